This is an optimization exercise on Yosys and OpenROAD, whose aim is a short achievable clock period and few clock cycles, not a production implementation. At most, simulation tests tie the RTL to the original design; equivalence was not proved. The runs stand in the order in which they began. Some may have run side by side, so a run need not build on the results above it, and the first need not be the original design. The series may have gaps, and a smaller design here may also do less where the tests do not look. The RTL of runs 2 to 7 was laid out without a check of its function. Power figures rest on the tool's default switching activity, not on a simulated workload.

`flow/run.sh`:
```
#!/bin/bash
# synth_recipe.tcl (not shown) runs the flow's synth.tcl, then flattens the netlist and writes it again
# the make line also repeats each setting of config.mk as NAME=value (left out here)
make -C /OpenROAD-flow-scripts/flow DESIGN_CONFIG=/design/flow/config.mk WORK_HOME=/design/flow/orfs CLKGATE_MAP_FILE= SYNTH_SCRIPT=/design/flow/synth_recipe.tcl finish
```
`flow/config.mk`:
```
export PLATFORM = sky130hd
export DESIGN_NAME = cpu_core
export DESIGN_NICKNAME = cpu_core
export VERILOG_FILES = /design/flow/design.v
export SDC_FILE = /design/flow/constraint.sdc
export NUM_CORES = 4
export LEC_CHECK = 0
export CAP_MARGIN = 20
export CORE_MARGIN = 2
export CORE_UTILIZATION = 40
export SLEW_MARGIN = 20
```
`flow/constraint.sdc`:
```
create_clock -name core_clock -period 6.5 [get_ports {clk}]
set_input_delay 1.3000 -clock core_clock [delete_from_list [all_inputs] [get_ports {clk}]]
set_output_delay 1.3000 -clock core_clock [all_outputs]
set_load 0.01 [all_outputs]
```
`flow/design.v`:
```
package cpu_pkg;
    localparam int data_w     = 8;     
    localparam int reg_addr_w = 2;     
    localparam int opcode_w   = 4;
    localparam int mem_depth  = 256;   
    localparam logic [opcode_w-1:0] op_nop = 4'd0;
    localparam logic [opcode_w-1:0] op_mov = 4'd1;    
    localparam logic [opcode_w-1:0] op_add = 4'd2;    
    localparam logic [opcode_w-1:0] op_sub = 4'd3;    
    localparam logic [opcode_w-1:0] op_and = 4'd4;    
    localparam logic [opcode_w-1:0] op_or  = 4'd5;    
    localparam logic [opcode_w-1:0] op_out = 4'd7;    
    localparam logic [opcode_w-1:0] op_in  = 4'd8;    
    localparam logic [opcode_w-1:0] op_jz  = 4'd9;    
    localparam logic [opcode_w-1:0] op_jmp = 4'd10;   
    localparam logic [opcode_w-1:0] op_ldm = 4'd11;   
    localparam logic [opcode_w-1:0] op_ldd = 4'd12;   
    localparam logic [opcode_w-1:0] op_std = 4'd13;   
    localparam logic [1:0] wb_sel_alu = 2'd0;
    localparam logic [1:0] wb_sel_mem = 2'd1;
    localparam logic [1:0] fwd_none  = 2'd0;
    localparam logic [1:0] fwd_exmem = 2'd1;
    localparam logic [1:0] fwd_memwb = 2'd2;
    typedef struct packed {
        logic [opcode_w-1:0]   opcode;
        logic [reg_addr_w-1:0] ra;
        logic [reg_addr_w-1:0] rb;
    } instr_fields_t;
    typedef union packed {
        instr_fields_t     fields;
        logic [data_w-1:0] imm;
    } instr_word_t;
endpackage
import cpu_pkg::*;
module fetch_stage (
    input  logic              clk,
    input  logic              rst_n,
    input  logic              stall,
    input  logic              branch_taken,
    input  logic [data_w-1:0] branch_target,
    input  logic [data_w-1:0] fetch_word,
    output logic [data_w-1:0] fetch_addr,
    output cpu_pkg::instr_word_t       ifid_word
);
    logic [data_w-1:0] pc;
    assign fetch_addr = pc;   
    always_ff @(posedge clk or negedge rst_n) begin
        if (!rst_n) begin
            pc        <= '0;
            ifid_word <= '0;                       
        end else if (branch_taken) begin
            pc        <= branch_target;            
            ifid_word <= '0;                       
        end else if (!stall) begin
            pc        <= pc + 1'b1;
            ifid_word <= fetch_word;
        end
    end
endmodule
import cpu_pkg::*;
module decode_unit (
    input  logic                  clk,
    input  logic                  rst_n,
    input  logic                  stall,
    input  logic                  branch_taken,
    input  cpu_pkg::instr_word_t           ifid_word,
    output logic                  reg_write,
    output logic                  mem_write,
    output logic                  mem_read,
    output logic                  flag_en,
    output logic                  is_jz,
    output logic                  is_jmp,
    output logic                  is_in,
    output logic                  is_out,
    output logic [opcode_w-1:0]   alu_op,
    output logic [1:0]            wb_sel,
    output logic [reg_addr_w-1:0] ra,
    output logic [reg_addr_w-1:0] rb,
    output logic [reg_addr_w-1:0] dest,
    output logic                  uses_ra,
    output logic                  uses_rb,
    output logic                  imm_valid,
    output logic [data_w-1:0]     imm_value
);
    logic                  imm_pending;    
    logic [reg_addr_w-1:0] pending_dest;   
    logic [opcode_w-1:0]   opcode;
    assign opcode    = ifid_word.fields.opcode;
    assign ra        = ifid_word.fields.ra;
    assign rb        = ifid_word.fields.rb;
    assign imm_value = ifid_word.imm;   
    assign imm_valid = imm_pending;
    always_comb begin
        reg_write = 1'b0;
        mem_write = 1'b0;
        mem_read  = 1'b0;
        flag_en   = 1'b0;
        is_jz     = 1'b0;
        is_jmp    = 1'b0;
        is_in     = 1'b0;
        is_out    = 1'b0;
        uses_ra   = 1'b0;
        uses_rb   = 1'b0;
        wb_sel    = wb_sel_alu;
        alu_op    = opcode;
        dest      = ra;
        if (imm_pending) begin
            reg_write = 1'b1;              
            alu_op    = op_nop;
            dest      = pending_dest;
        end else begin
            case (opcode)
                op_mov: begin
                    reg_write = 1'b1;
                    uses_rb   = 1'b1;
                end
                op_add, op_sub, op_and, op_or: begin
                    reg_write = 1'b1;
                    flag_en   = 1'b1;
                    uses_ra   = 1'b1;
                    uses_rb   = 1'b1;
                end
                op_out: begin
                    is_out  = 1'b1;
                    uses_rb = 1'b1;
                end
                op_in:  reg_write = 1'b1;
                op_jz: begin
                    is_jz   = 1'b1;
                    uses_rb = 1'b1;
                end
                op_jmp: begin
                    is_jmp  = 1'b1;
                    uses_rb = 1'b1;
                end
                op_ldd: begin
                    reg_write = 1'b1;
                    mem_read  = 1'b1;
                    wb_sel    = wb_sel_mem;
                    uses_rb   = 1'b1;
                end
                op_std: begin
                    mem_write = 1'b1;
                    uses_ra   = 1'b1;
                    uses_rb   = 1'b1;
                end
                default: ;                 
            endcase
        end
        is_in = !imm_pending && opcode == op_in;
    end
    always_ff @(posedge clk or negedge rst_n) begin
        if (!rst_n) begin
            imm_pending  <= 1'b0;
            pending_dest <= '0;
        end else if (branch_taken) begin
            imm_pending  <= 1'b0;          
        end else if (!stall) begin
            imm_pending  <= !imm_pending && opcode == op_ldm;
            pending_dest <= ra;
        end
    end
endmodule
import cpu_pkg::*;
module register_file (
    input  logic                  clk,
    input  logic                  rst_n,
    input  logic [reg_addr_w-1:0] ra,
    input  logic [reg_addr_w-1:0] rb,
    input  logic                  wb_we,
    input  logic [reg_addr_w-1:0] wb_dest,
    input  logic [data_w-1:0]     wb_data,
    output logic [data_w-1:0]     ra_val,
    output logic [data_w-1:0]     rb_val
);
    logic [data_w-1:0] regs [2**reg_addr_w];
    always_ff @(posedge clk or negedge rst_n) begin
        if (!rst_n) begin
            for (int i = 0; i < 2**reg_addr_w; i++) begin
                regs[i] <= '0;
            end
        end else if (wb_we) begin
            regs[wb_dest] <= wb_data;
        end
    end
    assign ra_val = (wb_we && wb_dest == ra) ? wb_data : regs[ra];
    assign rb_val = (wb_we && wb_dest == rb) ? wb_data : regs[rb];
endmodule
import cpu_pkg::*;
module hazard_unit (
    input  logic [reg_addr_w-1:0] ra,
    input  logic [reg_addr_w-1:0] rb,
    input  logic                  uses_ra,
    input  logic                  uses_rb,
    input  logic [reg_addr_w-1:0] idex_dest,
    input  logic                  idex_mem_read,
    input  logic [reg_addr_w-1:0] idex_ra,
    input  logic [reg_addr_w-1:0] idex_rb,
    input  logic [reg_addr_w-1:0] exmem_dest,
    input  logic                  exmem_reg_write,
    input  logic [reg_addr_w-1:0] wb_dest,
    input  logic                  wb_we,
    output logic                  stall,
    output logic [1:0]            fwd_a,
    output logic [1:0]            fwd_b
);
    function automatic logic [1:0] pick_src(input logic [reg_addr_w-1:0] src,
                                            input logic [reg_addr_w-1:0] mem_dest,
                                            input logic                  mem_we,
                                            input logic [reg_addr_w-1:0] last_dest,
                                            input logic                  last_we);
        logic [1:0] sel;
        sel = fwd_none;
        if (mem_we && mem_dest == src) begin
            sel = fwd_exmem;
        end else if (last_we && last_dest == src) begin
            sel = fwd_memwb;
        end
        pick_src = sel;
    endfunction
    assign stall = idex_mem_read &&
                   ((uses_ra && ra == idex_dest) || (uses_rb && rb == idex_dest));
    assign fwd_a = pick_src(idex_ra, exmem_dest, exmem_reg_write, wb_dest, wb_we);
    assign fwd_b = pick_src(idex_rb, exmem_dest, exmem_reg_write, wb_dest, wb_we);
endmodule
import cpu_pkg::*;
module execute_stage (
    input  logic                  clk,
    input  logic                  rst_n,
    input  logic                  stall,
    input  logic                  reg_write,
    input  logic                  mem_write,
    input  logic                  mem_read,
    input  logic                  flag_en,
    input  logic                  is_jz,
    input  logic                  is_jmp,
    input  logic                  is_in,
    input  logic                  is_out,
    input  logic [opcode_w-1:0]   alu_op,
    input  logic [1:0]            wb_sel,
    input  logic [reg_addr_w-1:0] ra,
    input  logic [reg_addr_w-1:0] rb,
    input  logic [reg_addr_w-1:0] dest,
    input  logic                  imm_valid,
    input  logic [data_w-1:0]     imm_value,
    input  logic [data_w-1:0]     ra_val,
    input  logic [data_w-1:0]     rb_val,
    input  logic [1:0]            fwd_a,
    input  logic [1:0]            fwd_b,
    input  logic [data_w-1:0]     wb_data,
    input  logic [data_w-1:0]     in_port,
    output logic [reg_addr_w-1:0] idex_dest,
    output logic                  idex_mem_read,
    output logic [reg_addr_w-1:0] idex_ra,
    output logic [reg_addr_w-1:0] idex_rb,
    output logic                  branch_taken,
    output logic [data_w-1:0]     branch_target,
    output logic [data_w-1:0]     exmem_result,
    output logic [data_w-1:0]     exmem_store_data,
    output logic [data_w-1:0]     exmem_addr,
    output logic [reg_addr_w-1:0] exmem_dest,
    output logic                  exmem_reg_write,
    output logic                  exmem_mem_write,
    output logic [1:0]            exmem_wb_sel,
    output logic                  exmem_out_en,
    output logic                  in_rd
);
    logic                bubble;
    logic                idex_reg_write;
    logic                idex_mem_write;
    logic                idex_flag_en;
    logic                idex_is_jz;
    logic                idex_is_jmp;
    logic                idex_is_in;
    logic                idex_is_out;
    logic                idex_imm_valid;
    logic [opcode_w-1:0] idex_alu_op;
    logic [1:0]          idex_wb_sel;
    logic [data_w-1:0]   idex_a;
    logic [data_w-1:0]   idex_b;
    logic [data_w-1:0]   idex_imm;
    logic [data_w-1:0]   op_a;
    logic [data_w-1:0]   op_b;
    logic [data_w-1:0]   result;
    logic [data_w:0]     sum;          
    logic [3:0]          flags;        
    logic [3:0]          flags_next;
    function automatic logic [data_w-1:0] fwd_mux(input logic [1:0]        sel,
                                                  input logic [data_w-1:0] stored,
                                                  input logic [data_w-1:0] from_mem,
                                                  input logic [data_w-1:0] from_wb);
        logic [data_w-1:0] value;
        case (sel)
            fwd_exmem: value = from_mem;
            fwd_memwb: value = from_wb;
            default:   value = stored;
        endcase
        fwd_mux = value;
    endfunction
    assign bubble = stall || branch_taken;   
    always_ff @(posedge clk or negedge rst_n) begin
        if (!rst_n) begin
            idex_reg_write <= 1'b0;
            idex_mem_write <= 1'b0;
            idex_mem_read  <= 1'b0;
            idex_flag_en   <= 1'b0;
            idex_is_jz     <= 1'b0;
            idex_is_jmp    <= 1'b0;
            idex_is_in     <= 1'b0;
            idex_is_out    <= 1'b0;
            idex_imm_valid <= 1'b0;
            idex_alu_op    <= op_nop;
            idex_wb_sel    <= wb_sel_alu;
        end else begin
            idex_reg_write <= reg_write && !bubble;
            idex_mem_write <= mem_write && !bubble;
            idex_mem_read  <= mem_read && !bubble;
            idex_flag_en   <= flag_en && !bubble;
            idex_is_jz     <= is_jz && !bubble;
            idex_is_jmp    <= is_jmp && !bubble;
            idex_is_in     <= is_in && !bubble;
            idex_is_out    <= is_out && !bubble;
            idex_imm_valid <= imm_valid && !bubble;
            idex_alu_op    <= alu_op;
            idex_wb_sel    <= wb_sel;
        end
    end
    always_ff @(posedge clk) begin
        idex_a    <= ra_val;
        idex_b    <= rb_val;
        idex_imm  <= imm_value;
        idex_ra   <= ra;
        idex_rb   <= rb;
        idex_dest <= dest;
    end
    assign op_a = fwd_mux(fwd_a, idex_a, exmem_result, wb_data);
    assign op_b = fwd_mux(fwd_b, idex_b, exmem_result, wb_data);
    always_comb begin
        sum        = '0;
        flags_next = flags;                
        if (idex_imm_valid) begin
            result = idex_imm;
        end else if (idex_is_in) begin
            result = in_port;
        end else begin
            case (idex_alu_op)
                op_add: begin
                    sum           = {1'b0, op_a} + {1'b0, op_b};
                    result        = sum[data_w-1:0];
                    flags_next[2] = sum[data_w];
                    flags_next[3] = (op_a[data_w-1] == op_b[data_w-1]) &&
                                    (result[data_w-1] != op_a[data_w-1]);
                end
                op_sub: begin
                    sum           = {1'b0, op_a} - {1'b0, op_b};
                    result        = sum[data_w-1:0];
                    flags_next[2] = sum[data_w];   
                    flags_next[3] = (op_a[data_w-1] != op_b[data_w-1]) &&
                                    (result[data_w-1] != op_a[data_w-1]);
                end
                op_and:  result = op_a & op_b;
                op_or:   result = op_a | op_b;
                default: result = op_b;    
            endcase
        end
        flags_next[0] = (result == '0);
        flags_next[1] = result[data_w-1];
    end
    always_ff @(posedge clk or negedge rst_n) begin
        if (!rst_n) begin
            flags <= '0;
        end else if (idex_flag_en) begin
            flags <= flags_next;
        end
    end
    assign in_rd = idex_is_in;
    assign branch_taken  = idex_is_jmp || (idex_is_jz && flags[0]);
    assign branch_target = op_b;
    always_ff @(posedge clk or negedge rst_n) begin
        if (!rst_n) begin
            exmem_reg_write <= 1'b0;
            exmem_mem_write <= 1'b0;
            exmem_wb_sel    <= wb_sel_alu;
            exmem_out_en    <= 1'b0;
        end else begin
            exmem_reg_write <= idex_reg_write;
            exmem_mem_write <= idex_mem_write;
            exmem_wb_sel    <= idex_wb_sel;
            exmem_out_en    <= idex_is_out;
        end
    end
    always_ff @(posedge clk) begin
        exmem_result     <= result;
        exmem_store_data <= idex_is_out ? op_b : op_a;   
        exmem_addr       <= op_b;
        exmem_dest       <= idex_dest;
    end
endmodule
import cpu_pkg::*;
module unified_memory (
    input  logic              clk,
    input  logic [data_w-1:0] fetch_addr,
    input  logic [data_w-1:0] data_addr,
    input  logic [data_w-1:0] data_wdata,
    input  logic              data_we,
    input  logic              load_en,      
    input  logic [data_w-1:0] load_addr,
    input  logic [data_w-1:0] load_data,
    output logic [data_w-1:0] fetch_word,
    output logic [data_w-1:0] data_rdata
);
    logic [data_w-1:0] mem [mem_depth];
    always_ff @(posedge clk) begin
        if (load_en) begin
            mem[load_addr] <= load_data;
        end else if (data_we) begin
            mem[data_addr] <= data_wdata;
        end
    end
    assign fetch_word = mem[fetch_addr];
    assign data_rdata = mem[data_addr];
endmodule
import cpu_pkg::*;
module writeback_stage (
    input  logic                  clk,
    input  logic                  rst_n,
    input  logic [data_w-1:0]     exmem_result,
    input  logic [data_w-1:0]     exmem_store_data,
    input  logic [reg_addr_w-1:0] exmem_dest,
    input  logic                  exmem_reg_write,
    input  logic [1:0]            exmem_wb_sel,
    input  logic                  exmem_out_en,
    input  logic [data_w-1:0]     mem_rdata,
    output logic [data_w-1:0]     wb_data,
    output logic [reg_addr_w-1:0] wb_dest,
    output logic                  wb_we,
    output logic [data_w-1:0]     out_port,
    output logic                  out_valid
);
    logic              memwb_out_en;
    logic [1:0]        memwb_wb_sel;
    logic [data_w-1:0] memwb_result;
    logic [data_w-1:0] memwb_rdata;
    logic [data_w-1:0] memwb_out_data;
    always_ff @(posedge clk or negedge rst_n) begin
        if (!rst_n) begin
            wb_we        <= 1'b0;
            memwb_out_en <= 1'b0;
            memwb_wb_sel <= wb_sel_alu;
        end else begin
            wb_we        <= exmem_reg_write;
            memwb_out_en <= exmem_out_en;
            memwb_wb_sel <= exmem_wb_sel;
        end
    end
    always_ff @(posedge clk) begin
        memwb_result   <= exmem_result;
        memwb_rdata    <= mem_rdata;         
        memwb_out_data <= exmem_store_data;
        wb_dest        <= exmem_dest;
    end
    assign wb_data = (memwb_wb_sel == wb_sel_mem) ? memwb_rdata : memwb_result;
    always_ff @(posedge clk or negedge rst_n) begin
        if (!rst_n) begin
            out_port  <= '0;
            out_valid <= 1'b0;
        end else begin
            out_valid <= memwb_out_en;    
            if (memwb_out_en) begin
                out_port <= memwb_out_data;
            end
        end
    end
endmodule
import cpu_pkg::*;
module cpu_core (
    input  logic              clk,
    input  logic              rst_n,
    input  logic              load_en,
    input  logic [data_w-1:0] load_addr,
    input  logic [data_w-1:0] load_data,
    input  logic [data_w-1:0] in_port,
    output logic              in_rd,
    output logic [data_w-1:0] out_port,
    output logic              out_valid
);
    logic [data_w-1:0]     fetch_addr;
    logic [data_w-1:0]     fetch_word;
    cpu_pkg::instr_word_t  ifid_word;
    logic                  reg_write;
    logic                  mem_write;
    logic                  mem_read;
    logic                  flag_en;
    logic                  is_jz;
    logic                  is_jmp;
    logic                  is_in;
    logic                  is_out;
    logic [opcode_w-1:0]   alu_op;
    logic [1:0]            wb_sel;
    logic [reg_addr_w-1:0] ra;
    logic [reg_addr_w-1:0] rb;
    logic [reg_addr_w-1:0] dest;
    logic                  uses_ra;
    logic                  uses_rb;
    logic                  imm_valid;
    logic [data_w-1:0]     imm_value;
    logic [data_w-1:0]     ra_val;   
    logic [data_w-1:0]     rb_val;
    logic                  stall;
    logic [1:0]            fwd_a;
    logic [1:0]            fwd_b;
    logic [reg_addr_w-1:0] idex_dest;
    logic                  idex_mem_read;
    logic [reg_addr_w-1:0] idex_ra;
    logic [reg_addr_w-1:0] idex_rb;
    logic                  branch_taken;   
    logic [data_w-1:0]     branch_target;
    logic [data_w-1:0]     exmem_result;
    logic [data_w-1:0]     exmem_store_data;
    logic [data_w-1:0]     exmem_addr;
    logic [reg_addr_w-1:0] exmem_dest;
    logic                  exmem_reg_write;
    logic                  exmem_mem_write;
    logic [1:0]            exmem_wb_sel;
    logic                  exmem_out_en;
    logic [data_w-1:0]     mem_rdata;
    logic [data_w-1:0]     wb_data;
    logic [reg_addr_w-1:0] wb_dest;
    logic                  wb_we;
    fetch_stage     fetch_stage_inst     (.*);
    decode_unit     decode_unit_inst     (.*);
    register_file   register_file_inst   (.*);
    hazard_unit     hazard_unit_inst     (.*);
    execute_stage   execute_stage_inst   (.*);
    writeback_stage writeback_stage_inst (.*);
    unified_memory unified_memory_inst (
        .clk        (clk),
        .fetch_addr (fetch_addr),
        .fetch_word (fetch_word),
        .data_addr  (exmem_addr),         
        .data_wdata (exmem_store_data),
        .data_we    (exmem_mem_write),
        .load_en    (load_en),
        .load_addr  (load_addr),
        .load_data  (load_data),
        .data_rdata (mem_rdata)
    );
endmodule
```
==> results of run 1 <==
[cells in the final DEF, fill, tap and decap left out, types with 47 or more instances in the layout]
cell / netlist / final
edfxtp_1: 2048 / 2048
clkinv_2: 0 / 68
o21ai_0: 67 / 67
nor2_1: 303 / 302
dfrtp_1: 82 / 76
mux4_2: 1377 / 1377
buf_4: 21 / 109
clkbuf_16: 0 / 230
buf_12: 0 / 47
nand2_1: 100 / 84
dfxtp_1: 78 / 72
[layout make-up]
type / count / share of cell area
Antenna cell: 10 / 0.0002187
Inverter: 12 / 0.0003937
Tap cell: 3366 / 0.03681
Clock inverter: 160 / 0.01395
Timing Repair Buffer: 191 / 0.01844
Clock buffer: 262 / 0.05170
Sequential cell: 2208 / 0.5694
Multi-Input combinational cell: 2136 / 0.3091
[critical path: cells and delay by family (launching register included)]
kind / cells / cell delay, ns
flip-flops: 1 / 0.61
buffers and inverters: 1 / 0.21
multiplexers: 1 / 0.64
XOR/XNOR: 1 / 0.15
AO/OA/AOI/OAI: 9 / 1.40
adder cells (fa/ha/maj): 1 / 0.28
AND/OR/NAND/NOR: 4 / 1.17
[kinds of logic (layout without fill, tap and decap cells)]
kind of cell | Yosys count | after routing | synth area share
AOI/OAI and AO/OA | 165 | 165 | 0.009857
buffers and inverters | 389 | 625 | 0.01595
xor gates and xnor gates | 38 | 38 | 0.003560
muxes | 1422 | 1422 | 0.3090
DFF | 2208 | 2208 | 0.6388
and+or+nand+nor | 492 | 492 | 0.02054
adders and majority gates | 19 | 19 | 0.002283
other | 0 | 10 | 0
[metrics by stage]
| step | worst slack [ns] | cell area, sq um | utilization | power [W] |
|---|---|---|---|---|
| 2_1_floorplan | 2.277 | 101900 | - | 0.03210 |
| 3_3_place_gp | 1.051 | 106900 | 0.4213 | 0.04065 |
| 3_5_place_dp | 1.115 | 106900 | 0.4213 | 0.04076 |
| 4_1_cts | 1.970 | 114400 | 0.4509 | 0.05396 |
| 5_1_grt | 1.692 | 114400 | 0.4509 | 0.05538 |
| 6_report | 1.929 | 114400 | 0.4510 | 0.05378 |
[power by group through the flow]
stage | Combinational [W] | Clock, W | Sequential (W)
global route | 0.0239 | 0.0140 | 0.0175
finish | 0.0231 | 0.0133 | 0.0174
CTS | 0.0231 | 0.0135 | 0.0174
detailed placement | 0.0231 | 0 | 0.0177
floorplan | 0.0152 | 0 | 0.0169
global placement | 0.0230 | 0 | 0.0177
[layer usage]
metal,routed length (microns),up-vias
met5,59,-
met4,12420,10
met3,25340,480
met2,150600,2657
met1,118500,29720
li1,-,20830
[worst min path at each step]
stage / startpoint / to / cells after the start
floorplan: execute_stage_inst.exmem_store_data[0] / writeback_stage_inst.memwb_out_data[0] / 0
global route: rst_n / register_file_inst.regs[1][4] / 1
CTS: rst_n / register_file_inst.regs[0][4] / 1
global placement: execute_stage_inst.exmem_out_en / writeback_stage_inst.memwb_out_en / 0
detailed placement: execute_stage_inst.idex_mem_write / execute_stage_inst.exmem_mem_write / 0
finish: rst_n / register_file_inst.regs[0][4] / 1
[state kept, by name (all words and copies together) (netlist names), 6 cells and up]
name,cells
writeback_stage_inst.out_port,8
writeback_stage_inst.memwb_result,8
execute_stage_inst.exmem_result,8
execute_stage_inst.idex_a,8
register_file_inst.regs,32
unified_memory_inst.mem,2048
execute_stage_inst.exmem_store_data,8
execute_stage_inst.exmem_addr,8
execute_stage_inst.idex_b,8
writeback_stage_inst.memwb_out_data,8
execute_stage_inst.idex_imm,6
writeback_stage_inst.memwb_rdata,8
fetch_stage_inst.ifid_word,8
fetch_stage_inst.pc,8
==> results.yml, run 1 <==
timing:
  setup_viol: 0
  relSlewSlack: 0.2064
  timing.hold.ws_ns: 0.2675
  fin_worst_skew_ns: 0.03907
  min_period_over_period: 0.7032
  tightest_slew_ns: 1.190
  rsz0062_at_grt: "false"
  period_needed_ns: 4.571
  finalHoldViolations: 0
  slew_viol_final: 0
  finalSetupTns_ns: 0
  fmax_mhz: 218.8
global_route:
  gr-total-overflow: 0
  use_met2: 0.3809
  grt.met1_usage: 0.3199
  grt_use_total: 0.2372
  busiest_layer: "met2"
  grt_pass1_wl_microns: 430500
  grt_max_degree: 132
  antenna_found_initial: 20
  use_met3: 0.04821
  grt_pass1_vias: 53940
worst_setup_path:
  max_stage_delay_ns: 0.64
  worstPathRequired_ns: 7.28
  crit_fanout: 11
  crit_type: "flip-flop to flip-flop"
  ff2ff_path_depth: 17
  worst_r2r_endpoint: "execute_stage_inst.flags[0]"
  cp-end-kind: "flip-flop"
  r2r_slack_ns: 1.93
  cp.arrival_ns: 5.35
  start_kind: "flip-flop"
  r2r_start: "writeback_stage_inst.memwb_wb_sel[0]"
  crit_chain: "mux2i_1, and4_1, o31ai_1, buf_4, or2_2, o21ai_0, xnor2_1, ha_1, or2_2, o311a_1, o21ai_0, nor3b_1, o31ai_1, a21oi_1, o211a_1, o211ai_1, o32ai_1"
  crit_slowest_cell: "mux2i_1"
  endpoint: "execute_stage_inst.flags[0]"
  startpoint: "writeback_stage_inst.memwb_wb_sel[0]"
clock_network:
  cts_tree: "done"
  cts_max_level: 4
  clock-sinks: 2208
  cts_hold_buf: 0
  cts-buffers-inserted: 225
  cts_setup_buffers: 0
  clockBufferDepth: 3
  clock_latency_ns: 0.87
  clk_pin_slew_worst_paths_ns: 0.07
  cts_resized: 0
  cts_root_buffer: "clkbuf_16"
placement:
  gp_congestion: 0.8742
  place_hpwl_microns: 199400
  portBuffers: 36
  dp_cells: 7913
power:
  switching_share: 0.3594
  vdd.ir_drop.worst_uv: 397.7
  clkPwrFrac: 0.247
  leakage_nw: 34.83
  power.net_switching_w: 0.01932
  power_frac_seq: 0.324
  combPwrFrac: 0.429
  p_int_w: 0.03445
  powerDensity_nw_per_um2: 470.0
logic_synthesis:
  ys_top_cells_by_count: "edfxtp_1 (2,048), mux4_2 (1,377), nor2_1 (303)"
  ys_types: 58
  ys_seq_elements: 2208
  ys_warn_count: 8
  post-synth-top-count-cell: "edfxtp_1"
  synth_edf_count: 2048
  async_reset_ff_frac: 0.03714
  postSynthCellCount: 4733
  seq_area_frac_synth: 0.6388
  synth_area_leaders: "edfxtp_1 (60%), mux4_2 (30%), dfrtp_1 (2.0%)"
  syn-cell-area_sq_um: 101900
  synthesis.nets: 4774
  ys.flop_type: "edfxtp_1"
  synth_top_area_share: 0.6033
  yosysTopAreaCell: "edfxtp_1"
  synth.avg_cell_area_sq_um: 21.54
finish:
  area_delta_synth_final_pct: 12.24
  drive_gt1_frac: 0.3959
  multiInputGateArea_sq_um: 35360
  stdcell_count: 8345
  final-seq-area_sq_um: 65150
  fill_cells: 21140
  nets: 4815
detailed_routing:
  vias: 53700
  drc_errors: 0
  drt-pass1-iter-count: 6
  wl_per_cell_microns: 36.78
  via_per_inst: 6.435
  drt_iter0_markers: 6680
  route.antenna.remaining_nets: 0
  routed_wl_microns: 306900
run:
  max-cap-violations: 0
outcome:
  status: "complete, no violations"
floorplan:
  die_width_microns: 508.8
  die_h_microns: 508.8
  rows: 185
  initial_core_util: 0.4018
  core_sq_um: 253700
  top_level_ports: 37
  dieArea_sq_um: 258900
hold_path:
  hold_path_class: "input pin to asynchronous set/reset pin"
Testbench counts, summed over its fixed seeds: cycles 37,314.
==> inputs of run 2 (changes only) <==
==> flow/design.v (replaced) <==
package cpu_pkg;
    localparam int data_w     = 8;     
    localparam int reg_addr_w = 2;     
    localparam int opcode_w   = 4;
    localparam int mem_depth  = 256;   
    localparam logic [opcode_w-1:0] op_nop = 4'd0;
    localparam logic [opcode_w-1:0] op_mov = 4'd1;    
    localparam logic [opcode_w-1:0] op_add = 4'd2;    
    localparam logic [opcode_w-1:0] op_sub = 4'd3;    
    localparam logic [opcode_w-1:0] op_and = 4'd4;    
    localparam logic [opcode_w-1:0] op_or  = 4'd5;    
    localparam logic [opcode_w-1:0] op_out = 4'd7;    
    localparam logic [opcode_w-1:0] op_in  = 4'd8;    
    localparam logic [opcode_w-1:0] op_jz  = 4'd9;    
    localparam logic [opcode_w-1:0] op_jmp = 4'd10;   
    localparam logic [opcode_w-1:0] op_ldm = 4'd11;   
    localparam logic [opcode_w-1:0] op_ldd = 4'd12;   
    localparam logic [opcode_w-1:0] op_std = 4'd13;   
    localparam logic [1:0] wb_sel_alu = 2'd0;
    localparam logic [1:0] wb_sel_mem = 2'd1;
    localparam logic [1:0] fwd_none  = 2'd0;
    localparam logic [1:0] fwd_exmem = 2'd1;
    localparam logic [1:0] fwd_memwb = 2'd2;
    typedef struct packed {
        logic [opcode_w-1:0]   opcode;
        logic [reg_addr_w-1:0] ra;
        logic [reg_addr_w-1:0] rb;
    } instr_fields_t;
    typedef union packed {
        instr_fields_t     fields;
        logic [data_w-1:0] imm;
    } instr_word_t;
endpackage
module mux64x32 (
    input  logic [63:0][31:0] d,
    input  logic [5:0]        s,
    output logic [31:0]       y
);
    logic [31:0] n [127];
    for (genvar k = 0; k < 64; k++) begin : g_leaf
        assign n[63 + k] = d[k];
    end
    for (genvar i = 0; i < 63; i++) begin : g_node
        assign n[i] = s[5 - ($clog2(i + 2) - 1)] ? n[2 * i + 2] : n[2 * i + 1];
    end
    assign y = n[0];
endmodule
module mux256x8 (
    input  logic [255:0][7:0] d,
    input  logic [7:0]        s,
    output logic [7:0]        y
);
    logic [7:0] n [511];
    for (genvar k = 0; k < 256; k++) begin : g_leaf
        assign n[255 + k] = d[k];
    end
    for (genvar i = 0; i < 255; i++) begin : g_node
        assign n[i] = s[7 - ($clog2(i + 2) - 1)] ? n[2 * i + 2] : n[2 * i + 1];
    end
    assign y = n[0];
endmodule
module win4 #(
    parameter int off = 0
) (
    input  logic [255:0][7:0] m,
    input  logic [7:0]        a,
    output logic [3:0][7:0]   y,        
    output logic [7:0][7:0]   b8        
);
    logic [7:0]      hs, ls;
    logic [63:0]     sel;
    logic [31:0]     wl, wh;
    logic [7:0][7:0] b;
    always_comb begin
        hs = 8'd1 << a[7:5];
        ls = 8'd1 << a[4:2];
        for (int k = 0; k < 64; k++) sel[k] = hs[k / 8] & ls[k % 8];
        wl = '0;
        wh = '0;
        for (int k = 0; k < 64; k++) begin
            wl = wl | ({32{sel[k]}} & {m[4*((k+off)%64)+3], m[4*((k+off)%64)+2],
                                       m[4*((k+off)%64)+1], m[4*((k+off)%64)]});
            wh = wh | ({32{sel[k]}} & {m[4*((k+off+1)%64)+3], m[4*((k+off+1)%64)+2],
                                       m[4*((k+off+1)%64)+1], m[4*((k+off+1)%64)]});
        end
    end
    assign b  = {wh, wl};
    assign b8 = b;
    for (genvar j = 0; j < 4; j++) begin : g_rot
        assign y[j] = a[1] ? (a[0] ? b[j + 3] : b[j + 2])
                           : (a[0] ? b[j + 1] : b[j]);
    end
endmodule
module rd8 (
    input  logic [255:0][7:0] m,
    input  logic [7:0]        a,
    output logic [7:0]        y
);
    logic [15:0]  hs, ls;
    always_comb begin
        hs = 16'd1 << a[7:4];
        ls = 16'd1 << a[3:0];
        y  = '0;
        for (int k = 0; k < 256; k++) y = y | ({8{hs[k / 16] & ls[k % 16]}} & m[k]);
    end
endmodule
import cpu_pkg::*;
module cpu_core (
    input  logic              clk,
    input  logic              rst_n,
    input  logic              load_en,
    input  logic [data_w-1:0] load_addr,
    input  logic [data_w-1:0] load_data,
    input  logic [data_w-1:0] in_port,
    output logic              in_rd,
    output logic [data_w-1:0] out_port,
    output logic              out_valid
);
    function automatic logic f_l(input logic [7:0] c);    
        f_l = c[7:4] == op_ldm;
    endfunction
    function automatic logic f_br(input logic [7:0] c);
        f_br = c[7:4] == op_jz || c[7:4] == op_jmp;
    endfunction
    function automatic logic f_alu(input logic [7:0] c);
        f_alu = c[7:4] == op_add || c[7:4] == op_sub || c[7:4] == op_and || c[7:4] == op_or;
    endfunction
    function automatic logic f_wr(input logic [7:0] c);   
        f_wr = c[7:4] == op_mov || f_alu(c) || c[7:4] == op_in || c[7:4] == op_ldd;
    endfunction
    function automatic logic f_rda(input logic [7:0] c);
        f_rda = f_alu(c) || c[7:4] == op_std;
    endfunction
    function automatic logic f_rdb(input logic [7:0] c);
        f_rdb = c[7:4] == op_mov || f_alu(c) || c[7:4] == op_out || f_br(c) ||
                c[7:4] == op_ldd || c[7:4] == op_std;
    endfunction
    function automatic logic f_conf(input logic [7:0] x, input logic [7:0] y,
                                    input logic ov, input logic [1:0] ovr);
        logic hit;
        hit = f_wr(x) && !(ov && ovr == x[3:2]);
        f_conf = (hit && f_rda(y) && y[3:2] == x[3:2]) ||
                 (hit && f_rdb(y) && y[1:0] == x[3:2]) ||
                 (y[7:4] == op_jz && f_alu(x)) ||
                 (x[7:4] == op_std && (y[7:4] == op_std || y[7:4] == op_ldd)) ||
                 (x[7:4] == op_ldd && y[7:4] == op_ldd) ||
                 (x[7:4] == op_in  && y[7:4] == op_in) ||
                 (x[7:4] == op_out && y[7:4] == op_out);
    endfunction
    logic [255:0][7:0] mem;
    logic [3:0][7:0]   r;
    logic [7:0]        pc;
    logic [7:0]        w0, w1, w2, w3;
    logic              redir;    
    logic              z;
    logic [7:0]        out_q;
    logic [3:0][7:0] sq, tt;
    logic [7:0]      md, ta;
    logic [7:0][7:0] sqb;
    win4 #(.off(1)) u_sq (.m(mem), .a(pc), .y(sq), .b8(sqb));   
    win4 #(.off(0)) u_t  (.m(mem), .a(ta), .y(tt), .b8());
    rd8 u_md (.m(mem), .a(r[ldrb]), .y(md));
    logic [7:0] c0, c1, c2;        
    logic [7:0] i0, i1, i2;        
    logic       l0, l1, l2;
    logic       fits2, ok2;
    logic       inc0, inc1, inc2;
    assign c0 = w0;
    assign l0 = f_l(c0);
    assign i0 = w1;
    assign c1 = l0 ? w2 : w1;
    assign i1 = l0 ? w3 : w2;
    assign l1 = f_l(c1);
    assign c2 = (!l0 && !l1) ? w2 : w3;
    assign i2 = w3;
    assign l2 = f_l(c2);
    assign fits2 = !(l0 && l1) && ((!l0 && !l1) || !l2);
    always_comb begin
        if (!l0 && !l1)     ok2 = l2;                               
        else if (!l0 && l1) ok2 = !f_conf(c0, c2, 1'b1, c1[3:2]);   
        else                ok2 = !f_conf(c1, c2, 1'b0, 2'd0);      
    end
    assign inc0 = !redir;
    assign inc1 = inc0 && !f_br(c0) && !(!l0 && !l1 && f_conf(c0, c1, 1'b0, 2'd0));
    assign inc2 = inc1 && fits2 && !f_br(c1) && ok2 && c2[7:4] != op_in;
    logic [7:0] a0v, b0v, a1v, b1v, a2v, b2v;
    assign a0v = r[c0[3:2]];
    assign b0v = r[c0[1:0]];
    assign a1v = (l0 && c0[3:2] == c1[3:2]) ? w1 : r[c1[3:2]];
    assign b1v = (l0 && c0[3:2] == c1[1:0]) ? w1 : r[c1[1:0]];
    assign a2v = (l1 && c1[3:2] == c2[3:2]) ? w2 :
                 (l0 && c0[3:2] == c2[3:2]) ? w1 : r[c2[3:2]];
    assign b2v = (l1 && c1[3:2] == c2[1:0]) ? w2 :
                 (l0 && c0[3:2] == c2[1:0]) ? w1 : r[c2[1:0]];
    logic fb1_t1, fb2_t1, fb2_t2, fb1, fb2;
    assign fb1_t1 = l0 && c0[3:2] == c1[1:0];
    assign fb2_t2 = l1 && c1[3:2] == c2[1:0];
    assign fb2_t1 = !fb2_t2 && l0 && c0[3:2] == c2[1:0];
    assign fb1    = fb1_t1;              
    assign fb2    = fb2_t1 || fb2_t2;
    assign ta     = (redir || l0) ? w1 : w2;
    logic [1:0] ldrb;
    assign ldrb = (c0[7:4] == op_ldd) ? c0[1:0] : (c1[7:4] == op_ldd) ? c1[1:0] : c2[1:0];
    logic [1:0] ls0, ls1, ls2;
    assign ls0 = 2'b10;
    assign ls1 = fb1 ? 2'b01 : 2'b10;
    assign ls2 = fb2 ? 2'b01 : 2'b10;
    logic [1:0][7:0] lsrc;
    assign lsrc = {md, tt[0]};
    function automatic logic [7:0] f_alu_res(input logic [7:0] c, input logic [7:0] a,
                                             input logic [7:0] b);
        case (c[5:4])
            2'd2:    f_alu_res = a + b;    
            2'd3:    f_alu_res = a - b;    
            2'd0:    f_alu_res = a & b;    
            default: f_alu_res = a | b;    
        endcase
    endfunction
    logic [7:0] alu0, alu1, alu2;
    assign alu0 = f_alu_res(c0, a0v, b0v);
    assign alu1 = f_alu_res(c1, a1v, b1v);
    assign alu2 = f_alu_res(c2, a2v, b2v);
    logic we0, we1, we2;
    assign we0 = inc0 && (l0 || f_wr(c0));
    assign we1 = inc1 && (l1 || f_wr(c1));
    assign we2 = inc2 && (l2 || f_wr(c2));
    logic [3:0][7:0] r_n;
    always_comb begin
        for (int k = 0; k < 4; k++) begin
            logic f0, f1, f2;        
            logic [1:0] sl;
            f2 = we2 && c2[3:2] == 2'(k);
            f1 = we1 && c1[3:2] == 2'(k) && !f2;
            f0 = we0 && c0[3:2] == 2'(k) && !f1 && !f2;
            sl = ({2{f0 && c0[7:4] == op_ldd}} & ls0) |
                 ({2{f1 && c1[7:4] == op_ldd}} & ls1) |
                 ({2{f2 && c2[7:4] == op_ldd}} & ls2);
            r_n[k] = ({8{!f0 && !f1 && !f2}} & r[k]) |
                     ({8{f0 && l0}} & i0) | ({8{f1 && l1}} & i1) | ({8{f2 && l2}} & i2) |
                     ({8{(f0 && c0[7:4] == op_in) || (f1 && c1[7:4] == op_in)}} & in_port) |
                     ({8{f0 && c0[7:4] == op_mov}} & b0v) |
                     ({8{f1 && c1[7:4] == op_mov}} & b1v) |
                     ({8{f2 && c2[7:4] == op_mov}} & b2v) |
                     ({8{f0 && f_alu(c0)}} & alu0) |
                     ({8{f1 && f_alu(c1)}} & alu1) |
                     ({8{f2 && f_alu(c2)}} & alu2);
            for (int s = 0; s < 2; s++) r_n[k] = r_n[k] | ({8{sl[s]}} & lsrc[s]);
        end
    end
    logic z_n;
    always_comb begin
        z_n = z;
        if (inc0 && f_alu(c0)) z_n = alu0 == 8'd0;
        if (inc1 && f_alu(c1)) z_n = alu1 == 8'd0;
        if (inc2 && f_alu(c2)) z_n = alu2 == 8'd0;
    end
    logic st0, st1, st2, st_en, sp0, sp1;
    logic [7:0] sa, sd;
    assign sp0   = c0[7:4] == op_std;
    assign sp1   = c1[7:4] == op_std;
    assign st0   = inc0 && sp0;
    assign st1   = inc1 && sp1;
    assign st2   = inc2 && c2[7:4] == op_std;
    assign st_en = st0 || st1 || st2;
    assign sa    = sp0 ? b0v : sp1 ? b1v : b2v;
    assign sd    = sp0 ? a0v : sp1 ? a1v : a2v;
    logic o0, o1, o2;
    assign o0 = inc0 && c0[7:4] == op_out;
    assign o1 = inc1 && c1[7:4] == op_out;
    assign o2 = inc2 && c2[7:4] == op_out;
    logic       ov_en, ov_q;
    logic [7:0] ov;
    assign ov_en = o0 || o1 || o2;
    assign ov    = o0 ? b0v : o1 ? b1v : b2v;
    assign out_valid = ov_q;
    assign out_port  = out_q;
    assign in_rd = !redir && (w0[7:4] == op_in ||
                              (!l0 && !f_br(w0) && w1[7:4] == op_in) ||
                              (l0 && w2[7:4] == op_in));
    function automatic logic f_tk(input logic [7:0] c, input logic zf);
        f_tk = c[7:4] == op_jmp || (c[7:4] == op_jz && zf);
    endfunction
    logic tk0, tk1, tk2, use_t, use_rg;
    logic [7:0] rtgt;
    assign tk0 = inc0 && !inc1 && f_tk(c0, z);
    assign tk1 = inc1 && !inc2 && f_tk(c1, z);
    assign tk2 = inc2 && f_tk(c2, z);
    assign use_t  = (tk1 && fb1) || (tk2 && fb2);
    assign use_rg = (tk0 || tk1 || tk2) && !use_t;
    assign rtgt   = tk0 ? b0v : tk1 ? b1v : b2v;
    logic [4:1] ln;
    logic [2:0] len;
    always_comb begin
        ln = '0;
        case ({l0, inc1, l1, inc2, l2})
            5'b00000, 5'b00001, 5'b00010, 5'b00011,
            5'b00100, 5'b00101, 5'b00110, 5'b00111: ln[1] = 1'b1;   
            5'b10000, 5'b10001, 5'b10010, 5'b10011,
            5'b10100, 5'b10101, 5'b10110, 5'b10111: ln[2] = 1'b1;   
            5'b01000, 5'b01001:                     ln[2] = 1'b1;   
            5'b01010:                               ln[3] = 1'b1;   
            5'b01011:                               ln[4] = 1'b1;   
            5'b01100, 5'b01101:                     ln[3] = 1'b1;   
            5'b01110:                               ln[4] = 1'b1;   
            5'b11000, 5'b11001:                     ln[3] = 1'b1;   
            5'b11010:                               ln[4] = 1'b1;   
            default:                                ln[4] = 1'b1;   
        endcase
        len = ln[1] ? 3'd1 : ln[2] ? 3'd2 : ln[3] ? 3'd3 : 3'd4;
    end
    logic [3:0][7:0]  wn;
    logic [7:0]       pc_n, dq, dt;
    logic             redir_n, s_t, s_sq;
    logic [3:0]       pcd;
    logic [7:0][7:0]  sqf;
    assign s_t  = redir || use_t;
    assign s_sq = !s_t;
    assign pcd  = 4'(1) << pc[1:0];
    assign dq   = sa - {pc[7:2], 2'b00} - 8'd4;
    assign dt   = sa - ta;
    assign redir_n = !redir && use_rg;
    assign pc_n = s_t ? ta : pc + 8'(len);
    always_comb begin
        for (int q = 0; q < 8; q++)
            sqf[q] = (st_en && dq == 8'(q)) ? sd : sqb[q];
    end
    logic [3:0][7:0] wcur;
    assign wcur = {w3, w2, w1, w0};
    always_comb begin
        for (int j = 0; j < 4; j++) begin
            logic ft;
            ft = st_en && dt == 8'(j);
            wn[j] = ({8{s_t && ft}} & sd) | ({8{s_t && !ft}} & tt[j]);
            for (int m = 1; m <= 4; m++) begin
                if (j + m < 4)
                    wn[j] = wn[j] | ({8{s_sq && ln[m]}} & wcur[j + m]);
            end
            for (int q = 0; q < 7; q++) begin
                logic hit;
                hit = 1'b0;
                for (int m = 1; m <= 4; m++) begin
                    if (j + m >= 4 && q - (j + m - 4) >= 0 && q - (j + m - 4) < 4)
                        hit = hit | (ln[m] & pcd[q - (j + m - 4)]);
                end
                wn[j] = wn[j] | ({8{s_sq && hit}} & sqf[q]);
            end
        end
        if (use_rg && !redir) wn[1] = rtgt;
    end
    always_ff @(posedge clk or negedge rst_n) begin
        if (!rst_n) begin
            redir <= 1'b1;
            pc    <= '0;
            w1    <= '0;
            r     <= '0;
            z     <= 1'b0;
            out_q <= '0;
            ov_q  <= 1'b0;
        end else begin
            ov_q  <= ov_en;
            redir <= redir_n;
            pc    <= pc_n;
            w1    <= wn[1];
            r     <= r_n;
            z     <= z_n;
            if (ov_en) out_q <= ov;
        end
    end
    always_ff @(posedge clk) begin
        w0 <= wn[0];
        w2 <= wn[2];
        w3 <= wn[3];
    end
    for (genvar k = 0; k < 256; k++) begin : g_mem
        always_ff @(posedge clk) begin
            if (load_en) begin
                if (load_addr == 8'(k)) mem[k] <= load_data;
            end else if (st_en && sa == 8'(k)) begin
                mem[k] <= sd;
            end
        end
    end
endmodule
--- a/flow/config.mk
+++ b/flow/config.mk
@@ -9,3 +9,5 @@
 export CORE_MARGIN = 2
-export CORE_UTILIZATION = 40
+export CORE_UTILIZATION = 55
+export SETUP_SLACK_MARGIN = 2.5
 export SLEW_MARGIN = 20
+export TNS_END_PERCENT = 100
==> results.yml, run 2 <==
placement:
  portBuffers: 36
  gp_congestion: 2.035
  place_hpwl_microns: 1041000
  placed_area_sq_um: 154200
global_route:
  grt_use_total: 1.182
  grt_pass1_vias: 198200
  grt_max_degree: 114
  gr-total-overflow: 43020
  grt_pass1_wl_microns: 2022000
clock_network:
  cts_root_buffer: "clkbuf_16"
  cts_hold_buf: 0
  clockBufferDepth: 3
  clock-sinks: 2131
  cts_max_level: 4
  cts-buffers-inserted: 217
logic_synthesis:
  synth_fa_ha_area_frac: 0.005818
  synth.avg_cell_area_sq_um: 10.53
  ys_top_cells_by_count: "edfxtp_1 (2,048), a22o_1 (1,450), a221oi_1 (1,442)"
  ys.flop_type: "edfxtp_1"
  yosysTopAreaCell: "edfxtp_1"
  synth_edf_count: 2048
  synth-simple-area-share: 0.1121
  yosys.area_share.xor_xnor: 0.003639
  ys_types: 114
  synth-compound-area-share: 0.3575
  syn-cell-area_sq_um: 137200
  async_reset_ff_frac: 0.02769
  muxShareOfSynthArea: 0.01575
  ys_seq_elements: 2131
  ys_warn_count: 4
  postSynthCellCount: 13040
  post-synth-top-count-cell: "edfxtp_1"
  synth_comb_area_leader: "compound AO/OA/AOI/OAI gates"
  synth_area_leaders: "edfxtp_1 (45%), a22o_1 (9.3%), a221oi_1 (9.2%)"
  synth_top_area_share: 0.4482
  seq_area_frac_synth: 0.4625
  synthesis.nets: 13120
floorplan:
  top_level_ports: 37
  die_h_microns: 503.5
  initial_core_util: 0.5523
  die_width_microns: 503.5
  rows: 183
outcome:
  failing_step: "global routing (5_1_grt)"
  status: "did not finish"
  error: "[ERROR GRT-0116] Global routing finished with congestion. Check the congestion regions in the DRC Viewer."
==> run 2: worst min-delay path by stage <==
| stage | from | end | slack (ns) | depth (start not counted) |
|---|---|---|---|---|
| CTS | out_q[3] | out_q[3] | 0.55 | 2 |
| detailed placement | out_q[3] | out_q[3] | 0.53 | 2 |
| global placement | out_q[3] | out_q[3] | 0.53 | 2 |
| floorplan | out_q[4] | out_q[4] | 0.56 | 2 |
==> run 2: cells by family after synthesis <==
family          Yosys count
compound gates         6212
xor+xnor                 57
fa+ha+maj                62
buf+inv                1525
flops                  2131
mux                     172
simple gates           2877
==> run 2: power groups by stage <==
stage	sequential, W	combinational (W)	clock (W)
after CTS	0.0185	0.0663	0.0129
after detailed placement	0.0187	0.0641	0
after global placement	0.0187	0.0636	0
after floorplan	0.0185	0.0274	0
==> run 2: metal layers <==
metal | GRT overflow | GRT usage
met3 | 4583 | 1.029
met4 | 5385 | 1.141
met5 | 623 | 0.9530
met2 | 21800 | 1.397
met1 | 10630 | 1.132
==> run 2: what timing repair did <==
| action | in CTS |
|---|---|
| gates resized for setup | 228 |
| setup buffers | 64 |
| gates cloned | 5 |
| pin swaps | 56 |
| setup endpoints to repair | 4180 |
==> run 2: per-stage QoR <==
step | total power [W] | setup slack (ns) | utilization | setup TNS, ns | instances
2_1_floorplan | 0.04597 | 0.5178 | - | 0 | 13040
3_3_place_gp | 0.08235 | -0.4862 | 0.6200 | -1.038 | 16700
3_5_place_dp | 0.08286 | -0.1350 | 0.6206 | -0.3256 | 16710
4_1_cts | 0.09758 | 0.7092 | 0.6564 | 0 | 17180
==> inputs of run 3 (changes only) <==
--- a/flow/design.v
+++ b/flow/design.v
@@ -183,4 +183,10 @@
     assign inc0 = !redir;
-    assign inc1 = inc0 && !f_br(c0) && !(!l0 && !l1 && f_conf(c0, c1, 1'b0, 2'd0));
-    assign inc2 = inc1 && fits2 && !f_br(c1) && ok2 && c2[7:4] != op_in;
+    assign inc1 = inc0 && c0[7:4] != op_jmp && !(f_br(c0) && f_br(c1)) &&
+                  !(!l0 && !l1 && f_conf(c0, c1, 1'b0, 2'd0));
+    assign inc2 = inc1 && fits2 && c1[7:4] != op_jmp && ok2 && c2[7:4] != op_in &&
+                  !(f_br(c2) && (f_br(c0) || f_br(c1)));
+    logic e0, e1, e2;
+    assign e0 = inc0;
+    assign e1 = inc1 && !(c0[7:4] == op_jz && z);
+    assign e2 = inc2 && !((c0[7:4] == op_jz || c1[7:4] == op_jz) && z);
     logic [7:0] a0v, b0v, a1v, b1v, a2v, b2v;
@@ -223,5 +229,5 @@
     logic we0, we1, we2;
-    assign we0 = inc0 && (l0 || f_wr(c0));
-    assign we1 = inc1 && (l1 || f_wr(c1));
-    assign we2 = inc2 && (l2 || f_wr(c2));
+    assign we0 = e0 && (l0 || f_wr(c0));
+    assign we1 = e1 && (l1 || f_wr(c1));
+    assign we2 = e2 && (l2 || f_wr(c2));
     logic [3:0][7:0] r_n;
@@ -252,5 +258,5 @@
         z_n = z;
-        if (inc0 && f_alu(c0)) z_n = alu0 == 8'd0;
-        if (inc1 && f_alu(c1)) z_n = alu1 == 8'd0;
-        if (inc2 && f_alu(c2)) z_n = alu2 == 8'd0;
+        if (e0 && f_alu(c0)) z_n = alu0 == 8'd0;
+        if (e1 && f_alu(c1)) z_n = alu1 == 8'd0;
+        if (e2 && f_alu(c2)) z_n = alu2 == 8'd0;
     end
@@ -260,12 +266,47 @@
     assign sp1   = c1[7:4] == op_std;
-    assign st0   = inc0 && sp0;
-    assign st1   = inc1 && sp1;
-    assign st2   = inc2 && c2[7:4] == op_std;
+    assign st0   = e0 && sp0;
+    assign st1   = e1 && sp1;
+    assign st2   = e2 && c2[7:4] == op_std;
     assign st_en = st0 || st1 || st2;
     assign sa    = sp0 ? b0v : sp1 ? b1v : b2v;
+    logic [5:0]  ss;
+    logic [15:0] sah, sal;
+    always_comb begin
+        logic [1:0] rb;
+        ss = '0;
+        if (sp0) begin
+            rb = c0[1:0];
+            ss[rb] = 1'b1;
+        end else if (sp1) begin
+            rb = c1[1:0];
+            if (l0 && c0[3:2] == rb) ss[4] = 1'b1;
+            else                     ss[rb] = 1'b1;
+        end else begin
+            rb = c2[1:0];
+            if (l1 && c1[3:2] == rb)      ss[5] = 1'b1;
+            else if (l0 && c0[3:2] == rb) ss[4] = 1'b1;
+            else                          ss[rb] = 1'b1;
+        end
+        sah = '0;
+        sal = '0;
+        sah = sah | ({16{ss[0]}} & (16'd1 << r[0][7:4]));
+        sal = sal | ({16{ss[0]}} & (16'd1 << r[0][3:0]));
+        sah = sah | ({16{ss[1]}} & (16'd1 << r[1][7:4]));
+        sal = sal | ({16{ss[1]}} & (16'd1 << r[1][3:0]));
+        sah = sah | ({16{ss[2]}} & (16'd1 << r[2][7:4]));
+        sal = sal | ({16{ss[2]}} & (16'd1 << r[2][3:0]));
+        sah = sah | ({16{ss[3]}} & (16'd1 << r[3][7:4]));
+        sal = sal | ({16{ss[3]}} & (16'd1 << r[3][3:0]));
+        sah = sah | ({16{ss[4]}} & (16'd1 << w1[7:4])) | ({16{ss[5]}} & (16'd1 << w2[7:4]));
+        sal = sal | ({16{ss[4]}} & (16'd1 << w1[3:0])) | ({16{ss[5]}} & (16'd1 << w2[3:0]));
+    end
+    function automatic logic f_hit(input logic [15:0] h, input logic [15:0] l,
+                                   input logic [7:0] a);
+        f_hit = h[a[7:4]] && l[a[3:0]];
+    endfunction
     assign sd    = sp0 ? a0v : sp1 ? a1v : a2v;
     logic o0, o1, o2;
-    assign o0 = inc0 && c0[7:4] == op_out;
-    assign o1 = inc1 && c1[7:4] == op_out;
-    assign o2 = inc2 && c2[7:4] == op_out;
+    assign o0 = e0 && c0[7:4] == op_out;
+    assign o1 = e1 && c1[7:4] == op_out;
+    assign o2 = e2 && c2[7:4] == op_out;
     logic       ov_en, ov_q;
@@ -277,3 +318,4 @@
     assign in_rd = !redir && (w0[7:4] == op_in ||
-                              (!l0 && !f_br(w0) && w1[7:4] == op_in) ||
+                              (!l0 && w0[7:4] != op_jmp && !(w0[7:4] == op_jz && z) &&
+                               w1[7:4] == op_in) ||
                               (l0 && w2[7:4] == op_in));
@@ -284,4 +326,4 @@
     logic [7:0] rtgt;
-    assign tk0 = inc0 && !inc1 && f_tk(c0, z);
-    assign tk1 = inc1 && !inc2 && f_tk(c1, z);
+    assign tk0 = inc0 && f_tk(c0, z);
+    assign tk1 = inc1 && f_tk(c1, z);
     assign tk2 = inc2 && f_tk(c2, z);
@@ -311,3 +353,3 @@
     logic [3:0][7:0]  wn;
-    logic [7:0]       pc_n, dq, dt;
+    logic [7:0]       pc_n;
     logic             redir_n, s_t, s_sq;
@@ -318,4 +360,2 @@
     assign pcd  = 4'(1) << pc[1:0];
-    assign dq   = sa - {pc[7:2], 2'b00} - 8'd4;
-    assign dt   = sa - ta;
     assign redir_n = !redir && use_rg;
@@ -324,3 +364,3 @@
         for (int q = 0; q < 8; q++)
-            sqf[q] = (st_en && dq == 8'(q)) ? sd : sqb[q];
+            sqf[q] = (st_en && f_hit(sah, sal, {pc[7:2], 2'b00} + 8'd4 + 8'(q))) ? sd : sqb[q];
     end
@@ -331,3 +371,3 @@
             logic ft;
-            ft = st_en && dt == 8'(j);
+            ft = st_en && f_hit(sah, sal, ta + 8'(j));
             wn[j] = ({8{s_t && ft}} & sd) | ({8{s_t && !ft}} & tt[j]);
@@ -377,3 +417,3 @@
                 if (load_addr == 8'(k)) mem[k] <= load_data;
-            end else if (st_en && sa == 8'(k)) begin
+            end else if (st_en && sah[k / 16] && sal[k % 16]) begin
                 mem[k] <= sd;
==> results.yml, run 3 <==
logic_synthesis:
  synth_area_leaders: "edfxtp_1 (45%), a22oi_1 (9.0%), a22o_1 (8.5%)"
  synth.avg_cell_area_sq_um: 10.61
  ys_warn_count: 4
  seq_area_frac_synth: 0.4592
  yosysTopAreaCell: "edfxtp_1"
  muxShareOfSynthArea: 0.03440
  ys_seq_elements: 2131
  ys.flop_type: "edfxtp_1"
  syn-cell-area_sq_um: 138200
  synth_edf_count: 2048
  synth_comb_area_leader: "compound AO/OA/AOI/OAI gates"
  synth-compound-area-share: 0.3472
  async_reset_ff_frac: 0.02769
  yosys.area_share.xor_xnor: 0.005451
  synth_fa_ha_area_frac: 0.006754
  post-synth-top-count-cell: "edfxtp_1"
  postSynthCellCount: 13020
  synth-simple-area-share: 0.1061
  synth_top_area_share: 0.4450
  ys_types: 115
  ys_top_cells_by_count: "edfxtp_1 (2,048), a22oi_1 (1,659), a22o_1 (1,344)"
  synthesis.nets: 13110
floorplan:
  rows: 184
  die_h_microns: 505.3
  top_level_ports: 37
  initial_core_util: 0.5512
  die_width_microns: 505.3
placement:
  place_hpwl_microns: 1040000
  dp_cells: 16470
  portBuffers: 36
  placed_area_sq_um: 152100
  gp_congestion: 2.396
clock_network:
  cts-buffers-inserted: 208
  clock-sinks: 2131
  cts_max_level: 4
  cts_root_buffer: "clkbuf_16"
  clockBufferDepth: 3
global_route:
  grt_pass1_vias: 197600
  gr-total-overflow: 41410
  grt_pass1_wl_microns: 2039000
  grt_max_degree: 177
  grt_use_total: 1.176
outcome:
  status: "did not finish"
  error: "[ERROR GRT-0116] Global routing finished with congestion. Check the congestion regions in the DRC Viewer."
  failing_step: "global routing (5_1_grt)"
-- run 3: power by group through the flow --
stage	clock network (W)	logic, W	registers [W]
after floorplan	0	0.0211	0.0179
after detailed placement	0	0.0427	0.0183
after global placement	0	0.0422	0.0183
after CTS	0.0129	0.0460	0.0180
-- run 3: routing by layer --
layer / GRT usage / overflow
met3: 1.056 / 5112
met2: 1.356 / 19900
met1: 1.139 / 11000
met4: 1.105 / 4542
met5: 1.032 / 862
-- run 3: cells by family after synthesis --
family | count (synthesis)
fa+ha+maj | 75
simple gates | 2867
flops | 2131
compound gates | 6044
mux | 400
xor+xnor | 86
buf+inv | 1418
-- run 3: metrics by stage --
step                      worst slack, ns  total power [W]    util
after floorplan                    0.5976          0.03903       -
after global placement            -0.5682          0.06044  0.6057
after detailed placement          -0.5983          0.06100  0.6068
after CTS                          0.9523          0.07694  0.6566
-- run 3: worst max-delay path by stage --
stage | startpoint | endpoint | slack, ns | cells past startpoint
global placement | w0[6] | r[10] | -0.57 | 17
CTS | w0[7] | r[17] | 0.95 | 19
detailed placement | w0[6] | r[17] | -0.60 | 15
floorplan | w1[5] | mem[1005] | 0.60 | 15
-- run 3: what timing repair did --
action,CTS
hold buffers,0
pin swaps,95
hold endpoints to repair,0
resized for setup,488
cloned,26
setup buffers,254
setup endpoints to repair,4180
==> inputs of run 4 (changes only) <==
--- a/flow/design.v
+++ b/flow/design.v
@@ -106,2 +106,37 @@
 endmodule
+module win4p (
+    input  logic [255:0][7:0] m,
+    input  logic [7:0]        hs,
+    input  logic [7:0]        ls,
+    input  logic [1:0]        rot,
+    output logic [3:0][7:0]   y
+);
+    logic [31:0]     wl, wh;
+    logic [7:0][7:0] b;
+    always_comb begin
+        wl = '0;
+        wh = '0;
+        for (int k = 0; k < 64; k++) begin
+            wl = wl | ({32{hs[k / 8] & ls[k % 8]}} & {m[4*k+3], m[4*k+2], m[4*k+1], m[4*k]});
+            wh = wh | ({32{hs[k / 8] & ls[k % 8]}} &
+                       {m[4*((k+1)%64)+3], m[4*((k+1)%64)+2], m[4*((k+1)%64)+1], m[4*((k+1)%64)]});
+        end
+    end
+    assign b = {wh, wl};
+    for (genvar j = 0; j < 4; j++) begin : g_rot
+        assign y[j] = rot[1] ? (rot[0] ? b[j + 3] : b[j + 2])
+                             : (rot[0] ? b[j + 1] : b[j]);
+    end
+endmodule
+module rd8p (
+    input  logic [255:0][7:0] m,
+    input  logic [15:0]       hs,
+    input  logic [15:0]       ls,
+    output logic [7:0]        y
+);
+    always_comb begin
+        y = '0;
+        for (int k = 0; k < 256; k++) y = y | ({8{hs[k / 16] & ls[k % 16]}} & m[k]);
+    end
+endmodule
 import cpu_pkg::*;
@@ -160,4 +195,18 @@
     win4 #(.off(1)) u_sq (.m(mem), .a(pc), .y(sq), .b8(sqb));   
-    win4 #(.off(0)) u_t  (.m(mem), .a(ta), .y(tt), .b8());
-    rd8 u_md (.m(mem), .a(r[ldrb]), .y(md));
+    logic       tsel;
+    logic [7:0] tah, tal;
+    assign tsel = redir || l0;
+    assign tah  = tsel ? (8'd1 << w1[7:5]) : (8'd1 << w2[7:5]);
+    assign tal  = tsel ? (8'd1 << w1[4:2]) : (8'd1 << w2[4:2]);
+    win4p u_t (.m(mem), .hs(tah), .ls(tal), .rot(ta[1:0]), .y(tt));
+    logic [15:0] mdh, mdl;
+    always_comb begin
+        case (ldrb)
+            2'd0:    begin mdh = 16'd1 << r[0][7:4]; mdl = 16'd1 << r[0][3:0]; end
+            2'd1:    begin mdh = 16'd1 << r[1][7:4]; mdl = 16'd1 << r[1][3:0]; end
+            2'd2:    begin mdh = 16'd1 << r[2][7:4]; mdl = 16'd1 << r[2][3:0]; end
+            default: begin mdh = 16'd1 << r[3][7:4]; mdl = 16'd1 << r[3][3:0]; end
+        endcase
+    end
+    rd8p u_md (.m(mem), .hs(mdh), .ls(mdl), .y(md));
     logic [7:0] c0, c1, c2;        
@@ -206,3 +255,3 @@
     assign fb2    = fb2_t1 || fb2_t2;
-    assign ta     = (redir || l0) ? w1 : w2;
+    assign ta     = tsel ? w1 : w2;
     logic [1:0] ldrb;
@@ -371,3 +420,3 @@
             logic ft;
-            ft = st_en && f_hit(sah, sal, ta + 8'(j));
+            ft = st_en && (tsel ? f_hit(sah, sal, w1 + 8'(j)) : f_hit(sah, sal, w2 + 8'(j)));
             wn[j] = ({8{s_t && ft}} & sd) | ({8{s_t && !ft}} & tt[j]);
--- a/flow/config.mk
+++ b/flow/config.mk
@@ -9,3 +9,3 @@
 export CORE_MARGIN = 2
-export CORE_UTILIZATION = 55
+export CORE_UTILIZATION = 40
 export SETUP_SLACK_MARGIN = 2.5
==> results.yml, run 4 <==
logic_synthesis:
  post-synth-top-count-cell: "edfxtp_1"
  ys_types: 128
  seq_area_frac_synth: 0.4522
  ys_top_cells_by_count: "edfxtp_1 (2,048), a221oi_1 (1,401), a22o_1 (1,330)"
  yosysTopAreaCell: "edfxtp_1"
  ys.flop_type: "edfxtp_1"
  async_reset_ff_frac: 0.02769
  ys_seq_elements: 2131
  synth_edf_count: 2048
  synthesis.nets: 13280
  synth.avg_cell_area_sq_um: 10.65
  synth_top_area_share: 0.4382
  ys_warn_count: 4
  syn-cell-area_sq_um: 140300
  synth_area_leaders: "edfxtp_1 (44%), a221oi_1 (8.7%), a22o_1 (8.3%)"
  postSynthCellCount: 13180
floorplan:
  die_h_microns: 596.3
  initial_core_util: 0.4016
  die_width_microns: 596.3
  rows: 217
  top_level_ports: 37
global_route:
  grt_pass1_wl_microns: 2515000
  grt_max_degree: 151
  gr-total-overflow: 27600
  grt_use_total: 1.046
  grt_pass1_vias: 215700
clock_network:
  cts_root_buffer: "clkbuf_16"
  cts-buffers-inserted: 234
  cts_hold_buf: 0
  clock-sinks: 2131
  cts_max_level: 4
  clockBufferDepth: 4
outcome:
  failing_step: "global routing (5_1_grt)"
  status: "did not finish"
  error: "[ERROR GRT-0116] Global routing finished with congestion. Check the congestion regions in the DRC Viewer."
placement:
  portBuffers: 36
  gp_congestion: 1.717
  place_hpwl_microns: 1284000
  placed_area_sq_um: 160700
  dpl_worst_slack_ns: -0.6180
[run 4: cell count changes after synthesis, moves of 49 or more]
| cell | before | now |
|---|---|---|
| a32oi_1 | 66 | 115 |
| a221oi_1 | 1335 | 1401 |
| a222oi_1 | 188 | 350 |
| mux2i_1 | 267 | 204 |
| nor2_1 | 645 | 591 |
| a22oi_1 | 1659 | 1286 |
| clkbuf_1 | 911 | 999 |
[run 4: how the worst max path moves through the flow]
stage / slack (ns) / from / endpoint / cells past startpoint
4_1_cts: 0.40 / w0[6] / r[30] / 17
3_3_place_gp: -0.78 / w0[6] / r[3] / 19
2_1_floorplan: 0.76 / w2[1] / r[23] / 26
3_5_place_dp: -0.62 / w0[6] / r[25] / 17
[run 4: metrics by stage]
step	std cells	power [W]	utilization
floorplan	13180	0.04216	-
global placement	18210	0.07633	0.4590
detailed placement	18230	0.07688	0.4600
CTS	18860	0.09408	0.4937
[run 4: per-layer routing]
layer  track usage  overflow
met1         1.007      4426
met2         1.157     14050
met3        0.9869      3521
met4         1.038      5198
met5        0.9086       405
[run 4: cells by family after synthesis]
family	after synthesis	synth area share
buffers and inverters	1521	0.04261
AND/OR/NAND/NOR	2899	0.1064
XOR/XNOR	102	0.006366
multiplexers	360	0.03501
adder cells (fa/ha/maj)	87	0.007721
AO/OA/AOI/OAI	6083	0.3497
flip-flops	2131	0.4522
[run 4: repair_timing]
item,in CTS
setup endpoints to repair,4180
pin swaps,94
setup buffers,172
gates cloned,22
gates resized for setup,301
[run 4: power groups by stage]
stage	clock, W	sequential, W	combinational [W]
2_1_floorplan	0	0.0176	0.0245
3_3_place_gp	0	0.0180	0.0583
3_5_place_dp	0	0.0180	0.0588
4_1_cts	0.0145	0.0178	0.0618
==> inputs of run 5 (changes only) <==
--- a/flow/design.v
+++ b/flow/design.v
@@ -141,2 +141,23 @@
 endmodule
+module rd_eo (
+    input  logic [255:0][7:0] m,
+    input  logic [3:0]        oh,
+    input  logic [7:0]        ol,
+    input  logic [3:0]        eh,
+    input  logic [7:0]        el,
+    output logic [7:0][7:0]   y
+);
+    logic [31:0] wo, we;
+    always_comb begin
+        wo = '0;
+        we = '0;
+        for (int i = 0; i < 32; i++) begin
+            wo = wo | ({32{oh[i / 8] & ol[i % 8]}} &
+                       {m[8*i+7], m[8*i+6], m[8*i+5], m[8*i+4]});
+            we = we | ({32{eh[i / 8] & el[i % 8]}} &
+                       {m[8*i+3], m[8*i+2], m[8*i+1], m[8*i]});
+        end
+    end
+    assign y = {wo, we};
+endmodule
 import cpu_pkg::*;
@@ -194,9 +215,27 @@
     logic [7:0][7:0] sqb;
-    win4 #(.off(1)) u_sq (.m(mem), .a(pc), .y(sq), .b8(sqb));   
+    logic [7:0]      pa;
+    logic [4:0]      sqo, sqe;
+    assign pa  = pc + 8'd4;
+    assign sqo = pa[7:3];
+    assign sqe = pa[7:3] + 5'(pa[2]);
+    rd_eo u_sq (.m(mem), .oh(4'(1) << sqo[4:3]), .ol(8'(1) << sqo[2:0]),
+                .eh(4'(1) << sqe[4:3]), .el(8'(1) << sqe[2:0]), .y(sqb));
     logic       tsel;
-    logic [7:0] tah, tal;
+    logic [4:0]      te1, te2;
+    logic [3:0]      toh, teh;
+    logic [7:0]      tol, tel;
+    logic [7:0][7:0] tb;
     assign tsel = redir || l0;
-    assign tah  = tsel ? (8'd1 << w1[7:5]) : (8'd1 << w2[7:5]);
-    assign tal  = tsel ? (8'd1 << w1[4:2]) : (8'd1 << w2[4:2]);
-    win4p u_t (.m(mem), .hs(tah), .ls(tal), .rot(ta[1:0]), .y(tt));
+    assign te1  = w1[7:3] + 5'(w1[2]);
+    assign te2  = w2[7:3] + 5'(w2[2]);
+    assign toh  = tsel ? (4'd1 << w1[7:6]) : (4'd1 << w2[7:6]);
+    assign tol  = tsel ? (8'd1 << w1[5:3]) : (8'd1 << w2[5:3]);
+    assign teh  = tsel ? (4'd1 << te1[4:3]) : (4'd1 << te2[4:3]);
+    assign tel  = tsel ? (8'd1 << te1[2:0]) : (8'd1 << te2[2:0]);
+    rd_eo u_t (.m(mem), .oh(toh), .ol(tol), .eh(teh), .el(tel), .y(tb));
+    for (genvar j = 0; j < 4; j++) begin : g_tt
+        logic [2:0] bj;
+        assign bj    = ta[2:0] + 3'(j);
+        assign tt[j] = tb[bj];
+    end
     logic [15:0] mdh, mdl;
@@ -404,3 +443,3 @@
     logic             redir_n, s_t, s_sq;
-    logic [3:0]       pcd;
+    logic [7:0]       pcd;
     logic [7:0][7:0]  sqf;
@@ -408,3 +447,3 @@
     assign s_sq = !s_t;
-    assign pcd  = 4'(1) << pc[1:0];
+    assign pcd  = 8'(1) << pc[2:0];
     assign redir_n = !redir && use_rg;
@@ -413,3 +452,3 @@
         for (int q = 0; q < 8; q++)
-            sqf[q] = (st_en && f_hit(sah, sal, {pc[7:2], 2'b00} + 8'd4 + 8'(q))) ? sd : sqb[q];
+            sqf[q] = (st_en && f_hit(sah, sal, (q < 4) ? {sqe, 3'(q)} : {sqo, 3'(q)})) ? sd : sqb[q];
     end
@@ -426,3 +465,3 @@
             end
-            for (int q = 0; q < 7; q++) begin
+            for (int q = 0; q < 8; q++) begin
                 logic hit;
@@ -430,4 +469,4 @@
                 for (int m = 1; m <= 4; m++) begin
-                    if (j + m >= 4 && q - (j + m - 4) >= 0 && q - (j + m - 4) < 4)
-                        hit = hit | (ln[m] & pcd[q - (j + m - 4)]);
+                    if (j + m >= 4)
+                        hit = hit | (ln[m] & pcd[(q - m - j + 16) % 8]);
                 end
==> results.yml, run 5 <==
logic_synthesis:
  yosysTopAreaCell: "edfxtp_1"
  yosys.area_share.xor_xnor: 0.007573
  synth-compound-area-share: 0.2734
  synth_area_leaders: "edfxtp_1 (50%), a22oi_1 (15%), nand2_1 (2.4%)"
  ys_top_cells_by_count: "a22oi_1 (2,527), edfxtp_1 (2,048), nand2_1 (784)"
  ys_seq_elements: 2131
  async_reset_ff_frac: 0.02769
  synth-simple-area-share: 0.1176
  synth.avg_cell_area_sq_um: 11.00
  ys_types: 105
  seq_area_frac_synth: 0.5128
  synthesis.nets: 11360
  ys_warn_count: 3
  synth_edf_count: 2048
  muxShareOfSynthArea: 0.04820
  synth_fa_ha_area_frac: 0.009201
  synth_comb_area_leader: "compound AO/OA/AOI/OAI gates"
  synth_top_area_share: 0.4970
  syn-cell-area_sq_um: 123800
  ys.flop_type: "edfxtp_1"
  post-synth-top-count-cell: "a22oi_1"
  postSynthCellCount: 11250
global_route:
  gr-total-overflow: 12830
  grt_max_degree: 161
  grt_pass1_wl_microns: 2084000
  grt_use_total: 0.9708
  grt_pass1_vias: 177300
floorplan:
  top_level_ports: 37
  die_h_microns: 560.2
  rows: 204
  die_width_microns: 560.2
  initial_core_util: 0.4014
placement:
  placed_area_sq_um: 142400
  place_hpwl_microns: 1047000
  portBuffers: 36
  gp_congestion: 1.735
clock_network:
  cts-buffers-inserted: 234
  cts_root_buffer: "clkbuf_16"
  cts_max_level: 4
  clock-sinks: 2131
  clockBufferDepth: 4
  cts_hold_buf: 0
outcome:
  status: "did not finish"
  error: "[ERROR GRT-0116] Global routing finished with congestion. Check the congestion regions in the DRC Viewer."
  failing_step: "global routing (5_1_grt)"
-- run 5: metal layers --
layer,GRT overflow,track usage
met1,1676,0.9562
met2,6550,1.051
met5,192,0.7873
met3,1551,0.9201
met4,2856,0.9578
-- run 5: worst max-delay path by stage --
| stage | startpoint | end | slack (ns) | depth (start not counted) |
|---|---|---|---|---|
| CTS | w0[6] | r[11] | 0.89 | 20 |
| detailed placement | w0[4] | r[3] | -1.40 | 17 |
| global placement | w0[5] | r[11] | -1.54 | 17 |
| floorplan | w0[6] | mem[0] | 0.72 | 17 |
-- run 5: repair_timing --
action,4_1_cts
endpoints found under the hold margin,0
gates resized for setup,469
setup buffers,162
setup endpoints to repair,4180
cloned,16
pin swaps,112
-- run 5: cell families after synthesis --
kind of cell,count (synthesis)
AND/OR/NAND/NOR,2996
multiplexers,462
buffers and inverters,977
XOR/XNOR,107
adder cells (fa/ha/maj),92
AO/OA/AOI/OAI,4489
flip-flops,2131
-- run 5: stage by stage --
step	setup WS [ns]	std cells
2_1_floorplan	0.7164	11250
3_3_place_gp	-1.543	16180
3_5_place_dp	-1.401	16190
4_1_cts	0.8909	16810
-- run 5: power groups by stage --
stage	Sequential (W)	Clock (W)	Combinational (W)
floorplan	0.0186	0	0.0301
global placement	0.0191	0	0.0743
detailed placement	0.0191	0	0.0749
CTS	0.0188	0.0146	0.0783
==> inputs of run 6 (changes only) <==
--- a/flow/config.mk
+++ b/flow/config.mk
@@ -9,3 +9,4 @@
 export CORE_MARGIN = 2
-export CORE_UTILIZATION = 40
+export CORE_UTILIZATION = 33
+export PLACE_DENSITY = 0.38
 export SETUP_SLACK_MARGIN = 2.5
==> results.yml, run 6 <==
outcome:
  error: "[ERROR GRT-0116] Global routing finished with congestion. Check the congestion regions in the DRC Viewer."
  status: "did not finish"
  failing_step: "global routing (5_1_grt)"
clock_network:
  cts_max_level: 4
  cts_hold_buf: 0
  clock-sinks: 2131
  clockBufferDepth: 4
  cts_root_buffer: "clkbuf_16"
  cts-buffers-inserted: 238
placement:
  dp_cells: 17110
  place_hpwl_microns: 1156000
  portBuffers: 36
  gp_congestion: 1.707
logic_synthesis:
  syn-cell-area_sq_um: 123800
  postSynthCellCount: 11250
  ys.flop_type: "edfxtp_1"
  async_reset_ff_frac: 0.02769
  ys_types: 105
  seq_area_frac_synth: 0.5128
  synth_area_leaders: "edfxtp_1 (50%), a22oi_1 (15%), nand2_1 (2.4%)"
  yosysTopAreaCell: "edfxtp_1"
  post-synth-top-count-cell: "a22oi_1"
  ys_top_cells_by_count: "a22oi_1 (2,527), edfxtp_1 (2,048), nand2_1 (784)"
  synth.avg_cell_area_sq_um: 11.00
  synthesis.nets: 11360
  synth_edf_count: 2048
  ys_warn_count: 3
  synth_top_area_share: 0.4970
  ys_seq_elements: 2131
floorplan:
  initial_core_util: 0.3320
  rows: 224
  top_level_ports: 37
  die_h_microns: 616.4
  die_width_microns: 616.4
global_route:
  gr-total-overflow: 5741
  grt_max_degree: 137
  grt_pass1_vias: 187700
  grt_pass1_wl_microns: 2308000
  grt_use_total: 0.8962
run 6: what timing repair did:
item | in CTS
setup endpoints to repair | 4180
pin swaps | 113
resized for setup | 457
gates cloned | 19
setup buffers | 198
run 6: cell families after synthesis:
kind of cell / count (synthesis) / share of synthesized area
AOI/OAI and AO/OA: 4489 / 0.2734
and+or+nand+nor: 2996 / 0.1176
muxes: 462 / 0.04820
DFF: 2131 / 0.5128
xor gates and xnor gates: 107 / 0.007573
adders and majority gates: 92 / 0.009201
buffers and inverters: 977 / 0.03129
run 6: per-layer routing:
| layer | global-route usage | overflow |
|---|---|---|
| met5 | 0.7191 | 117 |
| met3 | 0.8530 | 725 |
| met1 | 0.8987 | 610 |
| met4 | 0.8506 | 1520 |
| met2 | 0.9651 | 2769 |
run 6: how the worst max path moves through the flow:
stage,slack (ns),startpoint,cells past startpoint,to
global placement,-0.97,w0[5],22,r[15]
CTS,0.69,w0[6],18,r[9]
detailed placement,-0.88,w0[5],22,r[15]
floorplan,0.72,w0[6],17,mem[0]
run 6: metrics by stage:
stage	setup slack, ns	total power, W	hold slack (ns)	setup TNS [ns]	instance area [sq um]
after floorplan	0.7164	0.04879	0.5456	0	123900
after global placement	-0.9748	0.09940	0.5128	-19.52	144000
after detailed placement	-0.8831	0.09911	0.5111	-11.05	144500
after CTS	0.6853	0.1170	0.4763	0	157200
run 6: power by group through the flow:
stage          clock network, W  registers, W  logic [W]
3_3_place_gp                  0        0.0190     0.0804
2_1_floorplan                 0        0.0186     0.0301
4_1_cts                  0.0145        0.0187     0.0838
3_5_place_dp                  0        0.0190     0.0801
==> inputs of run 7 (changes only) <==
--- a/flow/config.mk
+++ b/flow/config.mk
@@ -9,4 +9,4 @@
 export CORE_MARGIN = 2
-export CORE_UTILIZATION = 33
-export PLACE_DENSITY = 0.38
+export CORE_UTILIZATION = 40
+export PLACE_DENSITY = 0.45
 export SETUP_SLACK_MARGIN = 2.5
==> results.yml, run 7 <==
logic_synthesis:
  post-synth-top-count-cell: "a22oi_1"
  synthesis.nets: 11360
  ys_warn_count: 3
  ys_seq_elements: 2131
  ys.flop_type: "edfxtp_1"
  async_reset_ff_frac: 0.02769
  ys_top_cells_by_count: "a22oi_1 (2,527), edfxtp_1 (2,048), nand2_1 (784)"
  seq_area_frac_synth: 0.5128
  synth_edf_count: 2048
  syn-cell-area_sq_um: 123800
  synth_area_leaders: "edfxtp_1 (50%), a22oi_1 (15%), nand2_1 (2.4%)"
  synth.avg_cell_area_sq_um: 11.00
  synth_top_area_share: 0.4970
  ys_types: 105
  postSynthCellCount: 11250
  yosysTopAreaCell: "edfxtp_1"
placement:
  portBuffers: 36
  gp_congestion: 1.721
  dpl_worst_slack_ns: -1.022
  place_hpwl_microns: 1050000
clock_network:
  cts-buffers-inserted: 233
  cts_root_buffer: "clkbuf_16"
  clockBufferDepth: 4
  clock-sinks: 2131
  cts_max_level: 4
outcome:
  failing_step: "global routing (5_1_grt)"
  error: "[ERROR GRT-0116] Global routing finished with congestion. Check the congestion regions in the DRC Viewer."
  status: "did not finish"
global_route:
  grt_pass1_vias: 177100
  grt_max_degree: 142
  gr-total-overflow: 11010
  grt_pass1_wl_microns: 2070000
  grt_use_total: 0.9666
floorplan:
  initial_core_util: 0.4014
  rows: 204
  top_level_ports: 37
  die_h_microns: 560.2
  die_width_microns: 560.2
run 7: cell counts after synthesis:
No cell type changed its count.
run 7: what timing repair did:
action | CTS
setup buffers | 187
cloned | 14
hold buffers | 0
pin swaps | 90
setup endpoints to repair | 4180
resized for setup | 369
run 7: cells by family after synthesis:
kind of cell	after synthesis	synth area share
XOR/XNOR	107	0.007573
AND/OR/NAND/NOR	2996	0.1176
buffers and inverters	977	0.03129
adder cells (fa/ha/maj)	92	0.009201
flip-flops	2131	0.5128
multiplexers	462	0.04820
AO/OA/AOI/OAI	4489	0.2734
run 7: metal layers:
| metal | overflow | GRT usage |
|---|---|---|
| met5 | 217 | 0.8108 |
| met3 | 1661 | 0.9255 |
| met4 | 2396 | 0.9390 |
| met1 | 1618 | 0.9601 |
| met2 | 5116 | 1.034 |
run 7: power groups by stage:
stage	registers [W]	clock network [W]	logic, W
2_1_floorplan	0.0186	0	0.0301
3_3_place_gp	0.0191	0	0.0725
3_5_place_dp	0.0191	0	0.0729
4_1_cts	0.0188	0.0140	0.0764
run 7: worst min path at each step:
stage / endpoint / depth (start not counted) / from / slack (ns)
2_1_floorplan: out_q[3] / 1 / out_q[3] / 0.55
3_3_place_gp: pc[7] / 2 / w2[7] / 0.50
3_5_place_dp: out_q[1] / 1 / out_q[1] / 0.51
4_1_cts: out_q[1] / 1 / out_q[1] / 0.54
run 7: stage by stage:
stage,instance area [sq um],std cells
2_1_floorplan,123900,11250
3_3_place_gp,140800,16050
3_5_place_dp,141300,16060
4_1_cts,153200,16700
==> inputs of run 8 (changes only) <==
--- a/flow/design.v
+++ b/flow/design.v
@@ -33,110 +33,2 @@
 endpackage
-module mux64x32 (
-    input  logic [63:0][31:0] d,
-    input  logic [5:0]        s,
-    output logic [31:0]       y
-);
-    logic [31:0] n [127];
-    for (genvar k = 0; k < 64; k++) begin : g_leaf
-        assign n[63 + k] = d[k];
-    end
-    for (genvar i = 0; i < 63; i++) begin : g_node
-        assign n[i] = s[5 - ($clog2(i + 2) - 1)] ? n[2 * i + 2] : n[2 * i + 1];
-    end
-    assign y = n[0];
-endmodule
-module mux256x8 (
-    input  logic [255:0][7:0] d,
-    input  logic [7:0]        s,
-    output logic [7:0]        y
-);
-    logic [7:0] n [511];
-    for (genvar k = 0; k < 256; k++) begin : g_leaf
-        assign n[255 + k] = d[k];
-    end
-    for (genvar i = 0; i < 255; i++) begin : g_node
-        assign n[i] = s[7 - ($clog2(i + 2) - 1)] ? n[2 * i + 2] : n[2 * i + 1];
-    end
-    assign y = n[0];
-endmodule
-module win4 #(
-    parameter int off = 0
-) (
-    input  logic [255:0][7:0] m,
-    input  logic [7:0]        a,
-    output logic [3:0][7:0]   y,        
-    output logic [7:0][7:0]   b8        
-);
-    logic [7:0]      hs, ls;
-    logic [63:0]     sel;
-    logic [31:0]     wl, wh;
-    logic [7:0][7:0] b;
-    always_comb begin
-        hs = 8'd1 << a[7:5];
-        ls = 8'd1 << a[4:2];
-        for (int k = 0; k < 64; k++) sel[k] = hs[k / 8] & ls[k % 8];
-        wl = '0;
-        wh = '0;
-        for (int k = 0; k < 64; k++) begin
-            wl = wl | ({32{sel[k]}} & {m[4*((k+off)%64)+3], m[4*((k+off)%64)+2],
-                                       m[4*((k+off)%64)+1], m[4*((k+off)%64)]});
-            wh = wh | ({32{sel[k]}} & {m[4*((k+off+1)%64)+3], m[4*((k+off+1)%64)+2],
-                                       m[4*((k+off+1)%64)+1], m[4*((k+off+1)%64)]});
-        end
-    end
-    assign b  = {wh, wl};
-    assign b8 = b;
-    for (genvar j = 0; j < 4; j++) begin : g_rot
-        assign y[j] = a[1] ? (a[0] ? b[j + 3] : b[j + 2])
-                           : (a[0] ? b[j + 1] : b[j]);
-    end
-endmodule
-module rd8 (
-    input  logic [255:0][7:0] m,
-    input  logic [7:0]        a,
-    output logic [7:0]        y
-);
-    logic [15:0]  hs, ls;
-    always_comb begin
-        hs = 16'd1 << a[7:4];
-        ls = 16'd1 << a[3:0];
-        y  = '0;
-        for (int k = 0; k < 256; k++) y = y | ({8{hs[k / 16] & ls[k % 16]}} & m[k]);
-    end
-endmodule
-module win4p (
-    input  logic [255:0][7:0] m,
-    input  logic [7:0]        hs,
-    input  logic [7:0]        ls,
-    input  logic [1:0]        rot,
-    output logic [3:0][7:0]   y
-);
-    logic [31:0]     wl, wh;
-    logic [7:0][7:0] b;
-    always_comb begin
-        wl = '0;
-        wh = '0;
-        for (int k = 0; k < 64; k++) begin
-            wl = wl | ({32{hs[k / 8] & ls[k % 8]}} & {m[4*k+3], m[4*k+2], m[4*k+1], m[4*k]});
-            wh = wh | ({32{hs[k / 8] & ls[k % 8]}} &
-                       {m[4*((k+1)%64)+3], m[4*((k+1)%64)+2], m[4*((k+1)%64)+1], m[4*((k+1)%64)]});
-        end
-    end
-    assign b = {wh, wl};
-    for (genvar j = 0; j < 4; j++) begin : g_rot
-        assign y[j] = rot[1] ? (rot[0] ? b[j + 3] : b[j + 2])
-                             : (rot[0] ? b[j + 1] : b[j]);
-    end
-endmodule
-module rd8p (
-    input  logic [255:0][7:0] m,
-    input  logic [15:0]       hs,
-    input  logic [15:0]       ls,
-    output logic [7:0]        y
-);
-    always_comb begin
-        y = '0;
-        for (int k = 0; k < 256; k++) y = y | ({8{hs[k / 16] & ls[k % 16]}} & m[k]);
-    end
-endmodule
 module rd_eo (
@@ -213,3 +105,3 @@
     logic [3:0][7:0] sq, tt;
-    logic [7:0]      md, ta;
+    logic [7:0]      ta;
     logic [7:0][7:0] sqb;
@@ -223,3 +115,12 @@
     logic       tsel;
-    logic [4:0]      te1, te2;
+    logic [5:0] tsrc;                       
+    logic [5:0][7:0] tcand;
+    assign tsel  = redir || l0;
+    assign tcand = {w2, w1, r[3], r[2], r[1], r[0]};
+    always_comb begin
+        tsrc = '0;
+        if (ldreg) tsrc[ldrb] = 1'b1;
+        else if (tsel) tsrc[4] = 1'b1;
+        else tsrc[5] = 1'b1;
+    end
     logic [3:0]      toh, teh;
@@ -227,9 +128,26 @@
     logic [7:0][7:0] tb;
-    assign tsel = redir || l0;
-    assign te1  = w1[7:3] + 5'(w1[2]);
-    assign te2  = w2[7:3] + 5'(w2[2]);
-    assign toh  = tsel ? (4'd1 << w1[7:6]) : (4'd1 << w2[7:6]);
-    assign tol  = tsel ? (8'd1 << w1[5:3]) : (8'd1 << w2[5:3]);
-    assign teh  = tsel ? (4'd1 << te1[4:3]) : (4'd1 << te2[4:3]);
-    assign tel  = tsel ? (8'd1 << te1[2:0]) : (8'd1 << te2[2:0]);
+    logic [5:0][3:0] coh, ceh;
+    logic [5:0][7:0] col, cel;
+    for (genvar s = 0; s < 6; s++) begin : g_tc
+        logic [4:0] eidx;
+        assign eidx   = tcand[s][7:3] + 5'(tcand[s][2]);
+        assign coh[s] = {4{tsrc[s]}} & (4'd1 << tcand[s][7:6]);
+        assign col[s] = {8{tsrc[s]}} & (8'd1 << tcand[s][5:3]);
+        assign ceh[s] = {4{tsrc[s]}} & (4'd1 << eidx[4:3]);
+        assign cel[s] = {8{tsrc[s]}} & (8'd1 << eidx[2:0]);
+    end
+    always_comb begin
+        toh = '0;
+        tol = '0;
+        teh = '0;
+        tel = '0;
+        for (int s = 0; s < 6; s++) begin
+            toh = toh | coh[s];
+            tol = tol | col[s];
+            teh = teh | ceh[s];
+            tel = tel | cel[s];
+        end
+        ta = ({8{tsrc[0]}} & r[0]) | ({8{tsrc[1]}} & r[1]) | ({8{tsrc[2]}} & r[2]) |
+             ({8{tsrc[3]}} & r[3]) | ({8{tsrc[4]}} & w1) | ({8{tsrc[5]}} & w2);
+    end
     rd_eo u_t (.m(mem), .oh(toh), .ol(tol), .eh(teh), .el(tel), .y(tb));
@@ -240,12 +158,2 @@
     end
-    logic [15:0] mdh, mdl;
-    always_comb begin
-        case (ldrb)
-            2'd0:    begin mdh = 16'd1 << r[0][7:4]; mdl = 16'd1 << r[0][3:0]; end
-            2'd1:    begin mdh = 16'd1 << r[1][7:4]; mdl = 16'd1 << r[1][3:0]; end
-            2'd2:    begin mdh = 16'd1 << r[2][7:4]; mdl = 16'd1 << r[2][3:0]; end
-            default: begin mdh = 16'd1 << r[3][7:4]; mdl = 16'd1 << r[3][3:0]; end
-        endcase
-    end
-    rd8p u_md (.m(mem), .hs(mdh), .ls(mdl), .y(md));
     logic [7:0] c0, c1, c2;        
@@ -272,5 +180,10 @@
     assign inc1 = inc0 && c0[7:4] != op_jmp && !(f_br(c0) && f_br(c1)) &&
+                  !(f_br(c0) && c1[7:4] == op_ldd) && !(c0[7:4] == op_ldd && f_br(c1)) &&
+                  !(c1[7:4] == op_ldd && !fb1) &&
                   !(!l0 && !l1 && f_conf(c0, c1, 1'b0, 2'd0));
     assign inc2 = inc1 && fits2 && c1[7:4] != op_jmp && ok2 && c2[7:4] != op_in &&
-                  !(f_br(c2) && (f_br(c0) || f_br(c1)));
+                  !(f_br(c2) && (f_br(c0) || f_br(c1))) &&
+                  !(f_br(c2) && (c0[7:4] == op_ldd || c1[7:4] == op_ldd)) &&
+                  !(c2[7:4] == op_ldd && (f_br(c0) || f_br(c1))) &&
+                  !(c2[7:4] == op_ldd && !fb2);
     logic e0, e1, e2;
@@ -294,11 +207,6 @@
     assign fb2    = fb2_t1 || fb2_t2;
-    assign ta     = tsel ? w1 : w2;
     logic [1:0] ldrb;
-    assign ldrb = (c0[7:4] == op_ldd) ? c0[1:0] : (c1[7:4] == op_ldd) ? c1[1:0] : c2[1:0];
-    logic [1:0] ls0, ls1, ls2;
-    assign ls0 = 2'b10;
-    assign ls1 = fb1 ? 2'b01 : 2'b10;
-    assign ls2 = fb2 ? 2'b01 : 2'b10;
-    logic [1:0][7:0] lsrc;
-    assign lsrc = {md, tt[0]};
+    logic ldreg;
+    assign ldrb  = c0[1:0];
+    assign ldreg = !redir && c0[7:4] == op_ldd;
     function automatic logic [7:0] f_alu_res(input logic [7:0] c, input logic [7:0] a,
@@ -324,3 +232,3 @@
             logic f0, f1, f2;        
-            logic [1:0] sl;
+            logic       sl;
             f2 = we2 && c2[3:2] == 2'(k);
@@ -328,5 +236,4 @@
             f0 = we0 && c0[3:2] == 2'(k) && !f1 && !f2;
-            sl = ({2{f0 && c0[7:4] == op_ldd}} & ls0) |
-                 ({2{f1 && c1[7:4] == op_ldd}} & ls1) |
-                 ({2{f2 && c2[7:4] == op_ldd}} & ls2);
+            sl = (f0 && c0[7:4] == op_ldd) || (f1 && c1[7:4] == op_ldd) ||
+                 (f2 && c2[7:4] == op_ldd);
             r_n[k] = ({8{!f0 && !f1 && !f2}} & r[k]) |
@@ -340,3 +247,3 @@
                      ({8{f2 && f_alu(c2)}} & alu2);
-            for (int s = 0; s < 2; s++) r_n[k] = r_n[k] | ({8{sl[s]}} & lsrc[s]);
+            r_n[k] = r_n[k] | ({8{sl}} & tt[0]);
         end
--- a/flow/config.mk
+++ b/flow/config.mk
@@ -10,5 +10,4 @@
 export CORE_UTILIZATION = 40
-export PLACE_DENSITY = 0.45
-export SETUP_SLACK_MARGIN = 2.5
+export SETUP_SLACK_MARGIN = 1.0
 export SLEW_MARGIN = 20
-export TNS_END_PERCENT = 100
+export TNS_END_PERCENT = 5
==> results.yml, run 8 <==
outcome:
  status: "complete, no violations"
detailed_routing:
  drt-pass1-iter-count: 13
  routed_wl_microns: 750000
  wl_per_cell_microns: 52.78
  drc_errors: 0
  via_per_inst: 8.002
  drt_iter0_markers: 25290
  vias: 113700
  route.antenna.remaining_nets: 0
timing:
  min_period_over_period: 0.8988
  fin_worst_skew_ns: 0.09803
  timing.hold.ws_ns: 0.3480
  tightest_slew_ns: 1.333
  slew_viol_final: 0
  rsz0062_at_grt: "true"
  finalHoldViolations: 0
  setup_viol: 0
  fmax_mhz: 171.2
  relSlewSlack: 0.1116
  period_needed_ns: 5.842
finish:
  area_delta_synth_final_pct: 23.33
  largest_reg_flops: 2048
  layout_common_cells: "edfxtp_1 (2,048), a22oi_1 (1,378), buf_4 (1,210)"
  top_register: "mem"
  drive_gt1_frac: 0.2418
  fill_cells: 24660
  stdcell_count: 14210
  top_regs: "mem (2048), r (32)"
  nets: 10330
  final_common_cell: "edfxtp_1"
placement:
  place_hpwl_microns: 521500
  portBuffers: 36
  dp_cells: 13610
  gp_congestion: 1.099
floorplan:
  rows: 194
  top_level_ports: 37
  die_h_microns: 533.7
  die_width_microns: 533.7
  core_sq_um: 279100
  initial_core_util: 0.4020
  dieArea_sq_um: 284800
logic_synthesis:
  synth-compound-area-share: 0.2400
  ys.flop_type: "edfxtp_1"
  synth_top_area_share: 0.5481
  async_reset_ff_frac: 0.02769
  yosys.area_share.xor_xnor: 0.01029
  yosysTopAreaCell: "edfxtp_1"
  post-synth-top-count-cell: "edfxtp_1"
  seq_area_frac_synth: 0.5655
  postSynthCellCount: 9279
  synth_fa_ha_area_frac: 0.01126
  synth_edf_count: 2048
  synth_area_leaders: "edfxtp_1 (55%), a22oi_1 (9.5%), a22o_1 (3.2%)"
  synth-simple-area-share: 0.1012
  syn-cell-area_sq_um: 112200
  synthesis.nets: 9391
  ys_top_cells_by_count: "edfxtp_1 (2,048), a22oi_1 (1,414), clkbuf_1 (591)"
  ys_seq_elements: 2131
  ys_types: 125
  muxShareOfSynthArea: 0.04047
  synth.avg_cell_area_sq_um: 12.09
  synth_comb_area_leader: "compound AO/OA/AOI/OAI gates"
  ys_warn_count: 2
worst_setup_path:
  start_kind: "flip-flop"
  cp-end-kind: "flip-flop"
  cp.arrival_ns: 6.68
  ff2ff_path_depth: 18
  crit_type: "flip-flop to flip-flop"
  worstPathRequired_ns: 7.34
  crit_fanout: 33
  r2r_slack_ns: 0.66
  r2r_start: "w1[3]"
  worst_r2r_endpoint: "r[10]"
clock_network:
  clock-sinks: 2131
  clk_pin_slew_worst_paths_ns: 0.06
  cts_tree: "done"
  cts_max_level: 4
  cts_root_buffer: "clkbuf_16"
  cts_hold_buf: 0
  cts-buffers-inserted: 231
  clockBufferDepth: 4
  clock_latency_ns: 1.00
hold_path:
  hold_path_class: "input pin to asynchronous set/reset pin"
global_route:
  grt_pass1_vias: 104200
  antenna_found_initial: 86
  grt_max_degree: 139
  grt_pass1_wl_microns: 971300
  grt_use_total: 0.5050
  gr-total-overflow: 0
run:
  max-cap-violations: 0
power:
  vdd.ir_drop.worst_uv: 416.9
  powerDensity_nw_per_um2: 721.7
  leakage_nw: 45.86
==> run 8: changes by cell type after synthesis, sizes merged, moves of 33 or more <==
cell / delta
a222oi: -70
and2: +38
nor2: -346
mux2: -34
nand3: -61
nand4: -113
clkbuf: -103
o21a: +33
nand2: -318
nor4: -45
a22oi: -1113
a22o: +93
mux2i: -84
a221o: +86
==> run 8: kinds of logic after synthesis <==
family	after synthesis
buffers and inverters	879
AND/OR/NAND/NOR	2191
adder cells (fa/ha/maj)	102
XOR/XNOR	131
AO/OA/AOI/OAI	3508
flip-flops	2131
multiplexers	337
==> run 8: worst max path at each step <==
stage	startpoint	to	slack, ns	depth (start not counted)
6_report	w1[3]	r[10]	0.66	18
2_1_floorplan	w0[6]	mem[1005]	0.74	15
4_1_cts	w1[2]	r[7]	0.95	21
3_3_place_gp	w0[5]	w1[1]	-0.37	19
3_5_place_dp	w0[5]	r[3]	-0.19	22
5_1_grt	w0[5]	r[7]	0.76	25
==> run 8: area by class of cell <==
class                           instances  area, sq um  share of cell area
Antenna cell                           69        172.7            0.001248
Sequential cell                      2131        63490              0.4588
Multi-Input combinational cell       6269        47890              0.3460
Timing Repair Buffer                 1497        14040              0.1015
Clock buffer                          263         5922             0.04279
Clock inverter                        167         1859             0.01343
Inverter                               90        352.8            0.002550
Tap cell                             3724         4659             0.03367
==> run 8: worst max-delay path, stage by stage, from the launching register on <==
cell and delay [ns]:
dfrtp_4 0.59, buf_4 0.29, buf_12 0.30, clkinvlp_4 0.46, buf_4 0.31, nor3_1 0.79
o21a_4 0.54, buf_4 0.33, a22oi_1 0.12, nand4_1 0.11, or4_1 0.16, buf_4 0.22
mux2i_1 0.11, mux2i_2 0.46, mux2i_2 0.13, buf_4 0.20, buf_4 0.14, o211ai_1 0.21
buf_4 0.19
==> run 8: per-stage QoR <==
step / total power, W / utilization / cell area, sq um / setup TNS (ns) / worst slack [ns]
2_1_floorplan: 0.04312 / - / 112400 / 0 / 0.7405
3_3_place_gp: 0.07901 / 0.4567 / 127500 / -4.346 / -0.3749
3_5_place_dp: 0.07876 / 0.4575 / 127700 / -1.043 / -0.1917
4_1_cts: 0.09409 / 0.4914 / 137200 / 0 / 0.9544
5_1_grt: 0.09922 / 0.4952 / 138200 / 0 / 0.7556
6_report: 0.09987 / 0.4958 / 138400 / 0 / 0.6575
==> run 8: power by group <==
group | switching (W) | total, W | internal, W | leakage, nW
registers | 0.000717 | 0.0176 | 0.0168 | 19.5
logic | 0.0468 | 0.0684 | 0.0216 | 22.6
clock network | 0.00616 | 0.0140 | 0.00781 | 3.73
==> run 8: metal layers <==
layer  GRT usage  routed length (microns)
met4      0.3802                    73350
met5    0.002998                      989
met2      0.6786                   291100
met3      0.2564                   130100
met1      0.6118                   254400
==> run 8: repair_timing <==
action | 4_1_cts | 5_1_grt
setup buffers | 59 | 45
endpoints found under the setup margin | 814 | 86
pin swaps | 47 | 46
resized for setup | 249 | 140
cloned | 0 | 1
Testbench counts for the RTL of run 8, summed over its fixed seeds: cycles 11,708.
==> inputs of run 9 (changes only) <==
--- a/flow/design.v
+++ b/flow/design.v
@@ -37,8 +37,10 @@
     input  logic [7:0]        ol,
-    input  logic [3:0]        eh,
-    input  logic [7:0]        el,
+    input  logic              a2,
     output logic [7:0][7:0]   y
 );
+    logic [31:0] so, se;
     logic [31:0] wo, we;
     always_comb begin
+        for (int i = 0; i < 32; i++) so[i] = oh[i / 8] & ol[i % 8];
+        for (int i = 0; i < 32; i++) se[i] = a2 ? so[(i + 31) % 32] : so[i];
         wo = '0;
@@ -46,6 +48,4 @@
         for (int i = 0; i < 32; i++) begin
-            wo = wo | ({32{oh[i / 8] & ol[i % 8]}} &
-                       {m[8*i+7], m[8*i+6], m[8*i+5], m[8*i+4]});
-            we = we | ({32{eh[i / 8] & el[i % 8]}} &
-                       {m[8*i+3], m[8*i+2], m[8*i+1], m[8*i]});
+            wo = wo | ({32{so[i]}} & {m[8*i+7], m[8*i+6], m[8*i+5], m[8*i+4]});
+            we = we | ({32{se[i]}} & {m[8*i+3], m[8*i+2], m[8*i+1], m[8*i]});
         end
@@ -101,3 +101,5 @@
     logic [7:0]        w0, w1, w2, w3;
-    logic              redir;    
+    logic              ready;    
+    logic              redir;
+    assign redir = !ready;
     logic              z;
@@ -109,7 +111,5 @@
     logic [4:0]      sqo, sqe;
-    assign pa  = pc + 8'd4;
     assign sqo = pa[7:3];
     assign sqe = pa[7:3] + 5'(pa[2]);
-    rd_eo u_sq (.m(mem), .oh(4'(1) << sqo[4:3]), .ol(8'(1) << sqo[2:0]),
-                .eh(4'(1) << sqe[4:3]), .el(8'(1) << sqe[2:0]), .y(sqb));
+    rd_eo u_sq (.m(mem), .oh(4'(1) << pa[7:6]), .ol(8'(1) << pa[5:3]), .a2(pa[2]), .y(sqb));
     logic       tsel;
@@ -125,14 +125,12 @@
     end
-    logic [3:0]      toh, teh;
-    logic [7:0]      tol, tel;
+    logic [3:0]      toh;
+    logic [7:0]      tol, tlo;
+    logic            ta2;
     logic [7:0][7:0] tb;
-    logic [5:0][3:0] coh, ceh;
-    logic [5:0][7:0] col, cel;
+    logic [5:0][3:0] coh;
+    logic [5:0][7:0] col, clo;
     for (genvar s = 0; s < 6; s++) begin : g_tc
-        logic [4:0] eidx;
-        assign eidx   = tcand[s][7:3] + 5'(tcand[s][2]);
         assign coh[s] = {4{tsrc[s]}} & (4'd1 << tcand[s][7:6]);
         assign col[s] = {8{tsrc[s]}} & (8'd1 << tcand[s][5:3]);
-        assign ceh[s] = {4{tsrc[s]}} & (4'd1 << eidx[4:3]);
-        assign cel[s] = {8{tsrc[s]}} & (8'd1 << eidx[2:0]);
+        assign clo[s] = {8{tsrc[s]}} & (8'd1 << tcand[s][2:0]);
     end
@@ -141,4 +139,3 @@
         tol = '0;
-        teh = '0;
-        tel = '0;
+        tlo = '0;
         for (int s = 0; s < 6; s++) begin
@@ -146,4 +143,3 @@
             tol = tol | col[s];
-            teh = teh | ceh[s];
-            tel = tel | cel[s];
+            tlo = tlo | clo[s];
         end
@@ -151,8 +147,10 @@
              ({8{tsrc[3]}} & r[3]) | ({8{tsrc[4]}} & w1) | ({8{tsrc[5]}} & w2);
+        ta2 = |tlo[7:4];
     end
-    rd_eo u_t (.m(mem), .oh(toh), .ol(tol), .eh(teh), .el(tel), .y(tb));
-    for (genvar j = 0; j < 4; j++) begin : g_tt
-        logic [2:0] bj;
-        assign bj    = ta[2:0] + 3'(j);
-        assign tt[j] = tb[bj];
+    rd_eo u_t (.m(mem), .oh(toh), .ol(tol), .a2(ta2), .y(tb));
+    always_comb begin
+        for (int j = 0; j < 4; j++) begin
+            tt[j] = '0;
+            for (int q = 0; q < 8; q++) tt[j] = tt[j] | ({8{tlo[(q - j + 8) % 8]}} & tb[q]);
+        end
     end
@@ -174,3 +172,4 @@
     always_comb begin
-        if (!l0 && !l1)     ok2 = l2;                               
+        if (!l0 && !l1)     ok2 = l2 || (!f_conf(c0, c2, 1'b0, 2'd0) &&   
+                                         !f_conf(c1, c2, 1'b0, 2'd0));
         else if (!l0 && l1) ok2 = !f_conf(c0, c2, 1'b1, c1[3:2]);   
@@ -181,3 +180,3 @@
                   !(f_br(c0) && c1[7:4] == op_ldd) && !(c0[7:4] == op_ldd && f_br(c1)) &&
-                  !(c1[7:4] == op_ldd && !fb1) &&
+                  !(c1[7:4] == op_ldd && !fb1 && l0) &&
                   !(!l0 && !l1 && f_conf(c0, c1, 1'b0, 2'd0));
@@ -208,5 +207,6 @@
     logic [1:0] ldrb;
-    logic ldreg;
-    assign ldrb  = c0[1:0];
-    assign ldreg = !redir && c0[7:4] == op_ldd;
+    logic ldreg, ldreg1;
+    assign ldreg1 = !redir && !l0 && c0[7:4] != op_ldd && !f_br(c0) && w1[7:4] == op_ldd;
+    assign ldrb   = ldreg1 ? w1[1:0] : c0[1:0];
+    assign ldreg  = (!redir && c0[7:4] == op_ldd) || ldreg1;
     function automatic logic [7:0] f_alu_res(input logic [7:0] c, input logic [7:0] a,
@@ -386,4 +386,5 @@
         if (!rst_n) begin
-            redir <= 1'b1;
+            ready <= 1'b0;
             pc    <= '0;
+            pa    <= 8'd4;
             w1    <= '0;
@@ -395,4 +396,5 @@
             ov_q  <= ov_en;
-            redir <= redir_n;
+            ready <= !redir_n;
             pc    <= pc_n;
+            pa    <= pc_n + 8'd4;
             w1    <= wn[1];
--- a/flow/config.mk
+++ b/flow/config.mk
@@ -10,2 +10,4 @@
 export CORE_UTILIZATION = 40
+export MIN_ROUTING_LAYER = met2
+export PLACE_DENSITY = 0.5
 export SETUP_SLACK_MARGIN = 1.0
==> results.yml, run 9 <==
logic_synthesis:
  ys_top_cells_by_count: "edfxtp_1 (2,048), a22oi_1 (1,200), clkbuf_1 (581)"
  yosys.area_share.xor_xnor: 0.007358
  synth_fa_ha_area_frac: 0.01010
  muxShareOfSynthArea: 0.04434
  synth_edf_count: 2048
  synth-simple-area-share: 0.09330
  ys_seq_elements: 2137
  ys_types: 123
  ys.flop_type: "edfxtp_1"
  synth_comb_area_leader: "compound AO/OA/AOI/OAI gates"
  post-synth-top-count-cell: "edfxtp_1"
  yosysTopAreaCell: "edfxtp_1"
  ys_warn_count: 2
  synth-compound-area-share: 0.2432
  seq_area_frac_synth: 0.5693
  syn-cell-area_sq_um: 111700
  synth_area_leaders: "edfxtp_1 (55%), a22oi_1 (8.1%), a221oi_1 (3.9%)"
  synthesis.nets: 9264
  async_reset_ff_frac: 0.03042
  synth.avg_cell_area_sq_um: 12.19
  synth_top_area_share: 0.5505
  postSynthCellCount: 9162
placement:
  place_hpwl_microns: 533700
  gp_congestion: 1.359
  dpl_worst_slack_ns: -0.5576
  placed_area_sq_um: 129900
  portBuffers: 36
floorplan:
  top_level_ports: 37
  rows: 194
  initial_core_util: 0.4009
  die_width_microns: 532.5
  die_h_microns: 532.5
clock_network:
  cts_hold_buf: 0
  cts-buffers-inserted: 230
  cts_root_buffer: "clkbuf_16"
  cts_max_level: 4
  clockBufferDepth: 4
  clock-sinks: 2137
outcome:
  failing_step: "global routing (5_1_grt)"
  status: "did not finish"
  error: "[ERROR GRT-0116] Global routing finished with congestion. Check the congestion regions in the DRC Viewer."
global_route:
  grt_use_total: 0.9041
  grt_pass1_wl_microns: 1226000
  grt_pass1_vias: 176400
  gr-total-overflow: 2530
  grt_max_degree: 160
run 9: cell count changes after synthesis, moves of 46 or more:
cell	previous run	this run
nand4_1	309	355
nor4_1	100	30
a211oi_1	32	78
a22oi_1	1414	1200
mux2_2	52	102
o21ai_0	117	176
nand3_1	269	344
a221oi_1	330	498
nor2_1	400	348
a22o_1	415	470
a221o_1	110	20
run 9: through the flow:
step / cells / hold slack, ns / util
3_5_place_dp: 13940 / 0.5347 / 0.4663
3_3_place_gp: 13940 / 0.5300 / 0.4662
2_1_floorplan: 9162 / 0.5630 / -
4_1_cts: 14450 / 0.2859 / 0.5008
run 9: worst max-delay path by stage:
stage / from / endpoint / cells past startpoint
after global placement: w0[5] / w1[2] / 23
after detailed placement: w0[5] / r[4] / 25
after CTS: w0[6] / r[21] / 28
after floorplan: w0[6] / w1[6] / 25
run 9: routing by layer:
metal / GRT usage / GRT overflow
met1: - / -
met2: 0.9126 / 307
met3: 0.9655 / 1671
met4: 0.7935 / 283
met5: 0.8573 / 269
run 9: power groups by stage:
stage	Combinational, W	Clock [W]	Sequential, W
after floorplan	0.0239	0	0.0186
after global placement	0.0572	0	0.0189
after detailed placement	0.0572	0	0.0189
after CTS	0.0598	0.0135	0.0187
run 9: logic make-up after synthesis:
group | count (synthesis)
AOI/OAI and AO/OA | 3536
xor gates and xnor gates | 93
adders and majority gates | 91
buffers and inverters | 890
DFF | 2137
muxes | 366
and+or+nand+nor | 2049
run 9: repair_timing:
action	4_1_cts
setup buffers	86
resized for setup	251
cloned	5
endpoints found under the hold margin	0
setup endpoints to repair	592
pin swaps	78
Testbench counts for the RTL of run 9, summed over its fixed seeds: cycles 11,265.
==> inputs of run 10 (changes only) <==
--- a/flow/design.v
+++ b/flow/design.v
@@ -172,4 +172,3 @@
     always_comb begin
-        if (!l0 && !l1)     ok2 = l2 || (!f_conf(c0, c2, 1'b0, 2'd0) &&   
-                                         !f_conf(c1, c2, 1'b0, 2'd0));
+        if (!l0 && !l1)     ok2 = l2;                               
         else if (!l0 && l1) ok2 = !f_conf(c0, c2, 1'b1, c1[3:2]);   
@@ -180,3 +179,3 @@
                   !(f_br(c0) && c1[7:4] == op_ldd) && !(c0[7:4] == op_ldd && f_br(c1)) &&
-                  !(c1[7:4] == op_ldd && !fb1 && l0) &&
+                  !(c1[7:4] == op_ldd && !fb1) &&
                   !(!l0 && !l1 && f_conf(c0, c1, 1'b0, 2'd0));
@@ -207,6 +206,5 @@
     logic [1:0] ldrb;
-    logic ldreg, ldreg1;
-    assign ldreg1 = !redir && !l0 && c0[7:4] != op_ldd && !f_br(c0) && w1[7:4] == op_ldd;
-    assign ldrb   = ldreg1 ? w1[1:0] : c0[1:0];
-    assign ldreg  = (!redir && c0[7:4] == op_ldd) || ldreg1;
+    logic ldreg;
+    assign ldrb  = c0[1:0];
+    assign ldreg = !redir && c0[7:4] == op_ldd;
     function automatic logic [7:0] f_alu_res(input logic [7:0] c, input logic [7:0] a,
--- a/flow/config.mk
+++ b/flow/config.mk
@@ -11,3 +11,2 @@
 export MIN_ROUTING_LAYER = met2
-export PLACE_DENSITY = 0.5
 export SETUP_SLACK_MARGIN = 1.0
==> results.yml, run 10 <==
logic_synthesis:
  ys_seq_elements: 2137
  synth.avg_cell_area_sq_um: 12.15
  ys_types: 125
  synthesis.nets: 9247
  ys_warn_count: 2
  ys.flop_type: "edfxtp_1"
  synth_area_leaders: "edfxtp_1 (55%), a22oi_1 (7.0%), a221oi_1 (3.8%)"
  postSynthCellCount: 9148
  ys_top_cells_by_count: "edfxtp_1 (2,048), a22oi_1 (1,041), nand2_1 (625)"
  syn-cell-area_sq_um: 111100
  async_reset_ff_frac: 0.03042
  seq_area_frac_synth: 0.5724
  yosysTopAreaCell: "edfxtp_1"
  synth_edf_count: 2048
  synth_top_area_share: 0.5534
  post-synth-top-count-cell: "edfxtp_1"
placement:
  place_hpwl_microns: 520900
  gp_congestion: 1.350
  placed_area_sq_um: 126600
  portBuffers: 36
  dpl_worst_slack_ns: -0.5571
  dp_cells: 13550
global_route:
  grt_pass1_wl_microns: 1193000
  grt_pass1_vias: 172900
  grt_max_degree: 193
  gr-total-overflow: 2093
  grt_use_total: 0.8972
outcome:
  status: "did not finish"
  error: "[ERROR GRT-0116] Global routing finished with congestion. Check the congestion regions in the DRC Viewer."
  failing_step: "global routing (5_1_grt)"
clock_network:
  cts_max_level: 4
  cts_hold_buf: 0
  clock-sinks: 2137
  cts-buffers-inserted: 231
  clockBufferDepth: 4
  cts_root_buffer: "clkbuf_16"
floorplan:
  initial_core_util: 0.4019
  rows: 193
  top_level_ports: 37
  die_width_microns: 531.1
  die_h_microns: 531.1
==> run 10: kinds of logic after synthesis <==
| group | after synthesis | share of synthesized area |
|---|---|---|
| DFF | 2137 | 0.5724 |
| buffers and inverters | 857 | 0.03106 |
| muxes | 305 | 0.03684 |
| AOI/OAI and AO/OA | 3476 | 0.2428 |
| adders and majority gates | 88 | 0.009818 |
| xor gates and xnor gates | 104 | 0.008197 |
| and+or+nand+nor | 2181 | 0.09890 |
==> run 10: how the worst max path moves through the flow <==
| stage | start | end | slack, ns | cells past startpoint |
|---|---|---|---|---|
| 3_5_place_dp | w0[6] | w1[7] | -0.56 | 21 |
| 4_1_cts | w0[6] | w2[6] | 0.61 | 20 |
| 3_3_place_gp | w0[6] | w1[7] | -1.43 | 20 |
| 2_1_floorplan | w1[5] | mem[1007] | 1.01 | 15 |
==> run 10: metrics by stage <==
step	hold slack, ns	utilization	TNS [ns]
after CTS	0.2478	0.4965	0
after detailed placement	0.5605	0.4580	-8.670
after global placement	0.5439	0.4578	-14.25
after floorplan	0.5583	-	0
==> run 10: power groups by stage <==
stage          registers, W  clock network [W]  logic [W]
2_1_floorplan        0.0179                  0     0.0202
3_3_place_gp         0.0183                  0     0.0483
3_5_place_dp         0.0183                  0     0.0482
4_1_cts              0.0180             0.0138     0.0510
==> run 10: per-layer routing <==
| metal | GRT usage | GRT overflow |
|---|---|---|
| met1 | - | - |
| met2 | 0.9092 | 378 |
| met3 | 0.9500 | 1178 |
| met4 | 0.7933 | 300 |
| met5 | 0.8492 | 237 |
==> run 10: what timing repair did <==
item,in CTS
cloned,5
endpoints found under the setup margin,1110
setup buffers,129
gates resized for setup,375
pin swaps,114
hold endpoints to repair,0
Testbench counts for the RTL of run 10, summed over its fixed seeds: cycles 11,708.
==> inputs of run 11 (changes only) <==
--- a/flow/design.v
+++ b/flow/design.v
@@ -172,3 +172,4 @@
     always_comb begin
-        if (!l0 && !l1)     ok2 = l2;                               
+        if (!l0 && !l1)     ok2 = l2 || (!f_conf(c0, c2, 1'b0, 2'd0) &&   
+                                         !f_conf(c1, c2, 1'b0, 2'd0));
         else if (!l0 && l1) ok2 = !f_conf(c0, c2, 1'b1, c1[3:2]);   
@@ -179,3 +180,3 @@
                   !(f_br(c0) && c1[7:4] == op_ldd) && !(c0[7:4] == op_ldd && f_br(c1)) &&
-                  !(c1[7:4] == op_ldd && !fb1) &&
+                  !(c1[7:4] == op_ldd && !fb1 && l0) &&
                   !(!l0 && !l1 && f_conf(c0, c1, 1'b0, 2'd0));
@@ -206,5 +207,6 @@
     logic [1:0] ldrb;
-    logic ldreg;
-    assign ldrb  = c0[1:0];
-    assign ldreg = !redir && c0[7:4] == op_ldd;
+    logic ldreg, ldreg1;
+    assign ldreg1 = !redir && !l0 && c0[7:4] != op_ldd && !f_br(c0) && w1[7:4] == op_ldd;
+    assign ldrb   = ldreg1 ? w1[1:0] : c0[1:0];
+    assign ldreg  = (!redir && c0[7:4] == op_ldd) || ldreg1;
     function automatic logic [7:0] f_alu_res(input logic [7:0] c, input logic [7:0] a,
==> results.yml, run 11 <==
logic_synthesis:
  synth_edf_count: 2048
  yosysTopAreaCell: "edfxtp_1"
  synth.avg_cell_area_sq_um: 12.19
  synthesis.nets: 9264
  async_reset_ff_frac: 0.03042
  seq_area_frac_synth: 0.5693
  ys_types: 123
  synth_top_area_share: 0.5505
  postSynthCellCount: 9162
  synth_area_leaders: "edfxtp_1 (55%), a22oi_1 (8.1%), a221oi_1 (3.9%)"
  ys_seq_elements: 2137
  syn-cell-area_sq_um: 111700
  ys.flop_type: "edfxtp_1"
  post-synth-top-count-cell: "edfxtp_1"
  ys_top_cells_by_count: "edfxtp_1 (2,048), a22oi_1 (1,200), clkbuf_1 (581)"
  ys_warn_count: 2
clock_network:
  clockBufferDepth: 4
  cts_max_level: 4
  cts-buffers-inserted: 234
  cts_root_buffer: "clkbuf_16"
  clock-sinks: 2137
  cts_hold_buf: 0
global_route:
  grt_pass1_wl_microns: 1228000
  grt_pass1_vias: 177900
  grt_use_total: 0.9118
  gr-total-overflow: 3311
  grt_max_degree: 129
placement:
  portBuffers: 36
  gp_congestion: 1.307
  dp_cells: 14150
  place_hpwl_microns: 544300
floorplan:
  rows: 194
  initial_core_util: 0.4009
  top_level_ports: 37
  die_h_microns: 532.5
  die_width_microns: 532.5
outcome:
  failing_step: "global routing (5_1_grt)"
  error: "[ERROR GRT-0116] Global routing finished with congestion. Check the congestion regions in the DRC Viewer."
  status: "did not finish"
[run 11: power groups by stage]
stage	sequential, W	combinational [W]	clock (W)
after CTS	0.0185	0.0621	0.0143
after detailed placement	0.0188	0.0594	0
after global placement	0.0188	0.0595	0
after floorplan	0.0186	0.0239	0
[run 11: how the worst max path moves through the flow]
stage / start / endpoint / slack [ns] / cells past startpoint
2_1_floorplan: w0[6] / w1[6] / 0.93 / 25
3_3_place_gp: w0[5] / r[2] / -0.69 / 27
3_5_place_dp: w0[5] / r[18] / -0.76 / 27
4_1_cts: w1[4] / r[5] / 0.08 / 31
[run 11: cells by family after synthesis]
logic type / count (synthesis) / synth area share
flip-flops: 2137 / 0.5693
AO/OA/AOI/OAI: 3536 / 0.2432
buffers and inverters: 890 / 0.03237
AND/OR/NAND/NOR: 2049 / 0.09330
adder cells (fa/ha/maj): 91 / 0.01010
XOR/XNOR: 93 / 0.007358
multiplexers: 366 / 0.04434
[run 11: timing repair]
| item | in CTS |
|---|---|
| pin swaps | 64 |
| cloned | 8 |
| setup endpoints to repair | 559 |
| setup buffers | 85 |
| resized for setup | 253 |
[run 11: stage by stage]
stage / utilization / hold slack, ns / power, W / worst slack [ns] / cell area, sq um
after detailed placement: 0.4807 / 0.5867 / 0.07826 / -0.7558 / 134000
after floorplan: - / 0.5630 / 0.04253 / 0.9297 / 112000
after global placement: 0.4807 / 0.5858 / 0.07835 / -0.6947 / 133900
after CTS: 0.5176 / 0.3209 / 0.09487 / 0.08110 / 144200
[run 11: layer usage]
| layer | track usage | overflow |
|---|---|---|
| met1 | - | - |
| met2 | 0.9181 | 522 |
| met3 | 0.9709 | 1993 |
| met4 | 0.8100 | 429 |
| met5 | 0.8627 | 367 |
Testbench counts for the RTL of run 11, summed over its fixed seeds: cycles 11,265.

port drivers added, routing unchanged:
In the flow no input, the clock included, has a driving cell. The finished layouts below were timed again as built, in two steps.
Step 1 sets driving cells, clkbuf_16 on the clock port and buf_2 on the other inputs (assumed; they add their load-dependent delay and slew).
Step 2 moves the port delays by t, midway between the first and last clock arrival at a register: inputs arrive t later, outputs are due t later. That takes back most of the time a late clock gives input paths.
Three values: ideal ports, drivers, drivers and shift; two values: the first two.
run | t (ns) | setup WS [ns] | clock arrival spread, ns | worst data-port slew with drivers (ns) | pins driven straight from the clock port
run 1 | 0.966 | 1.929 / 1.929 / 1.107 | 0.046 / 0.046 | 0.06 | 1
run 8 | 1.063 | 0.658 / 0.658 / 0.658 | 0.103 / 0.102 | 0.22 | 1
After both steps every run listed still meets setup and hold. For run 1, which loses most, drivers alone change the setup slack by 0.000 ns; drivers and shift together by -0.822 ns.
